Background: an optimization exercise with open tools, aiming at small area. Do not read the settings as production practice.
Only simulation tests tie the RTL to the original design; equivalence was not proved.
The runs stand in the order in which they began. Some may have run side by side, so a run need not build on the results above it, and the first need not be the original design.
Not every run is shown, and edits may drop behaviour that the tests do not exercise.

File: flow/config.mk
export PLATFORM = sky130hd
export DESIGN_NAME = dpram_top
export DESIGN_NICKNAME = dpram_top
export VERILOG_FILES = /design/flow/design.v
export SDC_FILE = /design/flow/constraint.sdc
export NUM_CORES = 4
export LEC_CHECK = 0
export CAP_MARGIN = 20
export CORE_MARGIN = 2
export CORE_UTILIZATION = 40
export SLEW_MARGIN = 20
File: flow/constraint.sdc
create_clock -name core_clock -period 5.0 [get_ports {clk}]
set_input_delay 1.0000 -clock core_clock [delete_from_list [all_inputs] [get_ports {clk}]]
set_output_delay 1.0000 -clock core_clock [all_outputs]
set_load 0.01 [all_outputs]
File: flow/design.v
`default_nettype none
module dpram_param #(
   parameter int unsigned       DATA_W   = 8,
   parameter int unsigned       ADDR_W   = 8,
   parameter int unsigned       DEPTH    = 256,
   parameter int unsigned       RDW_MODE = 0,
   parameter int unsigned       OUT_REG  = 0,
   parameter logic [DATA_W-1:0] INIT_VAL = '0
) (
   input  logic              clk,
   input  logic              rst_n,
   input  logic              clr,
   input  logic              ena,
   input  logic              enb,
   input  logic              wea,
   input  logic              web,
   input  logic [ADDR_W-1:0] addra,
   input  logic [ADDR_W-1:0] addrb,
   input  logic [DATA_W-1:0] dina,
   input  logic [DATA_W-1:0] dinb,
   output logic [DATA_W-1:0] douta,
   output logic [DATA_W-1:0] doutb,
   output logic              ready,
   output logic              collision,
   output logic              addr_err
);
   localparam int unsigned      IDX_W    = (DEPTH > 1) ? $clog2(DEPTH) : 1;
   localparam logic [IDX_W-1:0] LAST_IDX = IDX_W'(DEPTH - 1);
   typedef enum logic [0:0] {S_CLEAR = 1'b0, S_RUN = 1'b1} state_t;
   state_t            state_q, state_d;
   logic [IDX_W-1:0]  cnt_q, cnt_d;
   logic [DATA_W-1:0] mem [DEPTH];
   logic              live;
   logic              in_rng_a, in_rng_b;
   logic              wr_a, wr_b, same_addr;
   logic [IDX_W-1:0]  idx_a, idx_b;
   logic [DATA_W-1:0] rd_a_q, rd_a_d, rd_b_q, rd_b_d;
   logic              collision_q, collision_d;
   logic              addr_err_q, addr_err_d;
   assign live      = (state_q == S_RUN) && !clr;
   assign idx_a     = addra[IDX_W-1:0];
   assign idx_b     = addrb[IDX_W-1:0];
   assign same_addr = (addra == addrb);
   assign wr_a      = live && ena && wea && in_rng_a;
   assign wr_b      = live && enb && web && in_rng_b;
   generate
      if (DEPTH == (1 << ADDR_W)) begin : g_full_depth
         assign in_rng_a = 1'b1;
         assign in_rng_b = 1'b1;
      end else begin : g_part_depth
         localparam logic [ADDR_W:0] DEPTH_C = (ADDR_W + 1)'(DEPTH);
         assign in_rng_a = ({1'b0, addra} < DEPTH_C);
         assign in_rng_b = ({1'b0, addrb} < DEPTH_C);
      end
   endgenerate
   always_comb begin
      state_d = state_q;
      cnt_d   = cnt_q;
      case (state_q)
         S_CLEAR: begin
            cnt_d = cnt_q + 1'b1;
            if (cnt_q == LAST_IDX) begin
               state_d = S_RUN;
               cnt_d   = '0;
            end
         end
         S_RUN: begin
            if (clr) begin
               state_d = S_CLEAR;
               cnt_d   = '0;
            end
         end
         default: begin
            state_d = S_CLEAR;
            cnt_d   = '0;
         end
      endcase
   end
   always_comb begin
      rd_a_d      = rd_a_q;
      rd_b_d      = rd_b_q;
      collision_d = wr_a && wr_b && same_addr;
      addr_err_d  = live && ((ena && !in_rng_a) || (enb && !in_rng_b));
      if (!live) begin
         rd_a_d = '0;
         rd_b_d = '0;
      end else begin
         if (ena) begin
            if (!in_rng_a)                rd_a_d = '0;
            else if (wea && RDW_MODE == 1) rd_a_d = dina;
            else                          rd_a_d = mem[idx_a];
         end
         if (enb) begin
            if (!in_rng_b)                rd_b_d = '0;
            else if (web && RDW_MODE == 1) rd_b_d = (wr_a && same_addr) ? dina : dinb;
            else                          rd_b_d = mem[idx_b];
         end
      end
   end
   always_ff @(posedge clk or negedge rst_n) begin
      if (!rst_n) begin
         state_q     <= S_CLEAR;
         cnt_q       <= '0;
         rd_a_q      <= '0;
         rd_b_q      <= '0;
         collision_q <= 1'b0;
         addr_err_q  <= 1'b0;
      end else begin
         state_q     <= state_d;
         cnt_q       <= cnt_d;
         rd_a_q      <= rd_a_d;
         rd_b_q      <= rd_b_d;
         collision_q <= collision_d;
         addr_err_q  <= addr_err_d;
      end
   end
   always_ff @(posedge clk) begin
      if (state_q == S_CLEAR) begin
         mem[cnt_q] <= INIT_VAL;
      end else begin
         if (wr_b && !(wr_a && same_addr)) mem[idx_b] <= dinb;
         if (wr_a)                         mem[idx_a] <= dina;
      end
   end
   generate
      if (OUT_REG != 0) begin : g_out_reg
         logic [DATA_W-1:0] out_a_q, out_a_d, out_b_q, out_b_d;
         always_comb begin
            out_a_d = live ? rd_a_q : '0;
            out_b_d = live ? rd_b_q : '0;
         end
         always_ff @(posedge clk or negedge rst_n) begin
            if (!rst_n) begin
               out_a_q <= '0;
               out_b_q <= '0;
            end else begin
               out_a_q <= out_a_d;
               out_b_q <= out_b_d;
            end
         end
         assign douta = out_a_q;
         assign doutb = out_b_q;
      end else begin : g_no_out_reg
         assign douta = rd_a_q;
         assign doutb = rd_b_q;
      end
   endgenerate
   assign ready     = (state_q == S_RUN);
   assign collision = collision_q;
   assign addr_err  = addr_err_q;
endmodule
`default_nettype wire
`default_nettype none
module dpram_top (
   input  wire       clk,
   input  wire       rst_n,
   input  wire       clr,
   input  wire       ena,
   input  wire       enb,
   input  wire       wea,
   input  wire       web,
   input  wire [7:0] addra,
   input  wire [7:0] addrb,
   input  wire [7:0] dina,
   input  wire [7:0] dinb,
   output wire [7:0] douta,
   output wire [7:0] doutb,
   output wire       ready,
   output wire       collision,
   output wire       addr_err
);
   dpram_param #(
      .DATA_W(8), .ADDR_W(8), .DEPTH(200), .RDW_MODE(1), .OUT_REG(1), .INIT_VAL(8'h5a)
   ) u_ram (
      .clk(clk), .rst_n(rst_n), .clr(clr), .ena(ena), .enb(enb), .wea(wea), .web(web),
      .addra(addra), .addrb(addrb), .dina(dina), .dinb(dinb),
      .douta(douta), .doutb(doutb), .ready(ready), .collision(collision),
      .addr_err(addr_err)
   );
endmodule
`default_nettype wire
File: flow/run.sh
#!/bin/bash
# synth_recipe.tcl (not shown) runs the flow's synth.tcl, then flattens the netlist and writes it again
# the make line also repeats each setting of config.mk as NAME=value (left out here)
make -C /OpenROAD-flow-scripts/flow DESIGN_CONFIG=/design/flow/config.mk WORK_HOME=/design/flow/orfs CLKGATE_MAP_FILE= SYNTH_SCRIPT=/design/flow/synth_recipe.tcl finish
==> out/metrics.cfg, run 1 <==
[floorplanning]
core.rowCount=180
start_util_pct=40.1
core_um2=240000
dieWidth_um=495
pin_count=58
dieArea_um2=245000
die_y_um=495

[route]
via_per_inst=6.88
drt-met1-wl_um=151000
vias=80015
ant_nets=0
routedWlPerCell_um=37.9
wl_met3_um=68800
drcViolationCount=0
top_layer_used=met5
wl_um=440000
first_pass_iters=7
drt_iter0_drc=15068
wl_met2_um=186000

[grt]
grt_first_pass_wirelength_um=601000
grt_overflow_total=0
grt_use_total_pct=35.3
antenna_found_initial=62
grt_pass1_vias=73364
grt_max_degree=111

[synthesis]
synth_cells=8110
synth_cell_types=88
synth_top_area_share_pct=49.9
syn_area_per_cell_um2=11.9
synth_area_leaders=edfxtp_1 50%, mux4_2 18%, o21ai_0 4.9%
yosys_warnings=1
synth-seq-cells=1643
syn-cell-area_um2=96300
yosysTopAreaCell=edfxtp_1
async_flop_share_pct=2.62
ys.flop_type=edfxtp_1
synth.yosys.seq_area_share_pct=51.0
synth_edf_count=1600

[clock_tree]
h-tree-depth=4
cts_made_buffers=181
clock_sinks=1643
clkSlewWorstSetupHoldPaths_ns=0.06
clockRootBuffer=clkbuf_16
clock_latency_ns=0.89
ctsResizeCount=0
ctsLongestPathBuffers=3
post_cts_buffers=0
ctsHoldBuffers=0
cts_tree=done

[timing]
clock_skew_ns=0.0660
finalCriticalPeriod_ns=4.18
setup_viol_count_final=0
worst_slew_pin_slew_ns=1.31
period_share_pct=83.6
relSlewSlack_pct=13.0
fin_ws_ns=0.821
setup_tns_ns=0
timing.fmax_mhz=239
rsz0062_at_grt=no
slew_viol_final=0
hold_viol_final=0

[placed_design]
post-place-ws_ns=0.0744
numPortBuffers=57
gp_congestion=1.08
hpwl_um=298000

[status]
status=timing/DRC/antenna clean

[critical_path]
required_ns=5.50
cp-start-kind=input pin
worstPathArrival_ns=4.68
cp-end-kind=flip-flop
worstPathMaxFanout=12
crit_type=input pin to flip-flop

[cells_and_area]
layout-drive-gt1-share_pct=23.2
final_net_count=8268
area_growth_pct=13.6

[worst_hold_path]
min_path_type=input pin to async pin

[flow_run]
drv_cap=0

routing by layer:
metal / global-route usage, % / vias to the layer above
li1: - / 31399
met2: 49.8 / 7473
met1: 44.8 / 39557
met4: 23.2 / 68
met5: 0.0391 / -
met3: 14.1 / 1518
sequential cells by signal (all words and copies together), names as in the netlist:
name / flops
u_ram.addr_err_q: 1
u_ram.collision_q: 1
u_ram.rd_a_q: 8
u_ram.cnt_q: 8
u_ram.g_out_reg.out_a_q: 8
u_ram.state_q: 1
u_ram.g_out_reg.out_b_q: 8
u_ram.rd_b_q: 8
u_ram.mem: 1600
layout make-up:
cell class	instances	area [um2]
inverters	13	50.0
repair buffers	712	6470
fillers	21515	131000
clock buffers	224	4810
flip-flops and latches	1643	49100
well taps	3185	3990
multi-input cells	5677	43600
diodes	62	155
clock inverters	114	1170
synth_stat cells, types with 26 or more instances:
master,instances
a21oi_1,883
mux4_2,786
buf_4,37
nor3_1,42
mux2i_1,212
nor2b_1,28
o21ai_0,943
nand2b_1,26
buf_2,188
nand2_1,1083
a22oi_1,63
mux2_2,136
nor2_1,1044
nand3_1,30
dfrtp_1,43
edfxtp_1,1600
buf_6,48
a221oi_1,43
and2_1,29
clkbuf_1,458
buf_1,35
o22ai_1,39
mux4_1,28
cell families (layout without fill, tap and decap cells):
group | after synthesis | in the layout | share of synthesized area (%)
simple gates | 2359 | 2359 | 9.85
flops | 1643 | 1643 | 51.0
fa+ha+maj | 1 | 1 | 0.0130
compound gates | 2143 | 2143 | 12.1
xor+xnor | 10 | 10 | 0.0910
buf+inv | 790 | 1063 | 3.96
other cells | 0 | 62 | 0
mux | 1164 | 1164 | 23.0
critical path: stages:
cell and delay (ns):
clkdlybuf4s50_1 0.50, o311ai_4 0.41, nand3_4 0.13, nor4_4 0.39, or2_2 0.39, a21o_1 0.30
nand3_1 0.49, buf_4 0.38, o21ai_1 0.67
stage by stage:
step	hold slack [ns]	instances	util (%)	instance area, um2
detailed placement	0.594	11229	43.0	103000
CTS	0.207	11567	45.5	109000
global placement	0.608	11229	43.0	103000
finish	0.222	11630	45.6	109000
global route	0.259	11586	45.5	109000
floorplan	0.422	8110	-	96300
worst paths after layout:
path	slack, ns	start	depth (start not counted)	end
max	0.82	addra[4]	9	u_ram.mem[130][6]$_DFFE_PP_
min reg2reg	0.66	u_ram.rd_a_q[2]$_DFFE_PN0P_	2	u_ram.g_out_reg.out_a_q[2]$_DFF_PN0_
max reg2reg	0.89	u_ram.state_q$_DFF_PN0_	9	u_ram.mem[177][0]$_DFFE_PP_
min in group core_clock	0.66	u_ram.rd_a_q[2]$_DFFE_PN0P_	2	u_ram.g_out_reg.out_a_q[2]$_DFF_PN0_
min	0.22	rst_n	2	u_ram.cnt_q[6]$_DFFE_PN0P_
max in group asynchronous	4.33	rst_n	2	u_ram.rd_a_q[7]$_DFFE_PN0P_
placed cells by master (no fill, tap or decap), types with 136 or more instances in the layout:
master / netlist / routed
buf_4: 37 / 579
o21ai_0: 943 / 932
clkbuf_16: 0 / 183
mux2_2: 136 / 136
nor2_1: 1044 / 1022
nand2_1: 1083 / 1079
a21oi_1: 883 / 883
edfxtp_1: 1600 / 1600
mux2i_1: 212 / 212
mux4_2: 786 / 786
Power of run 1 is not shown: the default activity estimate is doubtful for this run.
==> run 2: changes to the inputs <==
==> flow/design.v (replaced) <==
`default_nettype none
module dp_bit (
   input  logic clk,
   input  logic sa,
   input  logic sb,
   input  logic h,
   input  logic da,
   input  logic db,
   output logic q
);
   always_ff @(posedge clk)
      q <= (sa & da) | (sb & db) | (h & q);
endmodule
module dp_nor2 (
   input  logic a,
   input  logic b,
   output logic y
);
   assign y = !(a || b);
endmodule
module dp_rd3 (
   input  logic [2:0] s,
   input  logic [2:0] d,
   output logic       yn
);
   assign yn = !(|(s & d));
endmodule
module dp_rdor #(
   parameter int unsigned N = 67
) (
   input  logic [N-1:0] xn,
   output logic         y
);
   assign y = !(&xn);
endmodule
module dp_rdport #(
   parameter int unsigned DEPTH = 200
) (
   input  logic [DEPTH-1:0]   sel,
   input  logic [DEPTH*8-1:0] words,
   output logic [7:0]         y
);
   localparam int unsigned NG = (DEPTH + 2) / 3;
   for (genvar b = 0; b < 8; b++) begin : g_bit
      logic [NG-1:0] xn;
      for (genvar g = 0; g < NG; g++) begin : g_grp
         logic [2:0] s, d;
         for (genvar k = 0; k < 3; k++) begin : g_k
            if (3 * g + k < DEPTH) begin : g_in
               assign s[k] = sel[3*g+k];
               assign d[k] = words[(3*g+k)*8 + b];
            end else begin : g_pad
               assign s[k] = 1'b0;
               assign d[k] = 1'b0;
            end
         end
         dp_rd3 u_rd (.s(s), .d(d), .yn(xn[g]));
      end
      dp_rdor #(.N(NG)) u_or (.xn(xn), .y(y[b]));
   end
endmodule
module dpram_param #(
   parameter int unsigned       DATA_W   = 8,
   parameter int unsigned       ADDR_W   = 8,
   parameter int unsigned       DEPTH    = 200,
   parameter int unsigned       RDW_MODE = 1,
   parameter int unsigned       OUT_REG  = 1,
   parameter logic [DATA_W-1:0] INIT_VAL = 8'h5a
) (
   input  logic              clk,
   input  logic              rst_n,
   input  logic              clr,
   input  logic              ena,
   input  logic              enb,
   input  logic              wea,
   input  logic              web,
   input  logic [ADDR_W-1:0] addra,
   input  logic [ADDR_W-1:0] addrb,
   input  logic [DATA_W-1:0] dina,
   input  logic [DATA_W-1:0] dinb,
   output logic [DATA_W-1:0] douta,
   output logic [DATA_W-1:0] doutb,
   output logic              ready,
   output logic              collision,
   output logic              addr_err
);
   localparam int unsigned NH = (DEPTH + 15) / 16;
   logic       run_q;
   logic [7:0] cnt_q;
   logic [7:0] ra_q, rb_q, oa_q, ob_q;
   logic       coll_q, aerr_q;
   logic live, clearing, in_a, in_b, same, wr_a, wr_b, wr_b_eff;
   assign clearing = !run_q;
   assign live     = run_q && !clr;
   assign in_a     = (addra < 8'd200);
   assign in_b     = (addrb < 8'd200);
   assign same     = (addra == addrb);
   assign wr_a     = live && ena && wea && in_a;
   assign wr_b     = live && enb && web && in_b;
   assign wr_b_eff = wr_b && !(wr_a && same);
   logic [NH-1:0] ha_n, hb_n, hwa_n, hwb_n;
   logic [15:0]   la_n, lb_n, lwa_n;
   always_comb begin
      for (int h = 0; h < NH; h++) begin
         ha_n[h]  = !(addra[7:4] == 4'(h));
         hb_n[h]  = !(addrb[7:4] == 4'(h));
         hwa_n[h] = !(clearing || (wr_a && addra[7:4] == 4'(h)));
         hwb_n[h] = !(wr_b_eff && addrb[7:4] == 4'(h));
      end
      for (int l = 0; l < 16; l++) begin
         la_n[l]  = !(addra[3:0] == 4'(l));
         lb_n[l]  = !(addrb[3:0] == 4'(l));
         lwa_n[l] = !(clearing || addra[3:0] == 4'(l));
      end
   end
   logic [7:0] bus_a;
   assign bus_a = clearing ? INIT_VAL : dina;
   logic [DEPTH-1:0]   sra, srb;
   logic [DEPTH*8-1:0] words;
   for (genvar w = 0; w < DEPTH; w++) begin : g_word
      logic sa, sb, h;
      dp_nor2 u_sa  (.a(hwa_n[w/16]), .b(lwa_n[w%16]), .y(sa));
      dp_nor2 u_sb  (.a(hwb_n[w/16]), .b(lb_n[w%16]),  .y(sb));
      dp_nor2 u_h   (.a(sa),          .b(sb),          .y(h));
      dp_nor2 u_sra (.a(ha_n[w/16]),  .b(la_n[w%16]),  .y(sra[w]));
      dp_nor2 u_srb (.a(hb_n[w/16]),  .b(lb_n[w%16]),  .y(srb[w]));
      for (genvar b = 0; b < 8; b++) begin : g_bit
         dp_bit u_bit (
            .clk(clk), .sa(sa), .sb(sb), .h(h), .da(bus_a[b]), .db(dinb[b]),
            .q(words[w*8 + b])
         );
      end
   end
   logic [7:0] rda, rdb;
   dp_rdport #(.DEPTH(DEPTH)) u_rda (.sel(sra), .words(words), .y(rda));
   dp_rdport #(.DEPTH(DEPTH)) u_rdb (.sel(srb), .words(words), .y(rdb));
   logic [7:0] ra_d, rb_d;
   always_comb begin
      ra_d = ra_q;
      rb_d = rb_q;
      if (!live) begin
         ra_d = '0;
         rb_d = '0;
      end else begin
         if (ena) ra_d = !in_a ? '0 : wea ? dina : rda;
         if (enb) rb_d = !in_b ? '0 : web ? ((wr_a && same) ? dina : dinb) : rdb;
      end
   end
   always_ff @(posedge clk or negedge rst_n) begin
      if (!rst_n) begin
         run_q  <= 1'b0;
         cnt_q  <= '0;
         ra_q   <= '0;
         rb_q   <= '0;
         oa_q   <= '0;
         ob_q   <= '0;
         coll_q <= 1'b0;
         aerr_q <= 1'b0;
      end else begin
         if (clearing) begin
            cnt_q <= (cnt_q == 8'd199) ? 8'd0 : cnt_q + 8'd1;
            if (cnt_q == 8'd199) run_q <= 1'b1;
         end else if (clr) begin
            run_q <= 1'b0;
            cnt_q <= '0;
         end
         ra_q   <= ra_d;
         rb_q   <= rb_d;
         oa_q   <= live ? ra_q : '0;
         ob_q   <= live ? rb_q : '0;
         coll_q <= wr_a && wr_b && same;
         aerr_q <= live && ((ena && !in_a) || (enb && !in_b));
      end
   end
   assign douta     = oa_q;
   assign doutb     = ob_q;
   assign ready     = run_q;
   assign collision = coll_q;
   assign addr_err  = aerr_q;
endmodule
`default_nettype wire
`default_nettype none
module dpram_top (
   input  wire       clk,
   input  wire       rst_n,
   input  wire       clr,
   input  wire       ena,
   input  wire       enb,
   input  wire       wea,
   input  wire       web,
   input  wire [7:0] addra,
   input  wire [7:0] addrb,
   input  wire [7:0] dina,
   input  wire [7:0] dinb,
   output wire [7:0] douta,
   output wire [7:0] doutb,
   output wire       ready,
   output wire       collision,
   output wire       addr_err
);
   dpram_param #(
      .DATA_W(8), .ADDR_W(8), .DEPTH(200), .RDW_MODE(1), .OUT_REG(1), .INIT_VAL(8'h5a)
   ) u_ram (
      .clk(clk), .rst_n(rst_n), .clr(clr), .ena(ena), .enb(enb), .wea(wea), .web(web),
      .addra(addra), .addrb(addrb), .dina(dina), .dinb(dinb),
      .douta(douta), .doutb(doutb), .ready(ready), .collision(collision),
      .addr_err(addr_err)
   );
endmodule
`default_nettype wire
--- a/flow/config.mk
+++ b/flow/config.mk
@@ -11 +11,2 @@
 export SLEW_MARGIN = 20
+export SYNTH_HIERARCHICAL = 1
==> run 2 against run 1 <==
  * The layout now fails its checks (negative setup slack)
  * Register-to-register slack better by 0.08 ns
  * Clock-buffer cell count up 43
  * Hold slack better by 0.0045 ns
  * First-iteration DRC count up 120%
  * Non-clock buffer count up 96
  * Global-route usage up 7.4 points
  * Via count up 11%
  * Design area down 17%
  * Largest cell class is now multi-input combinational cells
==> out/metrics.cfg, run 2 <==
[status]
status=complete, but fails checks
so_faults=negative setup slack

[grt]
antenna_found_initial=34  ; -45%
grt_overflow_total=0  ; unchanged
grt_max_degree=84  ; -24%
grt_use_total_pct=42.8  ; +7.4 points
grt_first_pass_wirelength_um=589000  ; -2.0%
grt_pass1_vias=78540  ; +7.1%

[route]
drt_iter0_drc=33321  ; +120%
via_per_inst=7.88  ; +15%
ant_nets=0  ; unchanged
vias=88669  ; +11%
wl_um=427000  ; -3.1%
first_pass_iters=23  ; +16
routedWlPerCell_um=37.9  ; +0.14%
drcViolationCount=0  ; unchanged

[critical_path]
path_buf_inv=1  ; -1
cp-start-kind=input pin
cpPeakStageDelay_ns=0.81  ; +0.14 ns
crit_type=input pin to flip-flop
required_ns=5.71  ; +0.21 ns
r2r_slack_ns=0.97  ; +0.08 ns
r2r_start=u_ram.run_q$_DFF_PN0_
cp_slowest_cell=nor3_1
cp-end-kind=flip-flop
r2r_end=u_ram.g_word[154].g_bit[6].u_bit.q$_DFF_P_
r2r_cells=9  ; unchanged
worstPathMaxFanout=8  ; -4
worstPathArrival_ns=5.94  ; +1.26 ns
path_delay_family=simple AND/OR/NAND/NOR gates
path_cells=clkdlybuf4s50_1 -> nor2_1 -> nand3_1 -> nor2_1 -> a222oi_1 -> nand4_1 -> or4_1 -> nor3_1 -> nand4_1 -> mux2i_1 -> o22ai_1

[synthesis]
synth_compound_area_share_pct=36.8  ; +25 points
synth-seq-cells=1643  ; unchanged
yosysTopAreaCell=dfxtp_1
syn-cell-area_um2=74000  ; -23%
yosys.area_share.simple_pct=9.78  ; -0.072 points
synth.most_common_cell=a222oi_1
yosys_warnings=8  ; +7
synth_cell_types=50  ; -43%
async_flop_share_pct=2.62  ; unchanged
synth_xor_area_share_pct=0.118  ; +0.027 points
syn_area_per_cell_um2=9.71  ; -18%
synth_edf_count=0  ; -100%
synthMuxAreaShare_pct=0.150  ; -23 points
synth_comb_area_leader=compound AO/OA/AOI/OAI gates
synth.yosys.seq_area_share_pct=44.7  ; -6.3 points
ys.flop_type=dfxtp_1
synth_top_area_share_pct=43.3  ; -6.6 points
synthTopCellsByCount=2672 x a222oi_1, 1611 x inv_1, 1600 x dfxtp_1
synth_cells=7627  ; -6.0%
synth_area_leaders=dfxtp_1 43%, a222oi_1 36%, inv_1 8.2%
synthAdderAreaFrac_pct=0.0169  ; +0.0039 points

[clock_tree]
cts_made_buffers=182  ; +0.55%
clockRootBuffer=clkbuf_16
clock_latency_ns=0.86  ; -0.03 ns
ctsLongestPathBuffers=3  ; unchanged
clkSlewWorstSetupHoldPaths_ns=0.06  ; about the same
ctsHoldBuffers=0  ; unchanged
h-tree-depth=4  ; unchanged
ctsResizeCount=0  ; unchanged
clock_sinks=1643  ; unchanged
post_cts_buffers=0  ; unchanged
cts_tree=done

[cells_and_area]
nFillCells=17109  ; -20%
largest_reg_flops=1600  ; unchanged
final_net_count=8650  ; +4.6%
layout-drive-gt1-share_pct=13.1  ; -10 points
largest_register=u_ram.g_word.g_bit.u_bit.q
post-route-util_pct=49.7  ; +4.1 points
area_growth_pct=23.1
final_common_cell=a222oi_1
final_cell_mix=2672 x a222oi_1, 1610 x inv_1, 1600 x dfxtp_1
multi_input_area_um2=35200  ; -19%
design_area_um2=91200  ; -17%
seqCellArea_um2=33100  ; -33%

[placed_design]
hpwl_um=288000  ; -3.3%
numPortBuffers=57  ; unchanged
dpl_cell_area_um2=84700  ; -18%
gp_congestion=1.13  ; +5.3%
post-place-ws_ns=-0.770  ; -0.844 ns

[timing]
hold_viol_final=0  ; unchanged
relSlewSlack_pct=16.6  ; +3.6 points
period_share_pct=105  ; +21 points
timing.fmax_mhz=191  ; -20%
rsz0062_at_grt=no
fin_ws_ns=-0.235  ; -1.06 ns
clock_skew_ns=0.0339  ; -0.0321 ns
slew_viol_final=0  ; unchanged
setup_viol_count_final=3  ; +3
finalCriticalPeriod_ns=5.24  ; +1.06 ns
worst_slew_pin_slew_ns=1.25  ; -0.0571 ns

[floorplanning]
start_util_pct=40.4  ; +0.21 points
core_um2=183000  ; -24%
die_y_um=434  ; -12%
core.rowCount=157  ; -13%
pin_count=58  ; unchanged
dieWidth_um=434  ; -12%
dieArea_um2=189000  ; -23%

[flow_run]
drv_cap=0  ; unchanged

[worst_hold_path]
min_path_type=input pin to async pin

-- run 2: cell count changes after synthesis, sizes merged, moves of 950 or more --
cell    delta
o21ai    -950
inv     +1599
edfxtp  -1600
a222oi  +2672
nand2   -1032
dfxtp   +1600
-- run 2: worst max-delay path by stage --
stage / cells past startpoint / to / startpoint
finish: 11 / u_ram.ra_q[7]$_DFFE_PN0P_ / addra[1]
global route: 12 / u_ram.ra_q[7]$_DFFE_PN0P_ / addra[0]
CTS: 12 / u_ram.ra_q[3]$_DFFE_PN0P_ / addra[0]
detailed placement: 12 / u_ram.ra_q[3]$_DFFE_PN0P_ / addra[0]
global placement: 12 / u_ram.ra_q[3]$_DFFE_PN0P_ / addra[0]
floorplan: 3 / u_ram.g_word[0].g_bit[1].u_bit.q$_DFF_P_ / dina[1]
-- run 2: final cells by class --
cell class	instances	area share [%]
Clock buffer	267	5.97
Sequential cell	1643	36.3
Antenna cell	24	0.0659
Timing Repair Buffer	808	7.98
Tap cell	2464	3.38
Multi-Input combinational cell	4363	38.6
Inverter	1612	6.64
Clock inverter	71	1.05
-- run 2: per-layer routing --
| layer | part of all wire (%) | wire length (um) | vias up | global-route usage [%] |
|---|---|---|---|---|
| met5 | 0.054 | 231 | - | 0 |
| met4 | 8.3 | 35300 | 32 | 29.3 |
| met3 | 16 | 68100 | 1742 | 13.9 |
| met2 | 40 | 172000 | 8556 | 60.4 |
| met1 | 35 | 151000 | 43036 | 55.0 |
| li1 | - | - | 35303 | - |
-- run 2: cell families (layout without fill, tap and decap cells) --
| family | after synthesis | in the layout |
|---|---|---|
| AOI/OAI and AO/OA | 2746 | 2746 |
| xor gates and xnor gates | 10 | 10 |
| adders and majority gates | 1 | 1 |
| buffers and inverters | 1651 | 2758 |
| DFF | 1643 | 1643 |
| muxes | 11 | 11 |
| other | 2 | 56 |
| and+or+nand+nor | 1563 | 1563 |
-- run 2: per-stage QoR --
step	std cells	TNS, ns	hold slack (ns)
final	11252	-0.320	0.227
after floorplan	7657	0	0.426
after global routing	11235	0	0.263
after global placement	10889	-7.73	0.460
after CTS	11228	0	0.223
after detailed placement	10890	-7.68	0.461
-- run 2: per-module statistics from Yosys (local to each module, per instance), excerpt --
| module | copies in the design | cell area [um2] | flops+latches | cells inside |
|---|---|---|---|---|
| dp_nor2 | 1000 | 3.75 | 0 | 1 |
| dp_bit | 1600 | 33.8 | 1 | 3 |
| dp_rd3 | 1072 | 10.0 | 0 | 1 |
Power of run 2 is not shown: the default activity estimate is doubtful for this run.
==> run 3: changes to the inputs <==
--- a/flow/design.v
+++ b/flow/design.v
@@ -11,3 +11,3 @@
    always_ff @(posedge clk)
-      q <= (sa & da) | (sb & db) | (h & q);
+      q <= !((sa && da) || (sb && db) || (h && q));
 endmodule
@@ -27,9 +27,37 @@
 endmodule
-module dp_rdor #(
-   parameter int unsigned N = 67
-) (
-   input  logic [N-1:0] xn,
-   output logic         y
-);
-   assign y = !(&xn);
+module dp_nand4 (
+   input  logic [3:0] a,
+   output logic       y
+);
+   assign y = !(&a);
+endmodule
+module dp_nand3 (
+   input  logic [2:0] a,
+   output logic       y
+);
+   assign y = !(&a);
+endmodule
+module dp_nor3 (
+   input  logic [2:0] a,
+   output logic       y
+);
+   assign y = !(|a);
+endmodule
+module dp_rdor (
+   input  logic [66:0] xn,
+   output logic        yn
+);
+   logic [16:0] l1;
+   logic [7:0]  l2n;
+   logic [1:0]  l3;
+   for (genvar i = 0; i < 16; i++) begin : g_l1
+      dp_nand4 u_g (.a(xn[4*i +: 4]), .y(l1[i]));
+   end
+   dp_nand3 u_l1_16 (.a(xn[66:64]), .y(l1[16]));
+   for (genvar i = 0; i < 8; i++) begin : g_l2
+      dp_nor2 u_g (.a(l1[2*i]), .b(l1[2*i+1]), .y(l2n[i]));
+   end
+   dp_nand4 u_l3_0 (.a(l2n[3:0]), .y(l3[0]));
+   dp_nand4 u_l3_1 (.a(l2n[7:4]), .y(l3[1]));
+   dp_nor3  u_l4   (.a({l1[16], l3}), .y(yn));
 endmodule
@@ -40,3 +68,3 @@
    input  logic [DEPTH*8-1:0] words,
-   output logic [7:0]         y
+   output logic [7:0]         yn
 );
@@ -58,3 +86,3 @@
       end
-      dp_rdor #(.N(NG)) u_or (.xn(xn), .y(y[b]));
+      dp_rdor u_or (.xn(xn), .yn(yn[b]));
    end
@@ -115,4 +143,10 @@
    end
-   logic [7:0] bus_a;
-   assign bus_a = clearing ? INIT_VAL : dina;
+   logic phase_q;
+   always_ff @(posedge clk or negedge rst_n) begin
+      if (!rst_n) phase_q <= 1'b0;
+      else        phase_q <= !phase_q;
+   end
+   logic [7:0] bus_a, bus_b;
+   assign bus_a = (clearing ? INIT_VAL : dina) ^ {8{phase_q}};
+   assign bus_b = dinb ^ {8{phase_q}};
    logic [DEPTH-1:0]   sra, srb;
@@ -128,3 +162,3 @@
          dp_bit u_bit (
-            .clk(clk), .sa(sa), .sb(sb), .h(h), .da(bus_a[b]), .db(dinb[b]),
+            .clk(clk), .sa(sa), .sb(sb), .h(h), .da(bus_a[b]), .db(bus_b[b]),
             .q(words[w*8 + b])
@@ -133,6 +167,9 @@
    end
-   logic [7:0] rda, rdb;
-   dp_rdport #(.DEPTH(DEPTH)) u_rda (.sel(sra), .words(words), .y(rda));
-   dp_rdport #(.DEPTH(DEPTH)) u_rdb (.sel(srb), .words(words), .y(rdb));
+   logic [7:0] rda, rdb, rda_n, rdb_n;
+   dp_rdport #(.DEPTH(DEPTH)) u_rda (.sel(sra), .words(words), .yn(rda_n));
+   dp_rdport #(.DEPTH(DEPTH)) u_rdb (.sel(srb), .words(words), .yn(rdb_n));
+   assign rda = ~rda_n;
+   assign rdb = ~rdb_n;
    logic [7:0] ra_d, rb_d;
+   logic       pa_q, pb_q, pa_d, pb_d;
    always_comb begin
@@ -140,2 +177,4 @@
       rb_d = rb_q;
+      pa_d = pa_q;
+      pb_d = pb_q;
       if (!live) begin
@@ -143,6 +182,20 @@
          rb_d = '0;
+         pa_d = 1'b0;
+         pb_d = 1'b0;
       end else begin
-         if (ena) ra_d = !in_a ? '0 : wea ? dina : rda;
-         if (enb) rb_d = !in_b ? '0 : web ? ((wr_a && same) ? dina : dinb) : rdb;
-      end
+         if (ena) begin
+            ra_d = !in_a ? '0 : wea ? dina : rda;
+            pa_d = in_a && !wea && phase_q;
+         end
+         if (enb) begin
+            rb_d = !in_b ? '0 : web ? ((wr_a && same) ? dina : dinb) : rdb;
+            pb_d = in_b && !web && phase_q;
+         end
+      end
+   end
+   always_ff @(posedge clk) begin
+      ra_q <= ra_d;
+      rb_q <= rb_d;
+      pa_q <= pa_d;
+      pb_q <= pb_d;
    end
@@ -152,4 +205,2 @@
          cnt_q  <= '0;
-         ra_q   <= '0;
-         rb_q   <= '0;
          oa_q   <= '0;
@@ -166,6 +217,4 @@
          end
-         ra_q   <= ra_d;
-         rb_q   <= rb_d;
-         oa_q   <= live ? ra_q : '0;
-         ob_q   <= live ? rb_q : '0;
+         oa_q   <= live ? ra_q ^ {8{pa_q}} : '0;
+         ob_q   <= live ? rb_q ^ {8{pb_q}} : '0;
          coll_q <= wr_a && wr_b && same;
--- a/flow/config.mk
+++ b/flow/config.mk
@@ -7,6 +7,11 @@
 export LEC_CHECK = 0
-export CAP_MARGIN = 20
+export CAP_MARGIN = 10
 export CORE_MARGIN = 2
 export CORE_UTILIZATION = 40
-export SLEW_MARGIN = 20
+export CTS_CLUSTER_DIAMETER = 100
+export CTS_CLUSTER_SIZE = 20
+export GPL_TIMING_DRIVEN = 0
+export PLACE_DENSITY = 0.45
+export SETUP_SLACK_MARGIN = 0.5
+export SLEW_MARGIN = 10
 export SYNTH_HIERARCHICAL = 1
==> run 3 against run 2 <==
  * The run now finishes clean
  * Clock skew up 0.0033 ns
  * First-iteration DRC count down 11%
  * Highest routed layer unchanged
  * Design area down 8.3%
  * Die area down 7.5%
  * Sequential cell count up 3
  * Critical path depth up 2
  * Via count down 9.4%
  * Sequential share of layout area up 3.3 points
==> out/metrics.cfg, run 3 <==
[synthesis]
yosys_warnings=8  ; unchanged
yosys.area_share.simple_pct=10.7  ; +0.88 points
syn-cell-area_um2=68400  ; -7.6%
yosysTopAreaCell=dfxtp_1
synth_xor_area_share_pct=0.525  ; +0.41 points
synth_cells=6169  ; -19%
synth_top_area_share_pct=47.3  ; +4.1 points
synthTopCellsByCount=2672 x a222oi_1, 1618 x dfxtp_1, 1168 x nor2_1
synth-seq-cells=1646  ; +0.18%
synth_edf_count=0  ; unchanged
synth_comb_area_leader=compound AO/OA/AOI/OAI gates
synth_area_leaders=dfxtp_1 47%, a222oi_1 39%, nor2_1 6.4%
synthAdderAreaFrac_pct=0.0183  ; +0.0014 points
synth.yosys.seq_area_share_pct=48.4  ; +3.6 points
ys.flop_type=dfxtp_1
syn_area_per_cell_um2=11.1  ; +14%
synth.most_common_cell=a222oi_1
synth_cell_types=45  ; -10%
synth_compound_area_share_pct=40.0  ; +3.2 points
async_flop_share_pct=1.70  ; -0.92 points
synthMuxAreaShare_pct=0.117  ; -0.033 points

[clock_tree]
clockRootBuffer=clkbuf_16
clock_sinks=1646  ; +0.18%
clock_latency_ns=0.80  ; -0.06 ns
cts_tree=done
cts_made_buffers=92  ; -49%
clkSlewWorstSetupHoldPaths_ns=0.10  ; +0.04 ns
ctsLongestPathBuffers=3  ; unchanged
h-tree-depth=3  ; -1

[placed_design]
hpwl_um=286000  ; -0.83%
gp_congestion=1.01  ; -11%
numPortBuffers=50  ; -12%

[grt]
grt_pass1_vias=70195  ; -11%
grt_overflow_total=0  ; unchanged
grt_max_degree=29  ; -65%
grt_first_pass_wirelength_um=556000  ; -5.5%
antenna_found_initial=29  ; -15%
grt_use_total_pct=43.9  ; +1.1 points

[timing]
period_share_pct=94.4  ; -10 points
whs_ns=0.268  ; +0.0410 ns
timing.fmax_mhz=212  ; +11%
finalCriticalPeriod_ns=4.72  ; -0.516 ns
setup_viol_count_final=0  ; -3
clock_skew_ns=0.0372  ; +0.00331 ns
hold_viol_final=0  ; unchanged
slew_viol_final=0  ; unchanged
rsz0062_at_grt=yes
worst_slew_pin_slew_ns=1.29  ; +0.0414 ns
relSlewSlack_pct=14.0  ; -2.6 points

[critical_path]
crit_type=input pin to flip-flop
path_cells=dlygate4sd2_1 -> nor2_2 -> nand2_4 -> nor2_1 -> a222oi_1 -> nand4_1 -> nor2_1 -> nand4_1 -> nor3_2 -> inv_1 -> o31a_1 -> o21ai_0 -> a211oi_1
worstPathArrival_ns=5.37  ; -0.57 ns
cp-start-kind=input pin
cp_slowest_cell=a222oi_1
worstPathMaxFanout=16  ; +8
cp-startpoint=addrb[7]
cpPeakStageDelay_ns=0.67  ; -0.14 ns
required_ns=5.65  ; -0.06 ns
cp-end-kind=flip-flop
r2r_start=u_ram.run_q$_DFF_PN0_

[cells_and_area]
final_cell_mix=2672 x a222oi_1, 1618 x dfxtp_1, 990 x nor2_1
largest_register=u_ram.g_word.g_bit.u_bit.q
multi_input_area_um2=37200  ; +5.8%
seqCellArea_um2=33100  ; about the same
final_net_count=6714  ; -22%
area_growth_pct=22.2
final_common_cell=a222oi_1
nFillCells=15323  ; -10%
layout-drive-gt1-share_pct=11.6  ; -1.4 points
largest_reg_flops=1600  ; unchanged

[floorplanning]
core_um2=170000  ; -7.5%
start_util_pct=40.3  ; about the same
die_y_um=418  ; -3.8%
core.rowCount=151  ; -3.8%
dieWidth_um=418  ; -3.8%
pin_count=58  ; unchanged
dieArea_um2=174000  ; -7.5%

[route]
routedWlPerCell_um=45.5  ; +20%
first_pass_iters=14  ; -39%
ant_nets=0  ; unchanged
wl_um=406000  ; -4.7%
vias=80335  ; -9.4%
drt_iter0_drc=29684  ; -11%
via_per_inst=8.99  ; +14%
drcViolationCount=0  ; unchanged

[status]
status=timing/DRC/antenna clean

[flow_run]
drv_cap=0  ; unchanged

[worst_hold_path]
min_path_type=input pin to async pin

[run 3: cell count changes in the layout (fill, tap and decap cells not counted), moves of 23 or more]
cell,previous run,this run
clkbuf_8,46,4
buf_4,669,42
nand2_4,0,23
nor3_1,38,4
nor2_4,1,49
nand3_4,0,26
nor4_1,40,1
buf_16,1,146
inv_1,1610,12
clkbuf_16,187,95
buf_12,81,130
nor2_2,1,129
clkinv_2,30,2
[run 3: timing repair]
action	in CTS	in global routing
setup buffers	32	28
endpoints found under the hold margin	0	0
pin swaps	45	37
gates resized for setup	214	147
hold buffers	0	0
endpoints found under the setup margin	1554	1380
[run 3: per-module statistics from Yosys (local to each module, per instance), excerpt]
module	area, um2	flip-flops and latches	cells
dp_bit	30.0	1	2
dp_nand3	5.00	0	1
dp_nand4	6.26	0	1
dp_nor2	3.75	0	1
dp_nor3	10.0	0	1
dp_rd3	10.0	0	1
[run 3: critical path, delay by kind of cell]
family,cells,cell delay (ns)
simple gates,7,2.54
compound gates,4,1.13
buf+inv,2,0.66
[run 3: area by class of cell]
type / instances / share of cell area [%]
clock buffer: 103 / 2.90
timing repair buffer: 381 / 9.14
antenna: 29 / 0.0868
clock inverter: 7 / 0.103
buffer: 40 / 0.275
multi-input combinational: 4500 / 44.5
inverter: 13 / 0.0584
tap: 2218 / 3.32
sequential: 1646 / 39.6
[run 3: worst paths after layout]
| check | to | slack, ns | cells after the start |
|---|---|---|---|
| min | u_ram.ob_q[0]$_DFF_PN0_ | 0.27 | 1 |
| max in group asynchronous | u_ram.coll_q$_DFF_PN0_ | 4.21 | 1 |
| min in group core_clock | u_ram.g_word[25].g_bit[2].u_bit.q$_DFF_P_ | 0.49 | 1 |
| max reg2reg | u_ram.g_word[62].g_bit[1].u_bit.q$_DFF_P_ | 0.62 | 8 |
| max | u_ram.rb_q[2]$_SDFFE_PP0P_ | 0.28 | 13 |
| min reg2reg | u_ram.g_word[25].g_bit[2].u_bit.q$_DFF_P_ | 0.49 | 1 |
[run 3: cell families after synthesis]
group,after synthesis
mux,8
simple gates,1648
xor+xnor,41
fa+ha+maj,1
other cells,2
compound gates,2770
flops,1646
buf+inv,53
[run 3: metal layers]
metal / GRT usage (%) / part of all wire (%)
met3: 12.1 / 13
met4: 31.3 / 8.4
met5: 0 / 0.015
met2: 64.0 / 42
met1: 55.7 / 36
[run 3: metrics by stage]
step | util, % | TNS (ns) | instance area [um2] | instances | setup WS, ns
4_1_cts | 48.7 | 0 | 82700 | 8880 | 0.255
3_3_place_gp | 42.5 | - | 72000 | 8467 | -9.02
2_1_floorplan | - | -645.11 | 68800 | 6199 | -0.461
5_1_grt | 49.2 | 0 | 83500 | 8915 | 0.435
6_report | 49.3 | 0 | 83600 | 8937 | 0.281
3_5_place_dp | 46.6 | -1383.20 | 79100 | 8738 | -1.79
Power of run 3 is not shown: the default activity estimate is doubtful for this run.
==> run 4: changes to the inputs <==
==> flow/flow/run.sh (new file) <==
#!/bin/bash
set -euo pipefail
here=$(pwd)
bash standard.sh MATCH_CELL_FOOTPRINT=0 \
  "BUFFER_PORTS_ARGS=-buffer_cell sky130_fd_sc_hd__buf_2" \
  "PRE_RESIZE_TCL=$here/flow/pre_resize.tcl" \
  "CTS_ARGS=-sink_clustering_enable -repair_clock_nets -sink_clustering_size 25 -sink_clustering_max_diameter 120 -dont_use_dummy_load" \
  finish > flow_make.log 2>&1
==> flow/flow/pre_resize.tcl (new file) <==
# Restrict the buffers repair_design may insert to at most buf_6: the long
# predecode and write-bus nets then get chains of moderate buffers instead of
# very large ones. This only affects the resize step's repair_design.
set_dont_use {sky130_fd_sc_hd__buf_16 sky130_fd_sc_hd__buf_12 sky130_fd_sc_hd__buf_8 sky130_fd_sc_hd__bufbuf_16 sky130_fd_sc_hd__bufbuf_8 sky130_fd_sc_hd__bufinv_16 sky130_fd_sc_hd__bufinv_8 sky130_fd_sc_hd__clkbuf_16 sky130_fd_sc_hd__clkbuf_8}
==> flow/standard.sh (new file) <==
#!/bin/bash
# synth_recipe.tcl (not shown) runs the flow's synth.tcl, then flattens the netlist and writes it again
# the make line also repeats each setting of config.mk as NAME=value (left out here)
make -C /OpenROAD-flow-scripts/flow DESIGN_CONFIG=/design/flow/config.mk WORK_HOME=/design/flow/orfs CLKGATE_MAP_FILE= SYNTH_SCRIPT=/design/flow/synth_recipe.tcl "${@:-finish}"
--- a/flow/config.mk
+++ b/flow/config.mk
@@ -10,7 +10,5 @@
 export CORE_UTILIZATION = 40
-export CTS_CLUSTER_DIAMETER = 100
-export CTS_CLUSTER_SIZE = 20
 export GPL_TIMING_DRIVEN = 0
 export PLACE_DENSITY = 0.45
-export SETUP_SLACK_MARGIN = 0.5
+export SETUP_SLACK_MARGIN = 0.8
 export SLEW_MARGIN = 10
removed: flow/run.sh
==> run 4 against run 3 <==
  * Synthesized cell count did not move
  * Setup slack better by 0.30 ns
  * Critical endpoint is now u_ram.ra_q[5]$_SDFFE_PP0P_
  * Final cell count decreased by 0.38%
  * Critical path depth grew 3
  * Sequential share of layout area grew 2.1 points
  * Non-clock buffer count fell by 3
  * Highest routed layer unchanged
  * Hold slack lost 0.023 ns
  * Via count is 0.19% lower
  * Maximum frequency up 6.7%
  * Core utilization decreased by 2.5 points
==> out/metrics.cfg, run 4 <==
[synthesis]
synth-seq-cells=1646  ; unchanged
synth.most_common_cell=a222oi_1
synth_cell_types=45  ; unchanged
synthTopCellsByCount=2672 x a222oi_1, 1618 x dfxtp_1, 1168 x nor2_1
synth_top_area_share_pct=47.3  ; unchanged
synth_area_leaders=dfxtp_1 47%, a222oi_1 39%, nor2_1 6.4%
yosysTopAreaCell=dfxtp_1
syn-cell-area_um2=68400  ; unchanged
synth_edf_count=0  ; unchanged
syn_area_per_cell_um2=11.1  ; unchanged
async_flop_share_pct=1.70  ; unchanged
yosys_warnings=8  ; unchanged
synth.yosys.seq_area_share_pct=48.4  ; unchanged
synth_cells=6169  ; unchanged
ys.flop_type=dfxtp_1

[placed_design]
hpwl_um=283000  ; -0.94%
gp_congestion=0.999  ; -1.5%
numPortBuffers=50  ; unchanged

[timing]
clock_skew_ns=0.0628  ; +0.0256 ns
slew_viol_final=0  ; unchanged
finalCriticalPeriod_ns=4.42  ; -0.296 ns
worst_slew_pin_slew_ns=1.25  ; -0.0350 ns
relSlewSlack_pct=16.4  ; +2.3 points
setup_viol_count_final=0  ; unchanged
rsz0062_at_grt=yes
whs_ns=0.244  ; -0.0234 ns
period_share_pct=88.5  ; -5.9 points
hold_viol_final=0  ; unchanged
timing.fmax_mhz=226  ; +6.7%

[clock_tree]
clock_latency_ns=0.78  ; -0.02 ns
cts_made_buffers=76  ; -17%
cts_tree=done
ctsHoldBuffers=0  ; unchanged
clock_sinks=1646  ; unchanged
h-tree-depth=3  ; unchanged
ctsLongestPathBuffers=3  ; unchanged
clockRootBuffer=clkbuf_16
clkSlewWorstSetupHoldPaths_ns=0.10  ; about the same

[route]
via_per_inst=9.01  ; +0.19%
ant_nets=0  ; unchanged
routedWlPerCell_um=45.8  ; +0.77%
drt_iter0_drc=28602  ; -3.6%
vias=80183  ; -0.19%
first_pass_iters=16  ; +2
wl_um=408000  ; +0.39%
drcViolationCount=0  ; unchanged

[status]
status=timing/DRC/antenna clean

[flow_run]
drv_cap=0  ; unchanged

[floorplanning]
start_util_pct=40.3  ; unchanged
die_y_um=418  ; unchanged
core.rowCount=151  ; unchanged
core_um2=170000  ; unchanged
dieArea_um2=174000  ; unchanged
pin_count=58  ; unchanged
dieWidth_um=418  ; unchanged

[grt]
grt_overflow_total=0  ; unchanged
grt_max_degree=29  ; unchanged
grt_pass1_vias=70042  ; -0.22%
grt_first_pass_wirelength_um=555000  ; -0.19%
grt_use_total_pct=43.8  ; -0.10 points
antenna_found_initial=46  ; +59%

[critical_path]
required_ns=5.65  ; about the same
crit_type=input pin to flip-flop
cp-start-kind=input pin
cp_slowest_cell=a222oi_1
worstPathArrival_ns=5.07  ; -0.30 ns
r2r_start=u_ram.run_q$_DFF_PN0_
r2r_end=u_ram.g_word[136].g_bit[7].u_bit.q$_DFF_P_
path_buf_inv=5  ; +3
cp-startpoint=addra[1]
cp-end-kind=flip-flop
r2r_cells=8  ; unchanged
cpPeakStageDelay_ns=0.55  ; -0.12 ns
path_cells=clkbuf_4 -> buf_8 -> nor2b_1 -> buf_4 -> nand3_4 -> buf_4 -> buf_8 -> nor2_2 -> a222oi_1 -> nand4_1 -> nor2_2 -> nand4_1 -> nor3_2 -> o21ai_0 -> mux2i_1 -> nor2_1
worstPathMaxFanout=10  ; -6
path_delay_family=simple AND/OR/NAND/NOR gates
r2r_slack_ns=0.74  ; +0.12 ns

[cells_and_area]
final_common_cell=a222oi_1
largest_reg_flops=1600  ; unchanged
area_growth_pct=16.0
final_net_count=6695  ; -0.28%
largest_register=u_ram.g_word.g_bit.u_bit.q
layout-drive-gt1-share_pct=12.4  ; +0.71 points
final_cell_mix=2672 x a222oi_1, 1618 x dfxtp_1, 961 x nor2_1

[worst_hold_path]
min_path_type=input pin to async pin

## run 4: cell counts after synthesis
No cell type changed its count.
## run 4: area by class of cell
| class | instances | area (um2) |
|---|---|---|
| clock buffer | 76 | 1900 |
| antenna | 32 | 80.1 |
| inverter | 13 | 48.8 |
| fill | 15806 | 90300 |
| timing repair buffer | 378 | 4020 |
| tap | 2218 | 2780 |
| multi-input combinational | 4500 | 37200 |
| buffer | 40 | 243 |
| sequential | 1646 | 33100 |
## run 4: repair_timing
action                                  in CTS  in global routing
gates resized for setup                    210                234
endpoints found under the setup margin    1177               1506
setup buffers                               37                 28
pin swaps                                   60                 73
## run 4: metrics by stage
step / instances / cell area, um2 / utilization (%) / setup WS [ns] / TNS, ns
CTS: 8843 / 78200 / 46.1 / 0.523 / 0
detailed placement: 8730 / 75400 / 44.4 / -1.36 / -306.20
global route: 8886 / 79300 / 46.7 / 0.670 / 0
floorplan: 6199 / 68800 / - / 0.851 / 0
global placement: 8467 / 71900 / 42.4 / -4.39 / -6606.09
finish: 8903 / 79300 / 46.8 / 0.577 / 0
## run 4: cell families after synthesis
kind of cell             Yosys count  share of synthesized area (%)
AO/OA/AOI/OAI                   2770                           40.0
XOR/XNOR                          41                          0.525
adder cells (fa/ha/maj)            1                         0.0183
buffers and inverters             53                          0.318
flip-flops                      1646                           48.4
multiplexers                       8                          0.117
other                              2                         0.0110
AND/OR/NAND/NOR                 1648                           10.7
## run 4: worst max path at each step
stage | cells past startpoint | slack [ns] | endpoint
6_report | 16 | 0.58 | u_ram.ra_q[5]$_SDFFE_PP0P_
3_3_place_gp | 5 | -4.39 | u_ram.g_word[135].g_bit[6].u_bit.q$_DFF_P_
5_1_grt | 8 | 0.67 | u_ram.g_word[136].g_bit[3].u_bit.q$_DFF_P_
4_1_cts | 7 | 0.52 | u_ram.g_word[164].g_bit[1].u_bit.q$_DFF_P_
3_5_place_dp | 15 | -1.36 | u_ram.ra_q[7]$_SDFFE_PP0P_
2_1_floorplan | 4 | 0.85 | u_ram.g_word[0].g_bit[5].u_bit.q$_DFF_P_
## run 4: layer usage
layer / track usage, % / vias up / part of all wire (%) / wire length, um
li1: - / 31379 / - / -
met1: 55.9 / 40078 / 36 / 147000
met2: 62.8 / 7313 / 41 / 168000
met3: 13.0 / 1393 / 14 / 57600
met4: 31.3 / 20 / 8.7 / 35300
met5: 0 / - / 0.036 / 148
## run 4: per-module statistics from Yosys (local to each module, per instance), excerpt
module    times used  area (um2)  flip-flops and latches  cells inside
dp_bit          1600        30.0                       1             2
dp_nor3           16        10.0                       0             1
dp_nor2         1128        3.75                       0             1
dp_nand4         288        6.26                       0             1
dp_rd3          1072        10.0                       0             1
dp_nand3          16        5.00                       0             1
Power of run 4 is not shown: the default activity estimate is doubtful for this run.
==> run 5: changes to the inputs <==
--- a/flow/design.v
+++ b/flow/design.v
@@ -19,2 +19,11 @@
    assign y = !(a || b);
+endmodule
+module dp_oa22 (
+   input  logic a1,
+   input  logic a2,
+   input  logic b1,
+   input  logic b2,
+   output logic y
+);
+   assign y = (a1 || a2) && (b1 || b2);
 endmodule
@@ -129,6 +138,6 @@
    logic [NH-1:0] ha_n, hb_n, hwa_n, hwb_n;
-   logic [15:0]   la_n, lb_n, lwa_n;
+   logic [15:0]   la_n, lb_n;
    always_comb begin
       for (int h = 0; h < NH; h++) begin
-         ha_n[h]  = !(addra[7:4] == 4'(h));
+         ha_n[h]  = !(clearing || addra[7:4] == 4'(h));
          hb_n[h]  = !(addrb[7:4] == 4'(h));
@@ -138,5 +147,4 @@
       for (int l = 0; l < 16; l++) begin
-         la_n[l]  = !(addra[3:0] == 4'(l));
-         lb_n[l]  = !(addrb[3:0] == 4'(l));
-         lwa_n[l] = !(clearing || addra[3:0] == 4'(l));
+         la_n[l] = !(clearing || addra[3:0] == 4'(l));
+         lb_n[l] = !(addrb[3:0] == 4'(l));
       end
@@ -149,4 +157,5 @@
    logic [7:0] bus_a, bus_b;
-   assign bus_a = (clearing ? INIT_VAL : dina) ^ {8{phase_q}};
-   assign bus_b = dinb ^ {8{phase_q}};
+   assign bus_a = clearing ? INIT_VAL ^ {8{phase_q}} :
+                  wr_a     ? dina ^ {8{phase_q}} : '0;
+   assign bus_b = wr_b_eff ? dinb ^ {8{phase_q}} : '0;
    logic [DEPTH-1:0]   sra, srb;
@@ -154,11 +163,10 @@
    for (genvar w = 0; w < DEPTH; w++) begin : g_word
-      logic sa, sb, h;
-      dp_nor2 u_sa  (.a(hwa_n[w/16]), .b(lwa_n[w%16]), .y(sa));
-      dp_nor2 u_sb  (.a(hwb_n[w/16]), .b(lb_n[w%16]),  .y(sb));
-      dp_nor2 u_h   (.a(sa),          .b(sb),          .y(h));
-      dp_nor2 u_sra (.a(ha_n[w/16]),  .b(la_n[w%16]),  .y(sra[w]));
-      dp_nor2 u_srb (.a(hb_n[w/16]),  .b(lb_n[w%16]),  .y(srb[w]));
+      logic h;
+      dp_nor2 u_sra (.a(ha_n[w/16]), .b(la_n[w%16]), .y(sra[w]));
+      dp_nor2 u_srb (.a(hb_n[w/16]), .b(lb_n[w%16]), .y(srb[w]));
+      dp_oa22 u_h   (.a1(hwa_n[w/16]), .a2(la_n[w%16]), .b1(hwb_n[w/16]), .b2(lb_n[w%16]),
+                     .y(h));
       for (genvar b = 0; b < 8; b++) begin : g_bit
          dp_bit u_bit (
-            .clk(clk), .sa(sa), .sb(sb), .h(h), .da(bus_a[b]), .db(bus_b[b]),
+            .clk(clk), .sa(sra[w]), .sb(srb[w]), .h(h), .da(bus_a[b]), .db(bus_b[b]),
             .q(words[w*8 + b])
==> flow/flow/run.sh (replaced) <==
#!/bin/bash
set -euo pipefail
here=$(pwd)
bash standard.sh MATCH_CELL_FOOTPRINT=0 \
  "BUFFER_PORTS_ARGS=-buffer_cell sky130_fd_sc_hd__buf_2" \
  "PRE_RESIZE_TCL=$here/flow/pre_resize.tcl" \
  "CTS_ARGS=-sink_clustering_enable -repair_clock_nets -sink_clustering_size 22 -sink_clustering_max_diameter 120 -dont_use_dummy_load" \
  finish > flow_make.log 2>&1
==> run 5 against run 4 <==
  * Non-clock buffer count shrank 125
  * Die area shrank 0.86%
  * First-iteration DRC count shrank 12%
  * Core utilization shrank 0.84 points
  * Clock-buffer cell count grew 8
  * Routed wire length shrank 10%
  * Critical endpoint is now u_ram.rb_q[7]$_SDFFE_PP0P_
==> out/metrics.cfg, run 5 <==
[grt]
gr-usage-met3_pct=8.85  ; -4.1 points
grt_max_degree=60  ; +110%
use_met1_pct=51.3  ; -4.6 points
grt_use_total_pct=39.4  ; -4.4 points
grtUsageMet2_pct=58.9  ; -3.9 points
top_usage_layer=met2
antenna_found_initial=29  ; -37%
grt_pass1_vias=66308  ; -5.3%
grt_overflow_total=0  ; unchanged
grt_first_pass_wirelength_um=508000  ; -8.6%

[clock_tree]
clkSlewWorstSetupHoldPaths_ns=0.10  ; about the same
ctsHoldBuffers=0  ; unchanged
ctsLongestPathBuffers=3  ; unchanged
cts_tree=done
clock_latency_ns=0.77  ; about the same
clockRootBuffer=clkbuf_16
h-tree-depth=3  ; unchanged
clock_sinks=1646  ; unchanged
cts_made_buffers=84  ; +11%

[placed_design]
numPortBuffers=46  ; -8.0%
gp_congestion=0.915  ; -8.4%
dp_cells=8170  ; -6.4%
hpwl_um=230000  ; -19%

[route]
drt_iter0_drc=25165  ; -12%
drcViolationCount=0  ; unchanged
ant_nets=0  ; unchanged
first_pass_iters=17  ; +1
wl_um=367000  ; -10%
vias=75545  ; -5.8%
via_per_inst=9.04  ; +0.41%
routedWlPerCell_um=43.9  ; -4.3%

[synthesis]
yosys_warnings=8  ; unchanged
synth_area_leaders=dfxtp_1 48%, a222oi_1 39%, nor2_1 3.2%
async_flop_share_pct=1.70  ; unchanged
synthTopCellsByCount=2672 x a222oi_1, 1618 x dfxtp_1, 578 x nor2_1
syn-cell-area_um2=67800  ; -0.87%
yosysTopAreaCell=dfxtp_1
synth_top_area_share_pct=47.8  ; +0.42 points
synth_cell_types=46  ; +2.2%
synth.most_common_cell=a222oi_1
syn_area_per_cell_um2=11.8  ; +6.6%
synth.yosys.seq_area_share_pct=48.8  ; +0.43 points
synth-seq-cells=1646  ; unchanged
synth_edf_count=0  ; unchanged
synth_cells=5739  ; -7.0%
ys.flop_type=dfxtp_1

[timing]
clock_skew_ns=0.0430  ; -0.0199 ns
slew_viol_final=0  ; unchanged
worst_slew_pin_slew_ns=1.40  ; +0.148 ns
finalCriticalPeriod_ns=4.42  ; -0.000242 ns
timing.fmax_mhz=226  ; about the same
setup_tns_ns=0  ; unchanged
rsz0062_at_grt=yes
hold_viol_final=0  ; unchanged
setup_viol_count_final=0  ; unchanged
period_share_pct=88.5  ; about the same
relSlewSlack_pct=6.37  ; -10 points
whs_ns=0.411  ; +0.167 ns

[cells_and_area]
layout-drive-gt1-share_pct=14.4  ; +2.0 points
final_common_cell=a222oi_1
final_net_count=6154  ; -8.1%
final_cell_mix=2672 x a222oi_1, 1618 x dfxtp_1, 340 x nor2_2
stdcell_count=8354  ; -6.2%
largest_reg_flops=1600  ; unchanged
post-route-util_pct=45.9  ; -0.84 points
area_growth_pct=14.4
largest_register=u_ram.g_word.g_bit.u_bit.q

[critical_path]
r2r_start=u_ram.run_q$_DFF_PN0_
required_ns=5.63  ; -0.02 ns
cp-start-kind=input pin
crit_type=input pin to flip-flop
r2r_end=u_ram.ra_q[1]$_SDFFE_PP0P_
cp-end-kind=flip-flop
r2r_slack_ns=0.68  ; -0.06 ns
worstPathArrival_ns=5.06  ; about the same
r2r_cells=14  ; +6
worstPathMaxFanout=18  ; +8

[floorplanning]
dieArea_um2=173000  ; -0.86%
die_y_um=416  ; -0.43%
dieWidth_um=416  ; -0.43%
core_um2=169000  ; -0.45%
core.rowCount=151  ; unchanged
pin_count=58  ; unchanged
start_util_pct=40.2  ; -0.17 points

[worst_hold_path]
min_path_type=input pin to async pin

[flow_run]
drv_cap=0  ; unchanged

[status]
status=timing/DRC/antenna clean

[run 5: worst max-delay path, cell delays in order]
cell	delay [ns]
buf_2	0.27
nor2b_4	0.27
nand3_4	0.34
buf_8	0.40
nor2_4	0.17
a222oi_1	0.88
nand4_1	0.50
nor2_4	0.36
nand4_1	0.22
nor3_2	0.22
nand2_1	0.07
a32oi_1	0.23
a221oi_2	0.06
[run 5: cell families after synthesis]
group	share of synthesized area [%]
AOI/OAI and AO/OA	43.0
xor gates and xnor gates	0.439
adders and majority gates	0.0184
buffers and inverters	0.293
DFF	48.8
muxes	0.164
other	0.0111
and+or+nand+nor	7.27
[run 5: worst max path at each step]
stage                          startpoint                                        end  slack [ns]
finish                           addrb[2]                 u_ram.rb_q[7]$_SDFFE_PP0P_        0.58
global route                     addra[1]                 u_ram.ra_q[4]$_SDFFE_PP0P_        0.72
detailed placement               addra[0]                 u_ram.ra_q[4]$_SDFFE_PP0P_       -0.91
CTS                 u_ram.run_q$_DFF_PN0_  u_ram.g_word[92].g_bit[1].u_bit.q$_DFF_P_        0.70
global placement                 addra[1]                 u_ram.ra_q[4]$_SDFFE_PP0P_       -5.88
floorplan                        addra[5]   u_ram.g_word[0].g_bit[4].u_bit.q$_DFF_P_        0.26
[run 5: repair_timing]
item                       in CTS  in global routing
setup buffers                  49                 18
pin swaps                      40                 64
setup endpoints to repair    1444               1322
resized for setup             384                207
gates cloned                    5                  2
[run 5: modules after synthesis (local to each module, per instance), excerpt]
module / cells inside / copies in the design / flops+latches
dp_nand4: 1 / 288 / 0
dp_rd3: 1 / 1072 / 0
dp_nand3: 1 / 16 / 0
dp_nor2: 1 / 528 / 0
dp_bit: 2 / 1600 / 1
dp_oa22: 1 / 200 / 0
dp_nor3: 1 / 16 / 0
[run 5: cell type report]
type	count	area (um2)
Sequential cell	1646	33100
Inverter	7	26.3
Antenna cell	24	60.1
Multi-Input combinational cell	4082	36800
Fill cell	15848	91300
Tap cell	2218	2780
Buffer	41	226
Timing Repair Buffer	252	2510
Clock buffer	84	2100
[run 5: per-stage QoR]
step	area, um2	setup WS, ns
3_3_place_gp	71000	-5.88
5_1_grt	77600	0.721
4_1_cts	76600	0.703
3_5_place_dp	73000	-0.908
6_report	77600	0.577
2_1_floorplan	68000	0.259
[run 5: per-layer routing]
layer,vias up,part of all wire [%]
li1,30153,-
met1,38374,37
met2,6060,43
met3,946,12
met4,12,7.5
met5,-,0.026
Power of run 5 is not shown: the default activity estimate is doubtful for this run.
==> run 6: changes to the inputs <==
==> flow/flow/pre_resize.tcl (replaced) <==
# Restrict the buffers repair_design may insert to small ones: the long
# predecode and write-bus nets then get chains of small buffers instead of
# very large ones. This only affects the resize step's repair_design.
set_dont_use {sky130_fd_sc_hd__buf_16 sky130_fd_sc_hd__buf_12 sky130_fd_sc_hd__buf_8 sky130_fd_sc_hd__buf_6 sky130_fd_sc_hd__bufbuf_16 sky130_fd_sc_hd__bufbuf_8 sky130_fd_sc_hd__bufinv_16 sky130_fd_sc_hd__bufinv_8 sky130_fd_sc_hd__clkbuf_16 sky130_fd_sc_hd__clkbuf_8}
--- a/flow/config.mk
+++ b/flow/config.mk
@@ -12,3 +12,3 @@
 export PLACE_DENSITY = 0.45
-export SETUP_SLACK_MARGIN = 0.8
+export SETUP_SLACK_MARGIN = 0.7
 export SLEW_MARGIN = 10
==> run 6 against run 5 <==
  * Now fails the layout checks on max-capacitance violations
  * Sequential cell count stayed put
  * Register-to-register slack worse by 0.08 ns
  * Design area shrank 1.3%
  * Non-clock buffer count fell by 13
==> out/metrics.cfg, run 6 <==
[cells_and_area]
design_area_um2=76600  ; -1.3%
multi_input_area_um2=36300  ; -1.4%
area_growth_pct=12.9
largest_reg_flops=1600  ; unchanged
final_cell_mix=2672 x a222oi_1, 1618 x dfxtp_1, 303 x nand4_1
largest_register=u_ram.g_word.g_bit.u_bit.q
seqCellArea_um2=33100  ; unchanged
layout-drive-gt1-share_pct=12.6  ; -1.8 points
final_common_cell=a222oi_1
final_net_count=6138  ; -0.26%
nFillCells=15958  ; +0.69%

[synthesis]
ys.flop_type=dfxtp_1
synthTopCellsByCount=2672 x a222oi_1, 1618 x dfxtp_1, 578 x nor2_1
synth_area_leaders=dfxtp_1 48%, a222oi_1 39%, nor2_1 3.2%
synth.yosys.seq_area_share_pct=48.8  ; unchanged
yosysTopAreaCell=dfxtp_1
synth_edf_count=0  ; unchanged
syn_area_per_cell_um2=11.8  ; unchanged
synth_cell_types=46  ; unchanged
yosys_warnings=8  ; unchanged
synth.most_common_cell=a222oi_1
synth_cells=5739  ; unchanged
syn-cell-area_um2=67800  ; unchanged
synth_top_area_share_pct=47.8  ; unchanged
synth-seq-cells=1646  ; unchanged
async_flop_share_pct=1.70  ; unchanged

[critical_path]
r2r_cells=13  ; -1
worstPathMaxFanout=16  ; -2
path_cells=buf_2 -> nor2b_1 -> clkbuf_1 -> nand2_4 -> nor2_1 -> a222oi_1 -> nand4_1 -> nor2_1 -> nand4_1 -> nor3_4 -> nand2_1 -> a32oi_1 -> a221oi_2
cp_slowest_cell=a222oi_1
worstPathArrival_ns=5.15  ; +0.09 ns
required_ns=5.62  ; about the same
cpPeakStageDelay_ns=0.61  ; -0.27 ns
crit_type=input pin to flip-flop
cp-start-kind=input pin
cp-end-kind=flip-flop

[timing]
clock_skew_ns=0.0292  ; -0.0138 ns
finalCriticalPeriod_ns=4.52  ; +0.100 ns
setup_viol_count_final=0  ; unchanged
rsz0062_at_grt=yes
timing.fmax_mhz=221  ; -2.2%
setup_tns_ns=0  ; unchanged
slew_viol_final=0  ; unchanged
relSlewSlack_pct=2.44  ; -3.9 points
worst_slew_pin_slew_ns=1.46  ; +0.0589 ns
hold_viol_final=0  ; unchanged
period_share_pct=90.5  ; +2.0 points

[clock_tree]
cts_tree=done
clkSlewWorstSetupHoldPaths_ns=0.09  ; about the same
cts_made_buffers=84  ; unchanged
clockRootBuffer=clkbuf_16
clock_sinks=1646  ; unchanged
clock_latency_ns=0.77  ; about the same
h-tree-depth=3  ; unchanged
ctsLongestPathBuffers=3  ; unchanged

[grt]
grt_max_degree=64  ; +6.7%
grt_overflow_total=0  ; unchanged
antenna_found_initial=29  ; unchanged
grt_pass1_vias=65290  ; -1.5%
grt_first_pass_wirelength_um=497000  ; -2.1%
grt_use_total_pct=38.6  ; -0.79 points

[route]
drt-met1-wl_um=135000  ; -0.23%
first_pass_iters=17  ; unchanged
wl_um=359000  ; -2.2%
wl_met2_um=156000  ; -1.7%
drcViolationCount=0  ; unchanged
via_per_inst=8.90  ; -1.6%
top_layer_used=met5
drt_iter0_drc=24973  ; -0.76%
routedWlPerCell_um=43.0  ; -2.0%
ant_nets=0  ; unchanged
vias=74217  ; -1.8%
wl_met3_um=42400  ; -6.2%

[floorplanning]
pin_count=58  ; unchanged
core.rowCount=151  ; unchanged
dieArea_um2=173000  ; unchanged
core_um2=169000  ; unchanged
dieWidth_um=416  ; unchanged
die_y_um=416  ; unchanged
start_util_pct=40.2  ; unchanged

[worst_hold_path]
min_path_type=input pin to async pin

[flow_run]
drv_cap=1  ; +1

[placed_design]
numPortBuffers=46  ; unchanged
gp_congestion=0.935  ; +2.2%
dpl_cell_area_um2=72500  ; -0.72%
hpwl_um=229000  ; -0.57%

[status]
status=complete, but fails checks
so_faults=max-capacitance violations

==> run 6: cell counts after synthesis <==
No cell type changed its count.
==> run 6: cell families after synthesis <==
logic type	count (synthesis)	synth area share (%)
xor gates and xnor gates	34	0.439
adders and majority gates	1	0.0184
muxes	11	0.164
other	2	0.0111
and+or+nand+nor	1033	7.27
AOI/OAI and AO/OA	2964	43.0
DFF	1646	48.8
buffers and inverters	48	0.293
==> run 6: worst max-delay path: cells and delay by family <==
family / cells / cell delay, ns
buf+inv: 2 / 0.45
compound gates: 3 / 0.89
simple gates: 8 / 2.80
==> run 6: what timing repair did <==
action	in CTS	in global routing
resized for setup	305	162
hold buffers	0	0
cloned	3	1
endpoints found under the hold margin	0	0
setup buffers	44	9
pin swaps	54	46
endpoints found under the setup margin	845	1042
==> run 6: path summary, 6_finish.rpt <==
check	start	slack, ns	to
max	addrb[7]	0.48	u_ram.rb_q[6]$_SDFFE_PP0P_
min	rst_n	0.34	u_ram.oa_q[4]$_DFF_PN0_
max reg2reg	u_ram.run_q$_DFF_PN0_	0.60	u_ram.ra_q[0]$_SDFFE_PP0P_
min reg2reg	u_ram.g_word[100].g_bit[7].u_bit.q$_DFF_P_	0.49	u_ram.g_word[100].g_bit[7].u_bit.q$_DFF_P_
max in group asynchronous	rst_n	4.03	u_ram.run_q$_DFF_PN0_
min in group core_clock	u_ram.g_word[100].g_bit[7].u_bit.q$_DFF_P_	0.49	u_ram.g_word[100].g_bit[7].u_bit.q$_DFF_P_
==> run 6: cell type report <==
class / instances / area share [%]
antenna: 23 / 0.0752
buffer: 41 / 0.283
clock buffer: 84 / 2.75
inverter: 7 / 0.0343
multi-input combinational: 4079 / 47.4
sequential: 1646 / 43.2
tap: 2218 / 3.63
timing repair buffer: 239 / 2.61
==> run 6: layer usage <==
metal,global-route usage [%],vias to the layer above
met5,0,-
met4,23.1,2
met3,8.84,813
met2,58.0,5492
met1,50.3,37792
li1,-,30118
==> run 6: through the flow <==
step	util, %	std cells	setup slack, ns	hold slack (ns)
detailed placement	42.9	8170	-1.29	0.482
global route	45.3	8333	0.677	0.344
floorplan	-	5769	-0.787	0.466
finish	45.3	8337	0.477	0.341
global placement	42.1	8033	-6.04	0.473
CTS	44.9	8301	0.594	0.321
==> run 6: modules after synthesis (local to each module, per instance), a selection <==
| module | flops+latches | cells inside | cell area (um2) | times used |
|---|---|---|---|---|
| dp_bit | 1 | 2 | 30.0 | 1600 |
| dp_oa22 | 0 | 1 | 8.76 | 200 |
| dp_nand3 | 0 | 1 | 5.00 | 16 |
| dp_rd3 | 0 | 1 | 10.0 | 1072 |
| dp_nor3 | 0 | 1 | 10.0 | 16 |
| dp_nand4 | 0 | 1 | 6.26 | 288 |
| dp_nor2 | 0 | 1 | 3.75 | 528 |
Power of run 6 is not shown: the default activity estimate is doubtful for this run.

==> afterwards: timing with drivers on the ports <==
Ports are ideal in the flow. The routed layouts listed here were re-timed in OpenROAD.
Step 1 assumes that a clkbuf_16 drives the clock port and a buf_2 every other input.
Step 2 also shifts input and output timing later by t, the mid clock arrival at the registers, as if the neighbouring blocks saw the same clock.
Three values: ideal, step 1, step 2; two values: the first two.
run | t, ns | slack for setup (ns) | clock arrival spread, ns | cell pins on the clock port's net
run 1 | 0.955 | 0.821 / 0.892 / -0.057 | 0.067 / 0.067 | 1
run 2 | 0.933 | -0.235 / -0.352 / -1.286 | 0.037 / 0.037 | 1
run 3 | 0.871 | 0.281 / 0.348 / -0.522 | 0.040 / 0.039 | 1
run 4 | 0.832 | 0.577 / 0.461 / -0.371 | 0.064 / 0.064 | 1
run 5 | 0.841 | 0.577 / 0.620 / -0.221 | 0.050 / 0.050 | 1
run 6 | 0.823 | 0.477 / 0.471 / -0.352 | 0.051 / 0.052 | 1
The setup slack of run 2, which loses most, moves by -0.117 ns with the drivers and by -1.051 ns with both steps.
